Source: an optimization exercise on an open RTL-to-GDS flow (aim: small area and a short achievable clock period). Production flows keep margins and buffers that such runs may drop. In this exercise RTL edits were held to simulation tests only and were not proved equivalent to the original. Order is by start time. A run may have started before the one above it ended, and the first run may already hold edits. Some runs may be left out. An edit can pass the tests and still lose a function that they never use. Power and IR drop assume default switching activity.

**run.sh**
```bash
#!/bin/bash
# synth_recipe.tcl (not shown) runs the flow's synth.tcl, then flattens the netlist and writes it again
# the make line also repeats each setting of config.mk as NAME=value (left out here)
make -C /OpenROAD-flow-scripts/flow DESIGN_CONFIG=/design/flow/config.mk WORK_HOME=/design/flow/orfs CLKGATE_MAP_FILE= SYNTH_SCRIPT=/design/flow/synth_recipe.tcl finish
```
**config.mk**
```make
export PLATFORM = sky130hd
export DESIGN_NAME = l2_mshr
export DESIGN_NICKNAME = l2_mshr
export VERILOG_FILES = /design/flow/design.v
export SDC_FILE = /design/flow/constraint.sdc
export NUM_CORES = 4
export LEC_CHECK = 0
export CAP_MARGIN = 20
export CORE_MARGIN = 2
export CORE_UTILIZATION = 40
export SETUP_SLACK_MARGIN = 0.6
export SLEW_MARGIN = 20
```
**constraint.sdc**
```tcl
create_clock -name core_clock -period 4.4 [get_ports {clk}]
set_input_delay 0.8800 -clock core_clock [delete_from_list [all_inputs] [get_ports {clk}]]
set_output_delay 0.8800 -clock core_clock [all_outputs]
set_load 0.01 [all_outputs]
```
**design.v**
```verilog
`timescale 1ns/10ps
module mshr_entry_array #(
    parameter int n_entries = 16
) (
    input  logic                         clk,
    input  logic                         rst,
    input  logic [151:0]                 upd,
    input  logic [23:0]                  req_addr,
    input  logic [$clog2(n_entries)-1:0] mshr_i,
    output logic [n_entries*159-1:0]     entries,
    output logic [n_entries-1:0]         valid
);
    localparam int idx_bits = $clog2(n_entries);
    logic         wr_addr, wr_state, wr_line, wr_tag, wr_wm;
    logic [2:0]   d_state;
    logic [11:0]  d_tag;
    logic [11:0]  d_addr;
    logic [127:0] d_line;
    logic [3:0]   d_wm;
    assign wr_addr  = upd[151];
    assign wr_state = upd[151] | upd[150];
    assign wr_line  = upd[151] | upd[149];
    assign wr_tag   = upd[151] | upd[148];
    assign wr_wm    = upd[151] | upd[147];
    assign d_state = upd[146:144] & {3{wr_state}};
    assign d_tag   = upd[143:132] & {12{wr_tag}};
    assign d_addr  = req_addr[11:0] & {12{wr_addr}};
    assign d_line  = upd[131:4] & {128{wr_line}};
    assign d_wm    = upd[3:0] & {4{wr_wm}};
    for (genvar i = 0; i < n_entries; i++) begin : g_entry
        logic         sel;
        logic         v_q;
        logic [2:0]   state_q;
        logic [11:0]  tag_q;
        logic [11:0]  addr_q;
        logic [127:0] line_q;
        logic [3:0]   word_mask_q;
        assign sel = (mshr_i == idx_bits'(i));
        always_ff @(posedge clk or negedge rst) begin
            if (!rst) begin
                v_q <= 1'b0;
            end else if (sel) begin
                v_q <= 1'b1;
            end
        end
        always_ff @(posedge clk) begin
            if (sel && (wr_addr || !v_q)) addr_q <= d_addr;
        end
        always_ff @(posedge clk) begin
            if (sel && (wr_state || !v_q)) state_q <= d_state;
        end
        always_ff @(posedge clk) begin
            if (sel && (wr_line || !v_q)) line_q <= d_line;
        end
        always_ff @(posedge clk) begin
            if (sel && (wr_tag || !v_q)) tag_q <= d_tag;
        end
        always_ff @(posedge clk) begin
            if (sel && (wr_wm || !v_q)) word_mask_q <= d_wm;
        end
        assign valid[i] = v_q;
        assign entries[i*159 +: 159] = {state_q, tag_q, addr_q, line_q, word_mask_q};
    end
endmodule
`timescale 1ns/10ps
module mshr_search #(
    parameter int n_entries = 16
) (
    input  logic                         clk,
    input  logic                         rst,
    input  logic [1:0]                   op,
    input  logic [23:0]                  req_addr,
    input  logic [1:0]                   fwd_msg,
    input  logic [n_entries*159-1:0]     entries,
    input  logic [n_entries-1:0]         valid,
    output logic [$clog2(n_entries)-1:0] mshr_i,
    output logic                         mshr_hit,
    output logic [11:0]                  flag_cmd
);
    localparam int idx_bits = $clog2(n_entries);
    logic [n_entries-1:0] live, set_eq, match, is1;
    for (genvar g = 0; g < n_entries; g++) begin : g_cmp
        logic [2:0]  st;
        assign st        = entries[g*159+156 +: 3];
        assign live[g]   = valid[g] && (st != 3'd0);
        assign is1[g]    = (st == 3'd1);
        assign set_eq[g] = (entries[g*159+136 +: 8] == req_addr[11:4]);
        assign match[g]  = live[g] && set_eq[g] &&
                           (entries[g*159+144 +: 12] == req_addr[23:12]);
    end
    function automatic logic [3:0] hi_idx(input logic [15:0] v);
        logic h3, h2, h1, h0;
        logic [7:0] a;
        logic [3:0] b;
        logic [1:0] c;
        h3 = |v[15:8];
        a  = h3 ? v[15:8] : v[7:0];
        h2 = |a[7:4];
        b  = h2 ? a[7:4] : a[3:0];
        h1 = |b[3:2];
        c  = h1 ? b[3:2] : b[1:0];
        h0 = c[1];
        hi_idx = {h3, h2, h1, h0};
    endfunction
    logic [3:0] m_idx, f_idx;
    logic       any_match, any_set, win_is1, stall;
    assign m_idx     = hi_idx(match);
    assign f_idx     = hi_idx(~live);
    assign any_match = |match;
    assign any_set   = |(live & set_eq);
    assign win_is1   = is1[m_idx];
    assign stall     = any_match && !(fwd_msg == 2'd0 && win_is1);
    always_comb begin
        flag_cmd = '0;
        case (op)
            2'd2: begin
                flag_cmd[11] = any_set;
                flag_cmd[10] = !any_set;
            end
            2'd3: begin
                flag_cmd[9]   = stall;
                flag_cmd[8]   = !stall;
                flag_cmd[7:0] = 8'(m_idx);
            end
            default: ;
        endcase
    end
    always_ff @(posedge clk or negedge rst) begin
        if (!rst) begin
            mshr_i   <= '0;
            mshr_hit <= 1'b0;
        end else if (op != 2'd0) begin
            mshr_i   <= (op == 2'd2) ? f_idx : m_idx;
            mshr_hit <= (op != 2'd2) && any_match;
        end
    end
endmodule
`timescale 1ns/10ps
module mshr_stall_flags #(
    parameter int n_entries = 16
) (
    input  logic                         clk,
    input  logic                         rst,
    input  logic [11:0]                  flag_cmd,
    output logic                         set_conflict,
    output logic                         fwd_stall,
    output logic [$clog2(n_entries)-1:0] fwd_stall_entry
);
    localparam int idx_bits = $clog2(n_entries);
    always_ff @(posedge clk or negedge rst) begin
        if (!rst) begin
            set_conflict <= 1'b0;
        end else if (flag_cmd[11]) begin
            set_conflict <= 1'b1;
        end else if (flag_cmd[10]) begin
            set_conflict <= 1'b0;
        end
    end
    always_ff @(posedge clk or negedge rst) begin
        if (!rst) begin
            fwd_stall <= 1'b0;
        end else if (flag_cmd[9]) begin
            fwd_stall <= 1'b1;
        end else if (flag_cmd[8]) begin
            fwd_stall <= 1'b0;
        end
    end
    always_ff @(posedge clk or negedge rst) begin
        if (!rst) begin
            fwd_stall_entry <= '0;
        end else if (flag_cmd[9]) begin
            fwd_stall_entry <= flag_cmd[idx_bits-1:0];
        end
    end
endmodule
`timescale 1ns/10ps
module l2_mshr #(
    parameter int n_entries = 16
) (
    input  logic                         clk,
    input  logic                         rst,
    input  logic [1:0]                   op,
    input  logic [23:0]                  req_addr,
    input  logic [1:0]                   fwd_msg,
    input  logic [151:0]                 upd,
    output logic                         mshr_hit,
    output logic [$clog2(n_entries)-1:0] mshr_i,
    output logic [158:0]                 entry_rd,
    output logic                         set_conflict,
    output logic                         fwd_stall,
    output logic [$clog2(n_entries)-1:0] fwd_stall_entry
);
    logic [n_entries*159-1:0] entries;
    logic [n_entries-1:0]     valid;
    logic [11:0]              flag_cmd;
    mshr_entry_array #(
        .n_entries (n_entries)
    ) u_array (
        .clk      (clk),
        .rst      (rst),
        .upd      (upd),
        .req_addr (req_addr),
        .mshr_i   (mshr_i),
        .entries  (entries),
        .valid    (valid)
    );
    mshr_search #(
        .n_entries (n_entries)
    ) u_search (
        .clk      (clk),
        .rst      (rst),
        .op       (op),
        .req_addr (req_addr),
        .fwd_msg  (fwd_msg),
        .entries  (entries),
        .valid    (valid),
        .mshr_i   (mshr_i),
        .mshr_hit (mshr_hit),
        .flag_cmd (flag_cmd)
    );
    mshr_stall_flags #(
        .n_entries (n_entries)
    ) u_flags (
        .clk             (clk),
        .rst             (rst),
        .flag_cmd        (flag_cmd),
        .set_conflict    (set_conflict),
        .fwd_stall       (fwd_stall),
        .fwd_stall_entry (fwd_stall_entry)
    );
    always_comb begin
        entry_rd = '0;
        for (int i = 0; i < n_entries; i++) begin
            entry_rd = entry_rd |
                       (entries[i*159 +: 159] & {159{valid[i] && mshr_i == 4'(i)}});
        end
    end
endmodule
```
==> summary.txt, run 1 <==
status finished with violations; violated checks setup timing; I/O pin count between 300 and 400; share of the synthesized area in the top cell type 78.37%; Yosys cell types 73; CP Data Arrival Time approximately 3.6 ns; TritonRoute pass-1 iters 8; grt total ovfl 0; maximum VDD drop 364.0 uV; # setup viols final 18; Final Hold Viols 0; synthesized area 0.09747 mm^2; CTS clk-pin slew, worst paths roughly 0.070 ns; skew final around 0.071 ns; antenna violations before repair 18; DP Area 0.1091 mm^2; CP startpoint kind register; initial DRC count 9117; final WL 361400 um; routed length per placed instance between 30 and 40 um; Num CTS Buffers between 200 and 300; Routed Antenna Nets 0; commonest non-fill, non-tap cell in the layout edfxtp_1; Via density 6.267; top cells by area, synth edfxtp_1 (78%), a221oi_1 (5.7%), a22o_1 (5.7%); via count of the routed design between 60000 and 70000; # nets final 6776; Starting Density about 40%; dpl ws -0.7307 ns; H-Tree Depth 5; Clock Latency Late Sink roughly 0.95 ns; setup ws final -0.05641 ns; die area around 0.25 mm^2; DIE WIDTH between 400 and 500 um; CTS Buffer Depth 4; Max FO, Critical Path 12; Post-synth ARST share 1.050%; EDFF count, synth roughly 2500; final cycle utilization of the critical path 101.3%; core area ~0.24 mm^2; Finished Cell Area 0.1279 mm^2; flops & latches, synth 2571; # clock sinks roughly 2600; Synth Net Count between 5000 and 6000; port bufs 351; CP endpoint kind output port; most frequent cells in the layout edfxtp_1 (2544), a22o_1 (627), buf_4 (490), a221oi_2 (386), clkbuf_16 (319); Non-Filler Instances approximately 10000; Slowest-stage cell, CP dfrtp_4; cell accounting for the most synthesized area edfxtp_1; RSZ-0062 raised after global routing true; sequential fraction of the synthesis area around four fifths; Yosys warnings 4; total track usage 27.50%; share of layout cells above drive strength 1 between 30% and 40%; Cell Rows 181; Die Span Y about 500 um; hold_buf cts 0; Critical Path RT approximately 3.5 ns; P_leak about 43 nW; Setup Crit Path Kind register to output port; Max stage delay on crit path around 0.60 ns; area grow syn2layout 31.26%; Inst Count DP between 9000 and 10000; Post-Syn Area per Cell around 18 um^2; Total Neg Setup Slack -0.4327 ns; Syn Inst Count 5309; fmax 0.2244 GHz; CTS tree built; crit path time final 4.456 ns; WHS about 0.36 ns; Power Density between 400 and 500 mW/mm^2; Slew HR roughly a fifth; largest net degree at the start of global routing 77; Pwr Total roughly 57 mW; worst slew pin tran 1.200 ns; CP Cell Sequence nor2b_4 > nand2_4 > nor2_4 > buf_4 > bufbuf_16 > a22o_1 > a221oi_2 > nand4_1 > buf_2; global-route wire length before repair approximately 480000 um; GP Congestion just over 0.9; Crit path max-delay family simple AND/OR/NAND/NOR gates; Primary FF master, synth edfxtp_1; CP bufs+invs 3; clock root buffer clkbuf_16; vias in the first global route between 50000 and 60000; Final Util 52.70%; HPWL after DPL between 150000 and 200000 um; Max-Cap Viols 0; DRC Markers 0; Max Slew Vio Count 0; Hold Crit Class input pin to asynchronous set/reset pin
[timing repair]
action	4_1_cts	5_1_grt
endpoints found under the hold margin	0	0
gates cloned	62	36
pin swaps	191	241
setup buffers	222	177
gates resized for setup	1072	456
endpoints found under the setup margin	164	323
[path summary, 6_finish.rpt]
kind                                                 from                                        end  slack (ns)  cells past startpoint
setup / recovery           u_search.mshr_i[0]$_DFFE_PN0P_                              entry_rd[157]       -0.06                      9
hold / removal                                        rst              u_search.mshr_hit$_DFFE_PN0P_        0.36                      2
setup reg to reg           u_search.mshr_i[0]$_DFFE_PN0P_  u_array.g_entry[15].line_q[120]$_DFFE_PP_        0.19                     25
hold reg to reg             u_search.mshr_hit$_DFFE_PN0P_              u_search.mshr_hit$_DFFE_PN0P_        0.48                      2
max in group asynchronous                             rst        u_array.g_entry[13].v_q$_DFFE_PN0P_        3.63                      2
min in group core_clock     u_search.mshr_hit$_DFFE_PN0P_              u_search.mshr_hit$_DFFE_PN0P_        0.48                      2
[cells by family (layout without fill, tap and decap cells)]
group,Yosys count,after routing,share of synthesized area (%)
buf+inv,361,1824,1.738
compound gates,1423,1423,12.48
mux,6,6,0.06675
flops,2571,2571,79.07
other cells,0,6,0
simple gates,628,629,3.755
xor+xnor,320,320,2.891
[power by group]
part           internal [mW]  total (mW)  switching, mW
Sequential              27.8        28.1          0.324
Clock                   13.2        22.5           9.35
Combinational           2.38        6.33           3.96
Total                   43.4        57.0           13.6
[sequential cells by signal (all words and copies together) (netlist names)]
register and count:
u_array.g_entry.line_q 2048, u_array.g_entry.addr_q 192, u_array.g_entry.tag_q 192, u_array.g_entry.word_mask_q 64, u_array.g_entry.state_q 48, u_array.g_entry.v_q 16
u_flags.fwd_stall_entry 4, u_search.mshr_i 4, u_flags.fwd_stall 1, u_flags.set_conflict 1, u_search.mshr_hit 1
[synth_stat cells (3+ instances only)]
cell type,instances
nand3_1,25
nor4_1,61
a221oi_1,636
buf_1,19
nor3_1,25
xnor2_1,73
o211ai_1,6
o31ai_2,3
o31ai_1,10
nand4b_1,3
and4_1,3
a21o_1,3
buf_6,19
nand2_1,48
a21oi_1,85
nand3_2,4
o21ai_0,8
or2_2,3
nor2_1,78
a22o_1,636
inv_1,23
and2_1,13
xor2_1,245
edfxtp_1,2544
o211a_1,4
clkbuf_1,279
buf_4,8
mux2i_1,5
nor2b_1,153
nand2b_1,4
or4_4,3
o22ai_1,4
nor4b_1,3
buf_8,9
nand4_1,189
buf_12,4
dfrtp_1,27
[final cells by class]
cell class                      count  area [um^2]
Fill cell                       19070       114800
Sequential cell                  2571        77080
Multi-Input combinational cell   2378        22190
Timing Repair Buffer             1338        15990
Clock buffer                      342         7452
Tap cell                         3202         4006
Clock inverter                    121         1116
Inverter                           23        86.33
Antenna cell                        6        15.01
[worst register-to-register path, cell delays in order (launching register included)]
cell and delay [ns]:
dfrtp_4 0.59, buf_6 0.20, nand4_1 0.20, buf_4 0.19, buf_6 0.10, buf_6 0.10
buf_6 0.11, buf_6 0.11, buf_6 0.11, buf_6 0.11, buf_6 0.10, buf_6 0.10
buf_6 0.10, buf_6 0.11, buf_6 0.11, buf_6 0.11, buf_6 0.10, buf_6 0.10
buf_6 0.10, buf_6 0.11, buf_6 0.10, buf_6 0.10, buf_6 0.12, a21oi_4 0.18
buf_12 0.21, clkbuf_16 0.23
[routing by layer]
layer / part of all wire, % / up-vias / GRT usage [%]
li1: - / 25150 / -
met1: 40 / 32720 / 39.20
met2: 46 / 4034 / 42.47
met3: 10 / 640 / 5.258
met4: 3.9 / 6 / 9.159
met5: 0.0064 / - / 0
==> inputs of run 2 (changes only) <==
--- a/design.v
+++ b/design.v
@@ -9,4 +9,7 @@
     input  logic [$clog2(n_entries)-1:0] mshr_i,
+    input  logic [158:0]                 entry_rd,
     output logic [n_entries*159-1:0]     entries,
-    output logic [n_entries-1:0]         valid
+    output logic [n_entries-1:0]         valid,
+    output logic [n_entries-1:0]         cur_oh,
+    output logic [158:0]                 upd_rec
 );
@@ -29,2 +32,7 @@
     assign d_wm    = upd[3:0] & {4{wr_wm}};
+    assign upd_rec = {wr_state ? d_state : entry_rd[158:156],
+                      wr_tag   ? d_tag   : entry_rd[155:144],
+                      wr_addr  ? d_addr  : entry_rd[143:132],
+                      wr_line  ? d_line  : entry_rd[131:4],
+                      wr_wm    ? d_wm    : entry_rd[3:0]};
     for (genvar i = 0; i < n_entries; i++) begin : g_entry
@@ -60,3 +68,4 @@
         end
-        assign valid[i] = v_q;
+        assign valid[i]  = v_q;
+        assign cur_oh[i] = sel;
         assign entries[i*159 +: 159] = {state_q, tag_q, addr_q, line_q, word_mask_q};
@@ -75,2 +84,4 @@
     input  logic [n_entries-1:0]         valid,
+    input  logic [n_entries-1:0]         cur_oh,
+    output logic [n_entries-1:0]         next_oh,
     output logic [$clog2(n_entries)-1:0] mshr_i,
@@ -80,3 +91,3 @@
     localparam int idx_bits = $clog2(n_entries);
-    logic [n_entries-1:0] live, set_eq, match, is1;
+    logic [n_entries-1:0] live, set_eq, match, is1, m_oh, f_oh;
     for (genvar g = 0; g < n_entries; g++) begin : g_cmp
@@ -104,2 +115,10 @@
     endfunction
+    function automatic logic [15:0] hi_oh(input logic [15:0] v);
+        logic above;
+        above = 1'b0;
+        for (int k = 15; k >= 0; k--) begin
+            hi_oh[k] = v[k] && !above;
+            above    = above || v[k];
+        end
+    endfunction
     logic [3:0] m_idx, f_idx;
@@ -108,5 +127,7 @@
     assign f_idx     = hi_idx(~live);
+    assign m_oh      = hi_oh(match);
+    assign f_oh      = (&live) ? 16'h0001 : hi_oh(~live);
     assign any_match = |match;
     assign any_set   = |(live & set_eq);
-    assign win_is1   = is1[m_idx];
+    assign win_is1   = |(m_oh & is1);
     assign stall     = any_match && !(fwd_msg == 2'd0 && win_is1);
@@ -127,2 +148,9 @@
     end
+    always_comb begin
+        case (op)
+            2'd0:    next_oh = cur_oh;
+            2'd2:    next_oh = f_oh;
+            default: next_oh = any_match ? m_oh : 16'h0001;
+        endcase
+    end
     always_ff @(posedge clk or negedge rst) begin
@@ -194,3 +222,5 @@
     logic [n_entries-1:0]     valid;
+    logic [n_entries-1:0]     cur_oh, next_oh;
     logic [11:0]              flag_cmd;
+    logic [158:0]             upd_rec, rd_next;
     mshr_entry_array #(
@@ -203,4 +233,7 @@
         .mshr_i   (mshr_i),
+        .entry_rd (entry_rd),
         .entries  (entries),
-        .valid    (valid)
+        .valid    (valid),
+        .cur_oh   (cur_oh),
+        .upd_rec  (upd_rec)
     );
@@ -216,2 +249,4 @@
         .valid    (valid),
+        .cur_oh   (cur_oh),
+        .next_oh  (next_oh),
         .mshr_i   (mshr_i),
@@ -231,8 +266,18 @@
     always_comb begin
-        entry_rd = '0;
+        logic same;
+        same    = |(next_oh & cur_oh);
+        rd_next = upd_rec & {159{same}};
         for (int i = 0; i < n_entries; i++) begin
-            entry_rd = entry_rd |
-                       (entries[i*159 +: 159] & {159{valid[i] && mshr_i == 4'(i)}});
-        end
-    end
-endmodule
+            rd_next = rd_next |
+                      (entries[i*159 +: 159] &
+                       {159{next_oh[i] && valid[i] && !cur_oh[i]}});
+        end
+    end
+    always_ff @(posedge clk or negedge rst) begin
+        if (!rst) begin
+            entry_rd <= '0;
+        end else begin
+            entry_rd <= rd_next;
+        end
+    end
+endmodule
==> summary.txt, run 2 <==
Synth Net Count 7124 (+30%); worst slew pin tran 1.116 ns (-0.08385 ns); CTS tree built; crit path from req_addr[11]; filler cell count 22210 (+16%); Slew HR 25.43% (+5.6 points); sequential fraction of the synthesis area 74.23% (-4.8 points); CP endpoint kind register; DP Area 0.1248 mm^2 (+14%); Post-synth ARST share 6.813% (+5.8 points); DIE WIDTH 526.5 um (+5.8%); synthesized area 0.1092 mm^2 (+12%); CTS clk-pin slew, worst paths 0.06 ns (about the same); setup ws final 0.4346 ns (+0.4911 ns); Power Density 453.9 mW/mm^2 (+1.8%); Worst R2R Path Depth 15 (-40%); Die Span Y 526.5 um (+5.8%); H-Tree Depth 5 (unchanged); Post-Syn Area per Cell 15.73 um^2 (-14%); post-synthesis mux area share 0.05042% (-0.016 points); antenna violations before repair 15 (-3); adder-cell share of the synthesized area 0% (unchanged); TritonRoute pass-1 iters 12 (+4); top cells by area, synth edfxtp_1 (70%), dfrtp_1 (4.3%), a22oi_1 (3.7%); total track usage 29.49% (+2.0 points); Clock Latency Late Sink 1.01 ns (+0.06 ns); port bufs 351 (unchanged); Max-Cap Viols 0 (unchanged); Final Hold Viols 0 (unchanged); maximum VDD drop 303.0 uV (-17%); Finished Cell Area 0.1377 mm^2 (+7.6%); R2R Path Start u_array.g_entry[13].addr_q[11]$_DFFE_PP_; final WL 424800 um (+18%); commonest non-fill, non-tap cell in the layout edfxtp_1; routed length per placed instance 35.66 um (-1.5%); Critical Path RT 5.11 ns (+1.59 ns); most frequent cell after synthesis edfxtp_1; Routed Antenna Nets 0 (unchanged); core area 0.2712 mm^2 (+12%); area grow syn2layout 26.11%; post-synthesis xor/xnor area fraction 2.567% (-0.32 points); vias in the first global route 74670 (+27%); CP Cell Sequence dlygate4sd2_1 > buf_12 > buf_4 > xnor2_1 > nand4_1 > nor4_2 > buf_4 > and2_0 > buf_4 > nor4_4 > buf_4 > buf_4 > a41oi_2 > buf_4 > nor3_2 > clkbuf_16 > a222oi_1 > o211ai_1; Cell Rows 191 (+5.5%); skew final 0.1312 ns (+0.06038 ns); Worst path most repeated cell buf_4; cell accounting for the most synthesized area edfxtp_1; flops & latches, synth 2730 (+6.2%); P_leak 46.02 nW (+6.5%); CP Data Arrival Time 4.67 ns (+1.09 ns); Largest register FFs 2048 (unchanged); CTS Buffer Depth 4 (unchanged); Num CTS Buffers 302 (+7.1%); GP Congestion 1.015 (+12%); Commonest cells post-synth edfxtp_1 (2544), a22oi_1 (543), nand2_1 (409); Total Neg Setup Slack 0 ns (+0.4327 ns); WP depth 18 (+9); I/O pin count 352 (unchanged); fmax 0.2522 GHz (+12%); share of layout cells above drive strength 1 21.02% (-9.4 points); Primary FF master, synth edfxtp_1; RSZ-0062 raised after global routing true; dpl ws -0.9391 ns (-0.2084 ns); CP bufs+invs 9 (+6); Max Slew Vio Count 0 (unchanged); Max stage delay on crit path 0.83 ns (+0.23 ns); final cycle utilization of the critical path 90.12% (-11 points); RR Endpoint entry_rd[137]$_DFF_PN0_; Syn Inst Count 6942 (+31%); # nets final 8290 (+22%); initial DRC count 13410 (+47%); largest net degree at the start of global routing 70 (-9.1%); worst setup path end entry_rd[137]$_DFF_PN0_; HPWL after DPL 265200 um (+42%); # setup viols final 0 (-18); Starting Density 40.25% (+0.10 points); clock root buffer clkbuf_16; CP startpoint kind input pin; Yosys warnings 4 (unchanged); via count of the routed design 77560 (+24%); share of the synthesized area in the top cell type 69.97% (-8.4 points); simple-gate share of the synthesized area 6.939% (+3.2 points); die area 0.2772 mm^2 (+12%); Setup Crit Path Kind input pin to register; most frequent cells in the layout edfxtp_1 (2544), buf_4 (717), a22oi_1 (541), nand2_1 (405), clkdlybuf4s50_1 (333); reg-to-reg setup timing slack 0.46 ns (+0.27 ns); Crit path max-delay family buffers and inverters; Slowest-stage cell, CP a222oi_1; status timing/DRC/antenna clean; EDFF count, synth 2544 (unchanged); largest reg by FF count u_array.g_entry.line_q; Max FO, Critical Path 8 (-4); global-route wire length before repair 581800 um (+21%); # clock sinks 2730 (+6.2%); Hold Crit Class register to register; crit path time final 3.965 ns (-0.4911 ns); biggest regs u_array.g_entry.line_q: 2048 flops, u_array.g_entry.addr_q: 192 flops, u_array.g_entry.tag_q: 192 flops; main combinational cell family by area after synthesis compound AO/OA/AOI/OAI gates; Yosys cell types 86 (+18%); post-synthesis compound-gate area fraction 14.10% (+1.6 points); Via density 6.512 (+3.9%); DRC Markers 0 (unchanged); grt total ovfl 0 (unchanged)
==> run 2: what timing repair did <==
| action | CTS | global route |
|---|---|---|
| gates resized for setup | 184 | 139 |
| setup buffers | 47 | 43 |
| endpoints found under the setup margin | 167 | 165 |
| hold buffers | 1 | 0 |
| endpoints found under the hold margin | 10 | 0 |
| cloned | 16 | 14 |
| pin swaps | 63 | 115 |
==> run 2: cells by family after synthesis <==
logic type / count (synthesis)
AOI/OAI and AO/OA: 1943
xor gates and xnor gates: 320
DFF: 2730
and+or+nand+nor: 1403
muxes: 5
buffers and inverters: 541
==> run 2: how the worst min path moves through the flow <==
stage	cells after the start	end	slack, ns	start
CTS	2	entry_rd[131]$_DFF_PN0_	0.43	u_array.g_entry[3].line_q[127]$_DFFE_PP_
floorplan	2	entry_rd[100]$_DFF_PN0_	0.45	u_array.g_entry[1].line_q[96]$_DFFE_PP_
finish	2	entry_rd[7]$_DFF_PN0_	0.43	u_array.g_entry[2].line_q[3]$_DFFE_PP_
global route	2	entry_rd[7]$_DFF_PN0_	0.45	u_array.g_entry[2].line_q[3]$_DFFE_PP_
detailed placement	2	entry_rd[57]$_DFF_PN0_	0.46	u_array.g_entry[1].line_q[53]$_DFFE_PP_
global placement	2	entry_rd[124]$_DFF_PN0_	0.46	u_array.g_entry[1].line_q[120]$_DFFE_PP_
==> run 2: metrics by stage <==
stage                     util (%)  total power [mW]  cells  hold slack [ns]
after floorplan                  -             33.52   6942           0.4490
after global placement       46.00             37.69  11250           0.4558
after detailed placement     46.01             37.76  11250           0.4644
after CTS                    50.17             62.13  11850           0.4295
after global routing         50.76             63.98  11910           0.4543
final                        50.76             62.50  11910           0.4302
==> run 2: worst min-delay path, stage by stage, from the launching register on <==
cell       delay (ns)
edfxtp_1         0.32
a22oi_1          0.06
o2111ai_1        0.10
==> run 2: layout make-up <==
cell class	instances	area, um^2	share of cell area (%)
Antenna cell	6	15.01	0.01090
Clock inverter	129	1121	0.8142
Tap cell	3570	4467	3.244
Multi-Input combinational cell	3671	27680	20.10
Timing Repair Buffer	1367	14870	10.80
Sequential cell	2730	81050	58.87
Clock buffer	401	8348	6.063
Inverter	36	135.1	0.09814
==> run 2: layer usage <==
metal	part of all wire [%]	vias up	GRT usage, %
met2	45	5801	45.29
li1	-	31130	-
met1	39	39720	41.16
met4	4.1	8	11.01
met5	0.023	-	0
met3	12	904	6.324
==> run 2: report_power, final <==
group	internal, mW	total [mW]	switching [mW]
registers	29.7	30.6	0.882
logic	2.93	7.39	4.47
clock network	14.3	24.5	10.2
==> inputs of run 3 (changes only) <==
--- a/design.v
+++ b/design.v
@@ -27,7 +27,7 @@
     assign wr_wm    = upd[151] | upd[147];
-    assign d_state = upd[146:144] & {3{wr_state}};
-    assign d_tag   = upd[143:132] & {12{wr_tag}};
-    assign d_addr  = req_addr[11:0] & {12{wr_addr}};
-    assign d_line  = upd[131:4] & {128{wr_line}};
-    assign d_wm    = upd[3:0] & {4{wr_wm}};
+    assign d_state = upd[146:144];
+    assign d_tag   = upd[143:132];
+    assign d_addr  = req_addr[11:0];
+    assign d_line  = upd[131:4];
+    assign d_wm    = upd[3:0];
     assign upd_rec = {wr_state ? d_state : entry_rd[158:156],
@@ -40,7 +40,3 @@
         logic         v_q;
-        logic [2:0]   state_q;
-        logic [11:0]  tag_q;
-        logic [11:0]  addr_q;
-        logic [127:0] line_q;
-        logic [3:0]   word_mask_q;
+        logic [158:0] rec_q;
         assign sel = (mshr_i == idx_bits'(i));
@@ -54,15 +50,3 @@
         always_ff @(posedge clk) begin
-            if (sel && (wr_addr || !v_q)) addr_q <= d_addr;
-        end
-        always_ff @(posedge clk) begin
-            if (sel && (wr_state || !v_q)) state_q <= d_state;
-        end
-        always_ff @(posedge clk) begin
-            if (sel && (wr_line || !v_q)) line_q <= d_line;
-        end
-        always_ff @(posedge clk) begin
-            if (sel && (wr_tag || !v_q)) tag_q <= d_tag;
-        end
-        always_ff @(posedge clk) begin
-            if (sel && (wr_wm || !v_q)) word_mask_q <= d_wm;
+            if (sel) rec_q <= upd_rec;
         end
@@ -70,3 +54,3 @@
         assign cur_oh[i] = sel;
-        assign entries[i*159 +: 159] = {state_q, tag_q, addr_q, line_q, word_mask_q};
+        assign entries[i*159 +: 159] = rec_q;
     end
==> summary.txt, run 3 <==
EDFF count, synth 2544 (unchanged); CP endpoint kind register; DP Area 0.1229 mm^2 (-1.5%); TritonRoute pass-1 iters 10 (-2); maximum VDD drop 426.3 uV (+41%); Routed Antenna Nets 0 (unchanged); Max Slew Vio Count 0 (unchanged); # clock sinks 2730 (unchanged); via count of the routed design 70950 (-8.5%); fmax 0.2582 GHz (+2.4%); WHS 0.4623 ns (+0.03209 ns); Cell Rows 191 (unchanged); most frequent cells in the layout edfxtp_1 (2544), buf_4 (588), a22oi_1 (560), nand2_1 (384), clkdlybuf4s50_1 (330); Critical Path RT 5.24 ns (+0.13 ns); RSZ-0062 raised after global routing true; # nets final 7926 (-4.4%); Starting Density 40.10% (-0.15 points); vias in the first global route 69920 (-6.4%); filler cell count 22460 (+1.1%); skew final 0.08054 ns (-0.05070 ns); top cells by area, synth edfxtp_1 (71%), dfrtp_1 (4.3%), a22oi_1 (4.0%); Hold Crit Class register to register; Primary FF master, synth edfxtp_1; share of the synthesized area in the top cell type 70.54% (+0.57 points); largest reg by FF count u_array.g_entry.rec_q; Largest register FFs 2544 (+24%); I/O pin count 352 (unchanged); CTS tree built; GP Congestion 0.9696 (-4.4%); Final Hold Viols 0 (unchanged); Setup Crit Path Kind register to register; Synth Net Count 6850 (-3.8%); biggest regs u_array.g_entry.rec_q: 2544 flops, entry_rd: 159 flops, u_array.g_entry.v_q: 16 flops; total track usage 27.10% (-2.4 points); DIE WIDTH 524.3 um (-0.40%); Clock Latency Late Sink 0.97 ns (-0.04 ns); Syn Inst Count 6668 (-3.9%); flops & latches, synth 2730 (unchanged); busiest grt layer met2; Yosys warnings 4 (unchanged); CP startpoint kind register; grt met2 use 43.20% (-2.1 points); synthesized area 0.1083 mm^2 (-0.81%); grt met3 use 4.629% (-1.7 points); global-route wire length before repair 531000 um (-8.7%); grt total ovfl 0 (unchanged); Via density 6.148 (-5.6%); Max FO, Critical Path 8 (unchanged); area grow syn2layout 24.37%; Post-Syn Area per Cell 16.24 um^2 (+3.3%); share of layout cells above drive strength 1 20.43% (-0.59 points); die area 0.2749 mm^2 (-0.80%); core area 0.2700 mm^2 (-0.44%); CTS Buffer Depth 4 (unchanged); Num CTS Buffers 296 (-2.0%); largest net degree at the start of global routing 105 (+50%); CP Data Arrival Time 4.71 ns (+0.04 ns); final WL 383300 um (-9.8%); Slew HR 26.13% (+0.70 points); H-Tree Depth 5 (unchanged); sequential fraction of the synthesis area 74.84% (+0.61 points); DRC Markers 0 (unchanged); cell accounting for the most synthesized area edfxtp_1; CTS clk-pin slew, worst paths 0.06 ns (about the same); crit path time final 3.872 ns (-0.09301 ns); Pwr Total 62.16 mW (-0.54%); HPWL after DPL 237100 um (-11%); Inst Count DP 10900 (-3.2%); final cycle utilization of the critical path 88.01% (-2.1 points); Power Density 461.5 mW/mm^2 (+1.7%); P_leak 45.78 nW (-0.53%); Max-Cap Viols 0 (unchanged); Yosys cell types 87 (+1.2%); Non-Filler Instances 11540 (-3.1%); routed length per placed instance 33.21 um (-6.9%); antenna violations before repair 6 (-9); Finished Cell Area 0.1347 mm^2 (-2.2%); Commonest cells post-synth edfxtp_1 (2544), a22oi_1 (581), nand2_1 (388); Die Span Y 524.3 um (-0.40%); clock root buffer clkbuf_16; most frequent cell after synthesis edfxtp_1; Post-synth ARST share 6.813% (unchanged); initial DRC count 10050 (-25%); port bufs 351 (unchanged); status timing/DRC/antenna clean; worst slew pin tran 1.108 ns (-0.008272 ns); # setup viols final 0 (unchanged); commonest non-fill, non-tap cell in the layout edfxtp_1; global-route met1 utilization 37.49% (-3.7 points)
==> run 3: changes by cell type after synthesis, moves of 45 or more <==
| cell | previous run | this run |
|---|---|---|
| o2111ai_1 | 67 | 115 |
| a211o_1 | 25 | 107 |
| nand3_1 | 182 | 229 |
| mux2_2 | 4 | 50 |
| inv_1 | 35 | 173 |
| and3_1 | 167 | 60 |
| o211ai_1 | 124 | 3 |
| nor2b_1 | 153 | 11 |
| a221o_1 | 53 | 98 |
| a221oi_1 | 97 | 158 |
| clkbuf_1 | 375 | 246 |
| a222oi_1 | 319 | 163 |
| mux2i_1 | 1 | 116 |
| a21oi_1 | 270 | 61 |
==> run 3: metal layers <==
layer | routed length [um] | vias to the layer above
met5 | 20 | -
met4 | 14990 | 2
met3 | 35150 | 671
met2 | 178800 | 3990
met1 | 154300 | 36660
li1 | - | 29620
==> run 3: layout make-up <==
class	count	area (um^2)	area share (%)
diodes	3	7.507	0.005574
flip-flops and latches	2730	81050	60.17
clock buffers	405	8145	6.047
repair buffers	1215	13040	9.684
inverters	173	709.4	0.5267
clock inverters	116	937.1	0.6958
well taps	3570	4467	3.316
multi-input cells	3328	26330	19.55
==> run 3: worst max-delay path: stages, from the launching register on <==
cell and delay, ns:
edfxtp_1 0.48, o31a_1 0.43, buf_4 0.19, nor2b_2 0.26, nand3_1 0.32, or2_2 0.42
nor4_4 0.41, or2_4 0.43, buf_12 0.18, buf_4 0.22, a22oi_1 0.11, and3_1 0.22
o2111ai_1 0.12
==> run 3: what timing repair did <==
item                       4_1_cts  5_1_grt
setup buffers                   42       64
gates resized for setup        157      149
hold buffers                     1        0
hold endpoints to repair        36        0
setup endpoints to repair      164      163
cloned                           7        5
pin swaps                       54      100
==> run 3: cell families after synthesis <==
group,synth area share [%]
simple gates,4.812
xor+xnor,2.588
buf+inv,2.544
compound gates,13.63
flops,74.84
mux,1.592
==> run 3: worst paths after layout <==
| path | from | depth (start not counted) | end | slack, ns |
|---|---|---|---|---|
| worst max register to register | u_array.g_entry[6].rec_q[158]$_DFFE_PP_ | 12 | entry_rd[117]$_DFF_PN0_ | 0.53 |
| worst min register to register | u_array.g_entry[4].rec_q[1]$_DFFE_PP_ | 2 | entry_rd[1]$_DFF_PN0_ | 0.46 |
| max in group asynchronous | rst | 3 | entry_rd[132]$_DFF_PN0_ | 2.73 |
| worst max-delay path | u_array.g_entry[6].rec_q[158]$_DFFE_PP_ | 12 | entry_rd[117]$_DFF_PN0_ | 0.53 |
| min in group asynchronous | rst | 2 | entry_rd[100]$_DFF_PN0_ | 0.58 |
| worst min-delay path | u_array.g_entry[4].rec_q[1]$_DFFE_PP_ | 2 | entry_rd[1]$_DFF_PN0_ | 0.46 |
==> run 3: power by group <==
| part | internal, mW | total [mW] | switching [mW] |
|---|---|---|---|
| clock | 13.7 | 23.7 | 10.0 |
| sequential | 30.6 | 31.5 | 0.982 |
| combinational | 2.55 | 6.90 | 4.35 |
==> run 3: stage by stage <==
| stage | utilization (%) | setup slack [ns] | TNS (ns) |
|---|---|---|---|
| 6_report | 49.88 | 0.5277 | 0 |
| 5_1_grt | 49.88 | 0.5808 | 0 |
| 4_1_cts | 49.36 | 0.5869 | 0 |
| 3_5_place_dp | 45.52 | -1.076 | -135.40 |
| 3_3_place_gp | 45.52 | -1.383 | -125.83 |
| 2_1_floorplan | - | -2.980 | -1745.43 |
==> inputs of run 4 (changes only) <==
--- a/config.mk
+++ b/config.mk
@@ -10,3 +10,3 @@
 export CORE_UTILIZATION = 40
-export SETUP_SLACK_MARGIN = 0.6
+export SETUP_SLACK_MARGIN = 1.6
 export SLEW_MARGIN = 20
==> summary.txt, run 4 <==
Cell Rows 191 (unchanged); die area 0.2749 mm^2 (unchanged); GP Congestion 0.9696 (unchanged); Post-synth ARST share 6.813% (unchanged); Primary FF master, synth edfxtp_1; Num CTS Buffers 296 (unchanged); sequential fraction of the synthesis area 74.84% (unchanged); port bufs 351 (unchanged); post-synthesis compound-gate area fraction 13.63% (unchanged); skew final 0.07807 ns (-0.002477 ns); area grow syn2layout 29.60%; via count of the routed design 73100 (+3.0%); Slew HR 30.15% (+4.0 points); Power Density 448.8 mW/mm^2 (-2.8%); adder-cell share of the synthesized area 0% (unchanged); Routed Antenna Nets 0 (unchanged); DP Area 0.1229 mm^2 (unchanged); RSZ-0062 raised after global routing true; dpl ws -1.076 ns (unchanged); cell accounting for the most synthesized area edfxtp_1; Hold Crit Class register to register; CTS clk-pin slew, worst paths 0.06 ns (about the same); TritonRoute pass-1 iters 8 (-2); initial DRC count 10870 (+8.2%); flops & latches, synth 2730 (unchanged); status timing/DRC/antenna clean; Synth Net Count 6850 (unchanged); Yosys cell types 87 (unchanged); share of layout cells above drive strength 1 26.05% (+5.6 points); CP Cell Sequence xnor2_1 > nand4_1 > nor4_4 > buf_4 > a22oi_2 > nor3b_4 > buf_4 > a21o_4 > buf_6 > a222oi_1 > a21boi_2 > nand3_1 > a2111o_1; final cycle utilization of the critical path 85.08% (-2.9 points); post-synthesis mux area share 1.592% (unchanged); worst slew pin tran 1.042 ns (-0.06590 ns); Sw Share 25.01% (+0.31 points); global-route wire length before repair 541100 um (+1.9%); EDFF count, synth 2544 (unchanged); grt total ovfl 0 (unchanged); Syn Inst Count 6668 (unchanged); Slowest-stage cell, CP edfxtp_1; Max FO, Critical Path 6 (-2); Yosys warnings 4 (unchanged); H-Tree Depth 5 (unchanged); simple-gate share of the synthesized area 4.812% (unchanged); total track usage 27.69% (+0.59 points); Max stage delay on crit path 0.46 ns (-0.02 ns); Worst path most repeated cell buf_4; most frequent cell after synthesis edfxtp_1; post-synthesis xor/xnor area fraction 2.588% (unchanged); I/O pin count 352 (unchanged); HPWL after DPL 237100 um (unchanged); internal power 47.23 mW (+0.90%); most frequent cells in the layout edfxtp_1 (2544), buf_4 (590), a22oi_1 (494), nand2_1 (376), clkbuf_16 (338); CTS tree built; Finished Cell Area 0.1404 mm^2 (+4.2%); DIE WIDTH 524.3 um (unchanged); # clock sinks 2730 (unchanged); Die Span Y 524.3 um (unchanged); synthesized area 0.1083 mm^2 (unchanged); Setup Crit Path Kind register to register; CP endpoint kind register; main combinational cell family by area after synthesis compound AO/OA/AOI/OAI gates; routed length per placed instance 34.31 um (+3.3%); # nets final 8131 (+2.6%); top cells by area, synth edfxtp_1 (71%), dfrtp_1 (4.3%), a22oi_1 (4.0%); largest net degree at the start of global routing 105 (unchanged); largest reg by FF count u_array.g_entry.rec_q; DRC Markers 0 (unchanged); Clock Latency Late Sink 0.97 ns (about the same); final WL 403100 um (+5.2%); CTS Buffer Depth 4 (unchanged); CP Data Arrival Time 4.53 ns (-0.18 ns); setup ws final 0.6566 ns (+0.1290 ns); Clock Power Share 37.8% (-0.4 points); Max Slew Vio Count 0 (unchanged); Max-Cap Viols 0 (unchanged); vias in the first global route 70930 (+1.4%); Starting Density 40.10% (unchanged); part of the power in registers 50.1% (-0.6 points); Final Hold Viols 0 (unchanged); share of the synthesized area in the top cell type 70.54% (unchanged); Largest register FFs 2544 (unchanged); filler cell count 21900 (-2.5%); Critical Path RT 5.18 ns (-0.06 ns); CP bufs+invs 3 (unchanged); core area 0.2700 mm^2 (unchanged); P_leak 49.02 nW (+7.1%); Pwr Total 62.98 mW (+1.3%); crit path time final 3.743 ns (-0.1290 ns); maximum VDD drop 437.1 uV (+2.5%); WHS 0.4619 ns (-0.0004800 ns); commonest non-fill, non-tap cell in the layout edfxtp_1; # setup viols final 0 (unchanged); Via density 6.223 (+1.2%); CP startpoint kind register; Post-Syn Area per Cell 16.24 um^2 (unchanged); Total Neg Setup Slack 0 ns (unchanged); fmax 0.2671 GHz (+3.4%); Crit path max-delay family compound AO/OA/AOI/OAI gates; Combinational Power Share 12.1% (+1.0 points); sw power 15.75 mW (+2.6%); clock root buffer clkbuf_16; antenna violations before repair 15 (+9); Commonest cells post-synth edfxtp_1 (2544), a22oi_1 (581), nand2_1 (388); biggest regs u_array.g_entry.rec_q: 2544 flops, entry_rd: 159 flops, u_array.g_entry.v_q: 16 flops
run 4: changes by cell type in the layout (fill, tap and decap cells not counted), sizes merged, moves of 3 or more:
cell and delta:
buf +162, bufbuf +9, clkbuf +34, clkdlybuf4s15 +3, clkdlybuf4s50 -130, dlygate4sd2 +7
dlymetal6s2s +118
run 4: tightest hold or removal path, cell delays in order (launching register included):
cell,delay (ns)
edfxtp_1,0.34
a211oi_2,0.07
o2111ai_2,0.05
run 4: worst paths after layout:
| path | cells past startpoint | startpoint | slack, ns | endpoint |
|---|---|---|---|---|
| min in group asynchronous | 2 | rst | 0.54 | entry_rd[100]$_DFF_PN0_ |
| max in group asynchronous | 3 | rst | 2.69 | entry_rd[132]$_DFF_PN0_ |
| worst max-delay path | 13 | u_array.g_entry[12].rec_q[145]$_DFFE_PP_ | 0.66 | entry_rd[145]$_DFF_PN0_ |
| worst max register to register | 13 | u_array.g_entry[12].rec_q[145]$_DFFE_PP_ | 0.66 | entry_rd[145]$_DFF_PN0_ |
| worst min-delay path | 2 | u_array.g_entry[0].rec_q[95]$_DFFE_PN_ | 0.46 | entry_rd[95]$_DFF_PN0_ |
| worst min register to register | 2 | u_array.g_entry[0].rec_q[95]$_DFFE_PN_ | 0.46 | entry_rd[95]$_DFF_PN0_ |
run 4: timing repair:
action,CTS,global route
endpoints found under the hold margin,36,0
resized for setup,412,608
setup buffers,154,100
setup endpoints to repair,1007,1034
gates cloned,30,39
hold buffers,1,0
pin swaps,181,391
run 4: power groups by stage:
| stage | Sequential (mW) | Combinational [mW] | Clock, mW |
|---|---|---|---|
| after global placement | 32.0 | 6.55 | 0 |
| final | 31.6 | 7.60 | 23.8 |
| after CTS | 31.5 | 7.05 | 24.0 |
| after global routing | 31.7 | 7.92 | 24.9 |
| after floorplan | 31.8 | 2.93 | 0 |
| after detailed placement | 32.0 | 6.66 | 0 |
run 4: area by class of cell:
type | count | area (um^2) | share of cell area [%]
tap | 3570 | 4467 | 3.183
inverter | 173 | 709.4 | 0.5055
multi-input combinational | 3330 | 27890 | 19.87
timing repair buffer | 1418 | 17070 | 12.16
sequential | 2730 | 81120 | 57.80
clock buffer | 405 | 8145 | 5.803
antenna | 5 | 12.51 | 0.008915
clock inverter | 116 | 937.1 | 0.6677
run 4: cell families after synthesis:
logic type	Yosys count
buf+inv	613
mux	166
xor+xnor	320
flops	2730
simple gates	1035
compound gates	1804
run 4: stage by stage:
stage / util, % / std cells
2_1_floorplan: - / 6668
5_1_grt: 51.97 / 11750
3_5_place_dp: 45.52 / 10900
6_report: 51.97 / 11750
4_1_cts: 50.39 / 11600
3_3_place_gp: 45.52 / 10900
run 4: layer usage:
| metal | global-route usage [%] | wire length [um] |
|---|---|---|
| met3 | 4.817 | 40740 |
| met4 | 10.25 | 15890 |
| met2 | 44.09 | 187300 |
| met5 | 0 | 32 |
| met1 | 38.13 | 159100 |
==> inputs of run 5 (changes only) <==
--- a/design.v
+++ b/design.v
@@ -12,2 +12,3 @@
     output logic [n_entries-1:0]         valid,
+    output logic [n_entries-1:0]         live,
     output logic [n_entries-1:0]         cur_oh,
@@ -40,2 +41,3 @@
         logic         v_q;
+        logic         live_q;
         logic [158:0] rec_q;
@@ -49,2 +51,9 @@
         end
+        always_ff @(posedge clk or negedge rst) begin
+            if (!rst) begin
+                live_q <= 1'b0;
+            end else if (sel) begin
+                live_q <= |upd_rec[158:156];
+            end
+        end
         always_ff @(posedge clk) begin
@@ -53,2 +62,3 @@
         assign valid[i]  = v_q;
+        assign live[i]   = live_q;
         assign cur_oh[i] = sel;
@@ -67,3 +77,3 @@
     input  logic [n_entries*159-1:0]     entries,
-    input  logic [n_entries-1:0]         valid,
+    input  logic [n_entries-1:0]         live,
     input  logic [n_entries-1:0]         cur_oh,
@@ -75,3 +85,3 @@
     localparam int idx_bits = $clog2(n_entries);
-    logic [n_entries-1:0] live, set_eq, match, is1, m_oh, f_oh;
+    logic [n_entries-1:0] set_eq, match, is1, m_oh, f_oh;
     for (genvar g = 0; g < n_entries; g++) begin : g_cmp
@@ -79,3 +89,2 @@
         assign st        = entries[g*159+156 +: 3];
-        assign live[g]   = valid[g] && (st != 3'd0);
         assign is1[g]    = (st == 3'd1);
@@ -205,3 +214,3 @@
     logic [n_entries*159-1:0] entries;
-    logic [n_entries-1:0]     valid;
+    logic [n_entries-1:0]     valid, live;
     logic [n_entries-1:0]     cur_oh, next_oh;
@@ -220,2 +229,3 @@
         .valid    (valid),
+        .live     (live),
         .cur_oh   (cur_oh),
@@ -232,3 +242,3 @@
         .entries  (entries),
-        .valid    (valid),
+        .live     (live),
         .cur_oh   (cur_oh),
==> summary.txt, run 5 <==
largest reg by FF count u_array.g_entry.rec_q; Cell Rows 191 (unchanged); area grow syn2layout 27.24%; Crit path max-delay family simple AND/OR/NAND/NOR gates; Commonest cells post-synth edfxtp_1 (2544), nand2_1 (883), a22oi_1 (362); Largest register FFs 2544 (unchanged); filler cell count 22280 (+1.7%); initial DRC count 11130 (+2.3%); routed length per placed instance 33.92 um (-1.1%); global-route wire length before repair 551200 um (+1.9%); Yosys cell types 80 (-8.0%); clock root buffer clkbuf_16; Max Slew Vio Count 0 (unchanged); sequential fraction of the synthesis area 74.66% (-0.18 points); setup ws final 0.3966 ns (-0.2600 ns); most frequent cell after synthesis edfxtp_1; Post-Syn Area per Cell 15.77 um^2 (-2.9%); CTS tree built; worst slew pin tran 1.270 ns (+0.2284 ns); die area 0.2769 mm^2 (+0.73%); biggest regs u_array.g_entry.rec_q: 2544 flops, entry_rd: 159 flops; Yosys warnings 4 (unchanged); Slew HR 15.30% (-15 points); CTS clk-pin slew, worst paths 0.06 ns (about the same); final WL 403100 um (about the same); H-Tree Depth 5 (unchanged); Synth Net Count 7099 (+3.6%); Final Hold Viols 0 (unchanged); flops & latches, synth 2746 (+0.59%); Via density 6.226 (about the same); CP Data Arrival Time 4.81 ns (+0.28 ns); largest net degree at the start of global routing 121 (+15%); fmax 0.2498 GHz (-6.5%); RR Endpoint entry_rd[69]$_DFF_PN0_; maximum VDD drop 435.8 uV (-0.30%); port bufs 351 (unchanged); area of the multi-input gates 0.02842 mm^2 (+1.9%); DRC Markers 0 (unchanged); vias in the first global route 72020 (+1.5%); CP Cell Sequence clkdlybuf4s50_1 > buf_12 > buf_4 > xnor2_4 > nand2_1 > nor3_4 > buf_4 > nand2_1 > o21ba_2 > a211oi_2 > nor2_1 > or4_4 > buf_16 > a221o_1 > a211o_1; grt total ovfl 0 (unchanged); Pwr Total 72.15 mW (+15%); top cells by area, synth edfxtp_1 (70%), dfrtp_1 (4.6%), nand2_1 (3.0%); Syn Inst Count 6917 (+3.7%); share of layout cells above drive strength 1 24.46% (-1.6 points); P_leak 48.50 nW (-1.1%); final cycle utilization of the critical path 90.99% (+5.9 points); DIE WIDTH 526.3 um (+0.37%); core area 0.2710 mm^2 (+0.35%); synthesized area 0.1091 mm^2 (+0.74%); CTS Buffer Depth 4 (unchanged); Hold Crit Class register to register; CP bufs+invs 5 (+2); cell accounting for the most synthesized area edfxtp_1; Starting Density 40.26% (+0.15 points); Max stage delay on crit path 0.57 ns (+0.11 ns); GP Congestion 0.9813 (+1.2%); total track usage 27.75% (+0.060 points); Seq. cell area 0.08151 mm^2 (+0.48%); Post-synth ARST share 7.356% (+0.54 points); TritonRoute pass-1 iters 9 (+1); share of the synthesized area in the top cell type 70.02% (-0.52 points); status timing/DRC/antenna clean; R2R Path Start u_array.g_entry[14].rec_q[142]$_DFFE_PP_; dpl ws -1.093 ns (-0.01678 ns); most frequent cells in the layout edfxtp_1 (2544), nand2_1 (872), buf_4 (641), a22oi_1 (353), clkbuf_16 (336); crit path time final 4.003 ns (+0.2600 ns); Primary FF master, synth edfxtp_1; CP startpoint kind input pin; Num CTS Buffers 303 (+2.4%); Die Span Y 526.3 um (+0.37%); # clock sinks 2746 (+0.59%); antenna violations before repair 9 (-6); Slowest-stage cell, CP or4_4; Worst R2R Path Depth 12 (-1); commonest non-fill, non-tap cell in the layout edfxtp_1; Setup Crit Path Kind input pin to register; reg-to-reg setup timing slack 0.43 ns (-0.23 ns); Hold Path Origin u_array.g_entry[4].rec_q[109]$_DFFE_PP_; I/O pin count 352 (unchanged); Critical Path RT 5.21 ns (+0.03 ns); CP endpoint kind register; Routed Antenna Nets 0 (unchanged); hold depth 2 (unchanged); Max-Cap Viols 0 (unchanged); RSZ-0062 raised after global routing true; Clock Latency Late Sink 0.99 ns (+0.02 ns); Power Density 519.7 mW/mm^2 (+16%); # setup viols final 0 (unchanged); Worst Hold Endpoint entry_rd[109]$_DFF_PN0_; HPWL after DPL 242600 um (+2.3%); # nets final 8260 (+1.6%); via count of the routed design 73980 (+1.2%); Max FO, Critical Path 21 (+15); Total Neg Setup Slack 0 ns (unchanged); skew final 0.07602 ns (-0.002048 ns); EDFF count, synth 2544 (unchanged)
==> run 5: worst max-delay path by stage <==
| stage | from | endpoint | slack, ns | cells past startpoint |
|---|---|---|---|---|
| after floorplan | u_search.mshr_i[0]$_DFFE_PN0N_ | entry_rd[137]$_DFF_PN0_ | -3.53 | 12 |
| after global placement | req_addr[23] | entry_rd[5]$_DFF_PN0_ | -1.09 | 16 |
| after detailed placement | req_addr[23] | entry_rd[5]$_DFF_PN0_ | -1.09 | 16 |
| after CTS | req_addr[23] | entry_rd[87]$_DFF_PN0_ | 0.48 | 17 |
| after global routing | u_array.g_entry[10].rec_q[154]$_DFFE_PP_ | entry_rd[52]$_DFF_PN0_ | 0.37 | 16 |
| final | req_addr[4] | entry_rd[69]$_DFF_PN0_ | 0.40 | 15 |
==> run 5: cells by family after synthesis <==
kind of cell	count (synthesis)	synth area share (%)
buffers and inverters	476	1.846
xor gates and xnor gates	320	2.569
and+or+nand+nor	1685	7.505
AOI/OAI and AO/OA	1524	11.72
muxes	166	1.709
DFF	2746	74.66
==> run 5: metal layers <==
metal	share of wire (%)	vias up	track usage [%]
met5	0.0057	-	0
met4	3.4	4	8.742
met3	9.7	662	5.377
met2	46	4432	43.40
met1	41	38290	39.09
li1	-	30580	-
==> run 5: repair_timing <==
item,in CTS,in global routing
hold buffers,1,0
cloned,9,30
pin swaps,40,142
resized for setup,135,482
setup buffers,38,74
hold endpoints to repair,49,0
setup endpoints to repair,845,968
==> run 5: stage by stage <==
step	std cells	instance area, um^2	util [%]	hold WS [ns]
after global routing	11880	138800	51.22	0.4779
after detailed placement	11190	124600	45.98	0.4394
after floorplan	6917	110200	-	0.4252
after CTS	11780	135600	50.04	0.4493
final	11880	138800	51.22	0.4505
after global placement	11190	124600	45.98	0.4344
==> run 5: layout make-up <==
type | instances | share of cell area, %
tap | 3570 | 3.218
multi-input combinational | 3696 | 20.47
clock buffer | 401 | 6.042
timing repair buffer | 1308 | 10.54
antenna | 3 | 0.005408
clock inverter | 135 | 0.8806
sequential | 2746 | 58.72
inverter | 23 | 0.1217
==> run 5: worst min-delay path, stage by stage, from the launching register on <==
cell and delay [ns]:
edfxtp_1 0.32, nand2_1 0.05, nand4_1 0.06
==> run 5: power breakdown <==
part           internal (mW)  switching, mW
combinational           4.92           7.91
clock                   14.6           10.3
sequential              32.7           1.80
==> inputs of run 6 (changes only) <==
==> flow/run.sh (new file) <==
#!/bin/bash
# The standard layout, with plain buffers on the ports instead of the delay
# cells buffer_ports picks by default; hold repair adds delay where needed.
set -euo pipefail
echo 'export BUFFER_PORTS_ARGS = -buffer_cell sky130_fd_sc_hd__buf_4' >> config.mk
bash standard.sh > standard.log 2>&1
==> standard.sh (new file) <==
#!/bin/bash
# synth_recipe.tcl (not shown) runs the flow's synth.tcl, then flattens the netlist and writes it again
# the make line also repeats each setting of config.mk as NAME=value (left out here)
make -C /OpenROAD-flow-scripts/flow DESIGN_CONFIG=/design/flow/config.mk WORK_HOME=/design/flow/orfs CLKGATE_MAP_FILE= SYNTH_SCRIPT=/design/flow/synth_recipe.tcl "${@:-finish}"
--- a/config.mk
+++ b/config.mk
@@ -10,3 +10,5 @@
 export CORE_UTILIZATION = 40
-export SETUP_SLACK_MARGIN = 1.6
+export SETUP_SLACK_MARGIN = 1.5
 export SLEW_MARGIN = 20
+export TNS_END_PERCENT = 10
+export BUFFER_PORTS_ARGS = -buffer_cell sky130_fd_sc_hd__buf_4
removed: run.sh
==> summary.txt, run 6 <==
final cycle utilization of the critical path 91.65% (+0.66 points); Die Span Y 526.3 um (unchanged); DRC Markers 0 (unchanged); # clock sinks 2746 (unchanged); fmax 0.2480 GHz (-0.72%); maximum VDD drop 367.1 uV (-16%); skew final 0.08847 ns (+0.01245 ns); reg-to-reg setup timing slack 0.37 ns (-0.06 ns); hold_buf cts 0 (-1); biggest regs u_array.g_entry.rec_q: 2544 flops, entry_rd: 159 flops; Final Hold Viols 0 (unchanged); CP endpoint kind register; DIE WIDTH 526.3 um (unchanged); # nets final 8068 (-2.3%); Num CTS Buffers 293 (-3.3%); Critical Path RT 5.12 ns (-0.09 ns); CTS clk-pin slew, worst paths 0.06 ns (about the same); sw power 19.97 mW (-0.15%); Synth Net Count 7099 (unchanged); via count of the routed design 72930 (-1.4%); share of the synthesized area in the top cell type 70.02% (unchanged); vias in the first global route 71480 (-0.76%); Non-Filler Instances 11700 (-1.6%); core area 0.2710 mm^2 (unchanged); largest net degree at the start of global routing 119 (-1.7%); RR Endpoint entry_rd[61]$_DFF_PN0_; dpl ws -0.8502 ns (+0.2425 ns); Cell Rows 191 (unchanged); EDFF count, synth 2544 (unchanged); R2R Path Start u_array.g_entry[4].live_q$_DFFE_PN0P_; antenna violations before repair 12 (+3); Setup Crit Path Kind register to register; Syn Inst Count 6917 (unchanged); worst slew pin tran 1.150 ns (-0.1203 ns); Max Slew Vio Count 0 (unchanged); Post-synth ARST share 7.356% (unchanged); commonest non-fill, non-tap cell in the layout edfxtp_1; most frequent cell after synthesis edfxtp_1; TritonRoute pass-1 iters 9 (unchanged); Max FO, Critical Path 6 (-71%); final WL 394700 um (-2.1%); Hold Crit Class input pin to asynchronous set/reset pin; area grow syn2layout 22.71%; Largest register FFs 2544 (unchanged); largest reg by FF count u_array.g_entry.rec_q; flops & latches, synth 2746 (unchanged); HPWL after DPL 240800 um (-0.71%); initial DRC count 10590 (-4.8%); crit path from u_array.g_entry[4].live_q$_DFFE_PN0P_; die area 0.2769 mm^2 (unchanged); I/O pin count 352 (unchanged); Sw Share 27.81% (+0.092 points); Via density 6.236 (+0.16%); most frequent cells in the layout edfxtp_1 (2544), buf_4 (944), nand2_1 (876), a22oi_1 (353), clkbuf_16 (301); total track usage 27.60% (-0.15 points); CP startpoint kind register; RSZ-0062 raised after global routing true; CP Data Arrival Time 4.75 ns (-0.06 ns); Primary FF master, synth edfxtp_1; port bufs 351 (unchanged); Power Density 536.3 mW/mm^2 (+3.2%); CTS tree built; CTS Buffer Depth 4 (unchanged); clock root buffer clkbuf_16; internal power 51.83 mW (-0.61%); Commonest cells post-synth edfxtp_1 (2544), nand2_1 (883), a22oi_1 (362); Clock Power Share 35.1% (+0.7 points); setup ws final 0.3676 ns (-0.02897 ns); cell accounting for the most synthesized area edfxtp_1; Post-Syn Area per Cell 15.77 um^2 (unchanged); global-route wire length before repair 549400 um (-0.34%); top cells by area, synth edfxtp_1 (70%), dfrtp_1 (4.6%), nand2_1 (3.0%); Pwr Total 71.80 mW (-0.48%); synthesized area 0.1091 mm^2 (unchanged); # setup viols final 0 (unchanged); Yosys warnings 4 (unchanged); Routed Antenna Nets 0 (unchanged); routed length per placed instance 33.75 um (-0.51%); grt total ovfl 0 (unchanged); Inst Count DP 11110 (-0.70%); H-Tree Depth 5 (unchanged); GP Congestion 0.9796 (-0.17%); Clock Latency Late Sink 0.91 ns (-0.08 ns); Slew HR 23.32% (+8.0 points); share of layout cells above drive strength 1 25.00% (+0.55 points); filler cell count 22680 (+1.8%); P_leak 45.92 nW (-5.3%); Yosys cell types 80 (unchanged); Starting Density 40.26% (unchanged); crit path time final 4.032 ns (+0.02897 ns); sequential fraction of the synthesis area 74.66% (unchanged); Worst R2R Path Depth 12 (unchanged); Max-Cap Viols 0 (unchanged); part of the power in registers 48.2% (+0.4 points); status timing/DRC/antenna clean; Combinational Power Share 16.7% (-1.1 points)
run 6: worst max path at each step:
stage | endpoint | depth (start not counted)
2_1_floorplan | entry_rd[137]$_DFF_PN0_ | 12
3_3_place_gp | entry_rd[147]$_DFF_PN0_ | 17
6_report | entry_rd[61]$_DFF_PN0_ | 12
3_5_place_dp | entry_rd[5]$_DFF_PN0_ | 15
4_1_cts | entry_rd[60]$_DFF_PN0_ | 15
5_1_grt | entry_rd[60]$_DFF_PN0_ | 13
run 6: cell families (layout without fill, tap and decap cells):
logic type,after synthesis,count (layout),share of synthesized area (%)
other,0,2,0
multiplexers,166,166,1.709
flip-flops,2746,2746,74.66
AND/OR/NAND/NOR,1685,1685,7.505
AO/OA/AOI/OAI,1524,1525,11.72
buffers and inverters,476,1681,1.846
XOR/XNOR,320,320,2.569
run 6: cell type report:
class	instances	area [um^2]	area share [%]
diodes	2	5.005	0.003738
clock buffers	393	8124	6.068
clock inverters	139	1622	1.211
inverters	23	168.9	0.1262
multi-input cells	3696	27370	20.44
flip-flops and latches	2746	81460	60.85
well taps	3570	4467	3.337
repair buffers	1126	10650	7.957
run 6: metrics by stage:
stage / TNS, ns / hold slack (ns) / utilization, % / cell area (um^2)
floorplan: -1649.58 / 0.4252 / - / 110200
global placement: -119.82 / 0.4351 / 45.29 / 122700
detailed placement: -113.99 / 0.4428 / 45.29 / 122700
CTS: 0 / 0.006356 / 49.10 / 133100
global route: 0 / 0.01608 / 49.40 / 133900
finish: 0 / 0.005647 / 49.40 / 133900
run 6: metal layers:
layer	routed length (um)	GRT usage, %	up-vias
met5	34	0	-
met4	15070	9.442	6
met3	38150	5.060	734
met2	179900	42.84	4368
met1	161500	39.07	37650
li1	-	-	30170
run 6: timing repair:
item,CTS,global route
gates cloned,4,4
pin swaps,31,44
gates resized for setup,58,100
setup buffers,17,23
endpoints found under the setup margin,774,809
run 6: worst max-delay path, cell delays in order (launching register included):
cell	delay [ns]
dfrtp_1	0.60
nand2_1	0.30
or3_1	0.59
or2_1	0.31
and3_4	0.16
a211oi_2	0.23
nor2_1	0.09
or4_4	0.57
buf_8	0.17
buf_16	0.15
buf_12	0.16
nand2_2	0.07
or4b_4	0.45
run 6: power by group through the flow:
stage / clock network [mW] / logic [mW] / registers (mW)
final: 25.2 / 12.0 / 34.6
after global routing: 26.5 / 12.6 / 34.7
after CTS: 25.5 / 11.6 / 34.5
after detailed placement: 0 / 11.1 / 35.0
after global placement: 0 / 11.0 / 35.0
after floorplan: 0 / 5.42 / 34.6
==> inputs of run 7 (changes only) <==
--- a/design.v
+++ b/design.v
@@ -8,3 +8,3 @@
     input  logic [23:0]                  req_addr,
-    input  logic [$clog2(n_entries)-1:0] mshr_i,
+    input  logic [n_entries-1:0]         cur_oh,
     input  logic [158:0]                 entry_rd,
@@ -13,3 +13,3 @@
     output logic [n_entries-1:0]         live,
-    output logic [n_entries-1:0]         cur_oh,
+    output logic [n_entries-1:0]         shadow,
     output logic [158:0]                 upd_rec
@@ -38,2 +38,3 @@
                       wr_wm    ? d_wm    : entry_rd[3:0]};
+    logic [n_entries-1:0] sel_v;
     for (genvar i = 0; i < n_entries; i++) begin : g_entry
@@ -43,3 +44,4 @@
         logic [158:0] rec_q;
-        assign sel = (mshr_i == idx_bits'(i));
+        assign sel = cur_oh[i];
+        assign sel_v[i] = sel;
         always_ff @(posedge clk or negedge rst) begin
@@ -63,5 +65,33 @@
         assign live[i]   = live_q;
-        assign cur_oh[i] = sel;
         assign entries[i*159 +: 159] = rec_q;
     end
+    logic [19:0]          new_ts;
+    logic                 new_live;
+    logic [n_entries-1:0] eqn;
+    assign new_ts   = upd_rec[155:136];
+    assign new_live = |upd_rec[158:156];
+    for (genvar j = 0; j < n_entries; j++) begin : g_eqn
+        assign eqn[j] = live[j] && (entries[j*159+136 +: 20] == new_ts);
+    end
+    for (genvar i = 0; i < n_entries; i++) begin : g_dup
+        logic [n_entries-1:0] hid;
+        for (genvar j = 0; j < n_entries; j++) begin : g_with
+            if (j > i) begin : g_pair
+                logic dup_q;
+                always_ff @(posedge clk or negedge rst) begin
+                    if (!rst) begin
+                        dup_q <= 1'b0;
+                    end else if (sel_v[i]) begin
+                        dup_q <= new_live && eqn[j];
+                    end else if (sel_v[j]) begin
+                        dup_q <= new_live && eqn[i];
+                    end
+                end
+                assign hid[j] = dup_q;
+            end else begin : g_none
+                assign hid[j] = 1'b0;
+            end
+        end
+        assign shadow[i] = |hid;
+    end
 endmodule
@@ -78,4 +108,7 @@
     input  logic [n_entries-1:0]         live,
-    input  logic [n_entries-1:0]         cur_oh,
+    input  logic [n_entries-1:0]         shadow,
+    input  logic [158:0]                 entry_rd,
+    output logic [n_entries-1:0]         cur_oh,
     output logic [n_entries-1:0]         next_oh,
+    output logic                         same,
     output logic [$clog2(n_entries)-1:0] mshr_i,
@@ -108,2 +141,8 @@
     endfunction
+    function automatic logic [3:0] oh_idx(input logic [15:0] v);
+        oh_idx = '0;
+        for (int k = 0; k < 16; k++) begin
+            if (v[k]) oh_idx = oh_idx | 4'(k);
+        end
+    endfunction
     function automatic logic [15:0] hi_oh(input logic [15:0] v);
@@ -118,5 +157,5 @@
     logic       any_match, any_set, win_is1, stall;
-    assign m_idx     = hi_idx(match);
+    assign m_idx     = oh_idx(m_oh);
     assign f_idx     = hi_idx(~live);
-    assign m_oh      = hi_oh(match);
+    assign m_oh      = match & ~shadow;
     assign f_oh      = (&live) ? 16'h0001 : hi_oh(~live);
@@ -148,2 +187,20 @@
     end
+    logic match_cur, shadow_cur, f_cur;
+    assign match_cur  = (|entry_rd[158:156]) && (entry_rd[155:136] == req_addr[23:4]);
+    assign shadow_cur = |(shadow & cur_oh);
+    assign f_cur      = |(f_oh & cur_oh);
+    always_comb begin
+        case (op)
+            2'd0:    same = 1'b1;
+            2'd2:    same = f_cur;
+            default: same = (match_cur && !shadow_cur) || (!any_match && cur_oh[0]);
+        endcase
+    end
+    always_ff @(posedge clk or negedge rst) begin
+        if (!rst) begin
+            cur_oh <= n_entries'(1);
+        end else begin
+            cur_oh <= next_oh;
+        end
+    end
     always_ff @(posedge clk or negedge rst) begin
@@ -214,3 +271,3 @@
     logic [n_entries*159-1:0] entries;
-    logic [n_entries-1:0]     valid, live;
+    logic [n_entries-1:0]     valid, live, shadow;
     logic [n_entries-1:0]     cur_oh, next_oh;
@@ -225,3 +282,3 @@
         .req_addr (req_addr),
-        .mshr_i   (mshr_i),
+        .cur_oh   (cur_oh),
         .entry_rd (entry_rd),
@@ -230,3 +287,3 @@
         .live     (live),
-        .cur_oh   (cur_oh),
+        .shadow   (shadow),
         .upd_rec  (upd_rec)
@@ -243,4 +300,7 @@
         .live     (live),
+        .shadow   (shadow),
+        .entry_rd (entry_rd),
         .cur_oh   (cur_oh),
         .next_oh  (next_oh),
+        .same     (same),
         .mshr_i   (mshr_i),
@@ -259,11 +319,14 @@
     );
+    logic                 same;
+    logic [n_entries-1:0] rsel;
+    logic [3:0][158:0]    q;
+    assign rsel = next_oh & valid & ~cur_oh;
     always_comb begin
-        logic same;
-        same    = |(next_oh & cur_oh);
-        rd_next = upd_rec & {159{same}};
-        for (int i = 0; i < n_entries; i++) begin
-            rd_next = rd_next |
-                      (entries[i*159 +: 159] &
-                       {159{next_oh[i] && valid[i] && !cur_oh[i]}});
+        for (int k = 0; k < 4; k++) begin
+            q[k] = '0;
+            for (int i = 4*k; i < 4*k+4; i++) begin
+                q[k] = q[k] | (entries[i*159 +: 159] & {159{rsel[i]}});
+            end
         end
+        rd_next = ((q[0] | q[1]) | (q[2] | q[3])) | (upd_rec & {159{same}});
     end
==> summary.txt, run 7 <==
final WL 529400 um (+34%); top cells by area, synth edfxtp_1 (64%), dfrtp_1 (7.0%), a22oi_1 (3.2%); CP startpoint kind register; flops & latches, synth 2882 (+5.0%); Post-Syn Area per Cell 15.10 um^2 (-4.3%); antenna violations before repair 28 (+16); Setup Crit Path Kind register to register; Starting Density 40.28% (about the same); I/O pin count 352 (unchanged); CTS Buffer Depth 4 (unchanged); reg-to-reg setup timing slack 1.01 ns (+0.64 ns); RR Endpoint entry_rd[94]$_DFF_PN0_; Worst path most repeated cell buf_4; Routed Antenna Nets 0 (unchanged); # nets final 9201 (+14%); status timing/DRC/antenna clean; Via density 6.617 (+6.1%); CP endpoint kind register; maximum VDD drop 337.9 uV (-8.0%); EDFF count, synth 2544 (unchanged); Slew HR 11.46% (-12 points); Pwr Total 78.24 mW (+9.0%); global-route wire length before repair 706200 um (+29%); Post-synth ARST share 11.73% (+4.4 points); Syn Inst Count 7940 (+15%); largest net degree at the start of global routing 119 (unchanged); setup ws final 1.008 ns (+0.6401 ns); Largest register FFs 2544 (unchanged); Final Hold Viols 0 (unchanged); Cell Rows 200 (+4.7%); via count of the routed design 87530 (+20%); routed length per placed instance 40.02 um (+19%); CTS tree built; CP Data Arrival Time 4.17 ns (-0.58 ns); Num CTS Buffers 302 (+3.1%); most frequent cell after synthesis edfxtp_1; # clock sinks 2882 (+5.0%); HPWL after DPL 317400 um (+32%); TritonRoute pass-1 iters 10 (+1); final cycle utilization of the critical path 77.10% (-15 points); Primary FF master, synth edfxtp_1; # setup viols final 0 (unchanged); share of the synthesized area in the top cell type 63.74% (-6.3 points); initial DRC count 15820 (+49%); DRC Markers 0 (unchanged); DIE WIDTH 551.4 um (+4.8%); vias in the first global route 82640 (+16%); port bufs 351 (unchanged); dpl ws -0.1236 ns (+0.7267 ns); Crit path max-delay family simple AND/OR/NAND/NOR gates; fmax 0.2948 GHz (+19%); Power Density 523.3 mW/mm^2 (-2.4%); Clock Latency Late Sink 0.93 ns (+0.02 ns); Inst Count DP 12340 (+11%); largest reg by FF count u_array.g_entry.rec_q; R2R Path Start u_search.cur_oh[1]$_DFF_PN0_; Max-Cap Viols 0 (unchanged); Critical Path RT 5.17 ns (+0.05 ns); Max stage delay on crit path 0.48 ns (-0.12 ns); total track usage 33.71% (+6.1 points); synthesized area 0.1199 mm^2 (+9.9%); share of layout cells above drive strength 1 25.56% (+0.56 points); CP Cell Sequence buf_8 > nand3b_1 > nand4b_1 > buf_4 > nand2b_4 > buf_4 > buf_16 > a22oi_1 > nand4_1 > or3_1 > a221o_1; Max FO, Critical Path 28 (+22); area grow syn2layout 24.75%; Worst R2R Path Depth 11 (-1); Die Span Y 551.4 um (+4.8%); cell accounting for the most synthesized area edfxtp_1; Non-Filler Instances 13230 (+13%); Max Slew Vio Count 0 (unchanged); H-Tree Depth 5 (unchanged); grt total ovfl 0 (unchanged); P_leak 52.05 nW (+13%); Commonest cells post-synth edfxtp_1 (2544), nand2_1 (600), a22oi_1 (506); clock root buffer clkbuf_16; RSZ-0062 raised after global routing true; Slowest-stage cell, CP dfrtp_4; commonest non-fill, non-tap cell in the layout edfxtp_1; skew final 0.05487 ns (-0.03360 ns); most frequent cells in the layout edfxtp_1 (2544), buf_4 (972), nand2_1 (575), a22oi_1 (461), xor2_1 (343); worst slew pin tran 1.328 ns (+0.1780 ns); CTS clk-pin slew, worst paths 0.06 ns (about the same); Synth Net Count 8122 (+14%); CP bufs+invs 4 (+1); die area 0.3040 mm^2 (+9.8%); Yosys warnings 4 (unchanged); Hold Crit Class input pin to asynchronous set/reset pin; Yosys cell types 91 (+14%); GP Congestion 1.018 (+3.9%); sequential fraction of the synthesis area 70.79% (-3.9 points); core area 0.2975 mm^2 (+9.8%); crit path time final 3.392 ns (-0.6401 ns); biggest regs u_array.g_entry.rec_q: 2544 flops, entry_rd: 159 flops, u_array.g_dup.g_with.g_pair.dup_q: 120 flops
run 7: cell types whose count changed after synthesis, sizes merged, moves of 135 or more:
cell	change
buf	+175
nand3	+156
nand2	-283
a22oi	+144
xor2	+242
dfrtp	+135
a221o	-153
run 7: layout make-up:
type	count	area [um^2]
clock buffer	409	8542
clock inverter	148	1650
antenna	17	42.54
sequential	2882	84920
timing repair buffer	1329	14820
multi-input combinational	4453	34420
tap	3939	4928
fill	24580	148000
inverter	51	198.9
run 7: kinds of logic (layout without fill, tap and decap cells):
group | count (synthesis) | in the layout | share of synthesized area (%)
AND/OR/NAND/NOR | 1771 | 1771 | 7.800
XOR/XNOR | 658 | 658 | 4.808
flip-flops | 2882 | 2882 | 70.79
buffers and inverters | 605 | 1937 | 2.393
other | 0 | 17 | 0
AO/OA/AOI/OAI | 1760 | 1760 | 11.67
multiplexers | 264 | 264 | 2.541
run 7: worst max-delay path by stage:
stage | startpoint | endpoint | slack, ns | cells after the start
floorplan | u_search.cur_oh[2]$_DFF_PN0_ | entry_rd[118]$_DFF_PN0_ | 0.84 | 11
global placement | req_addr[11] | entry_rd[47]$_DFF_PN0_ | -0.11 | 13
detailed placement | upd[151] | u_array.g_dup[2].g_with[12].g_pair.dup_q$_DFFE_PN0P_ | -0.12 | 15
CTS | entry_rd[140]$_DFF_PN0_ | u_array.g_dup[10].g_with[11].g_pair.dup_q$_DFFE_PN0P_ | 1.10 | 12
global route | u_array.g_dup[3].g_with[5].g_pair.dup_q$_DFFE_PN0P_ | entry_rd[126]$_DFF_PN0_ | 0.99 | 17
finish | u_search.cur_oh[1]$_DFF_PN0_ | entry_rd[94]$_DFF_PN0_ | 1.01 | 11
run 7: what timing repair did:
action                                 in CTS  in global routing
cloned                                     43                 12
gates resized for setup                   263                101
hold buffers                                0                  0
setup endpoints to repair                 533                425
pin swaps                                  89                 55
endpoints found under the hold margin       0                  0
setup buffers                             191                 65
run 7: per-layer routing:
layer,vias to the layer above,routed length (um),track usage [%]
li1,34190,-,-
met1,44780,200200,46.72
met2,7194,227300,49.22
met3,1348,70260,8.445
met4,18,31490,16.96
met5,-,131,0
run 7: power breakdown:
| part | total (mW) | internal (mW) | leakage (nW) | switching (mW) |
|---|---|---|---|---|
| registers | 36.5 | 34.0 | 27.6 | 2.45 |
| logic | 15.2 | 5.53 | 19.4 | 9.63 |
| clock network | 26.6 | 15.5 | 4.99 | 11.1 |
run 7: per-stage QoR:
step                instance area, um^2  util [%]  setup TNS, ns  hold slack [ns]
global placement                 133600     44.89         -3.278           0.4376
global route                     149500     50.25              0          0.08988
finish                           149500     50.26              0          0.08488
floorplan                        121400         -              0           0.4248
CTS                              148100     49.78              0          0.06554
detailed placement               133600     44.89         -2.683           0.4436
==> inputs of run 8 (changes only) <==
--- a/config.mk
+++ b/config.mk
@@ -9,3 +9,5 @@
 export CORE_MARGIN = 2
-export CORE_UTILIZATION = 40
+export CORE_UTILIZATION = 55
+export CTS_CLUSTER_DIAMETER = 60
+export CTS_CLUSTER_SIZE = 25
 export SETUP_SLACK_MARGIN = 1.5
==> summary.txt, run 8 <==
flops & latches, synth 2882 (unchanged); H-Tree Depth 4 (-1); CP startpoint kind register; Critical Path RT 5.14 ns (-0.03 ns); largest net degree at the start of global routing 122 (+2.5%); Max FO, Critical Path 10 (-64%); Via density 7.257 (+9.7%); worst slew pin tran 1.388 ns (+0.05983 ns); P_leak 48.94 nW (-6.0%); clock root buffer clkbuf_16; synthesized area 0.1199 mm^2 (unchanged); I/O pin count 352 (unchanged); CP endpoint kind register; dpl ws -0.05774 ns (+0.06584 ns); core area 0.2170 mm^2 (-27%); Non-Filler Instances 11810 (-11%); Pwr Total 70.37 mW (-10%); DIE WIDTH 470.8 um (-15%); via count of the routed design 85680 (-2.1%); Syn Inst Count 7940 (unchanged); CP Cell Sequence xor2_1 > nor4_1 > buf_4 > and3_1 > and4_2 > or2_4 > buf_12 > nand2_1 > nand4_1 > a2111o_1; Post-Syn Area per Cell 15.10 um^2 (unchanged); most frequent cell after synthesis edfxtp_1; global-route wire length before repair 659000 um (-6.7%); Yosys warnings 4 (unchanged); Hold Crit Class input pin to asynchronous set/reset pin; most frequent cells in the layout edfxtp_1 (2544), buf_4 (946), nand2_1 (556), a22oi_1 (465), xor2_1 (339); sequential fraction of the synthesis area 70.79% (unchanged); CTS tree built; die area 0.2217 mm^2 (-27%); status timing/DRC/antenna clean; Die Span Y 470.8 um (-15%); grt total ovfl 0 (unchanged); TritonRoute pass-1 iters 11 (+1); Clock Latency Late Sink 0.91 ns (-0.02 ns); Total Neg Setup Slack 0 ns (unchanged); busiest grt layer met2; share of layout cells above drive strength 1 23.29% (-2.3 points); WHS 0.06329 ns (-0.02159 ns); area grow syn2layout 18.24%; grt met3 use 10.09% (+1.6 points); fmax 0.2928 GHz (-0.69%); global-route met1 utilization 60.49% (+14 points); DP Area 0.1322 mm^2 (-1.1%); # nets final 8959 (-2.6%); Largest register FFs 2544 (unchanged); CTS clk-pin slew, worst paths 0.09 ns (+0.03 ns); HPWL after DPL 306300 um (-3.5%); maximum VDD drop 496.5 uV (+47%); Post-synth ARST share 11.73% (unchanged); total track usage 42.96% (+9.3 points); Starting Density 55.25% (+15 points); Yosys cell types 91 (unchanged); Finished Cell Area 0.1417 mm^2 (-5.2%); Slowest-stage cell, CP edfxtp_1; Setup Crit Path Kind register to register; Synth Net Count 8122 (unchanged); antenna violations before repair 18 (-36%); EDFF count, synth 2544 (unchanged); largest reg by FF count u_array.g_entry.rec_q; setup ws final 0.9843 ns (-0.02346 ns); commonest non-fill, non-tap cell in the layout edfxtp_1; # clock sinks 2882 (unchanged); CTS Buffer Depth 3 (-1); Slew HR 7.468% (-4.0 points); routed length per placed instance 41.13 um (+2.8%); grt met2 use 62.42% (+13 points); skew final 0.05412 ns (-0.0007441 ns); Commonest cells post-synth edfxtp_1 (2544), nand2_1 (600), a22oi_1 (506); crit path time final 3.416 ns (+0.02346 ns); biggest regs u_array.g_entry.rec_q: 2544 flops, entry_rd: 159 flops, u_array.g_dup.g_with.g_pair.dup_q: 120 flops; Final Hold Viols 0 (unchanged); Max stage delay on crit path 0.48 ns (about the same); initial DRC count 16490 (+4.3%); Cell Rows 171 (-14%); Routed Antenna Nets 0 (unchanged); top cells by area, synth edfxtp_1 (64%), dfrtp_1 (7.0%), a22oi_1 (3.2%); Max Slew Vio Count 0 (unchanged); Power Density 496.5 mW/mm^2 (-5.1%); Primary FF master, synth edfxtp_1; CP Data Arrival Time 4.15 ns (-0.02 ns); Inst Count DP 11280 (-8.6%); # setup viols final 0 (unchanged); vias in the first global route 80350 (-2.8%); DRC Markers 0 (unchanged); Num CTS Buffers 184 (-39%); share of the synthesized area in the top cell type 63.74% (unchanged); final WL 485600 um (-8.3%); final cycle utilization of the critical path 77.63% (+0.53 points); GP Congestion 1.083 (+6.3%); Final Util 65.33% (+15 points); port bufs 351 (unchanged); cell accounting for the most synthesized area edfxtp_1; RSZ-0062 raised after global routing true; Max-Cap Viols 0 (unchanged)
[run 8: logic make-up after synthesis]
logic type | after synthesis | share of synthesized area (%)
XOR/XNOR | 658 | 4.808
multiplexers | 264 | 2.541
AO/OA/AOI/OAI | 1760 | 11.67
AND/OR/NAND/NOR | 1771 | 7.800
flip-flops | 2882 | 70.79
buffers and inverters | 605 | 2.393
[run 8: cell type report]
| class | count | area [um^2] |
|---|---|---|
| Antenna cell | 13 | 32.53 |
| Clock buffer | 219 | 4902 |
| Clock inverter | 129 | 1667 |
| Fill cell | 15410 | 75230 |
| Inverter | 51 | 195.2 |
| Multi-Input combinational cell | 4453 | 34200 |
| Sequential cell | 2882 | 84920 |
| Tap cell | 2854 | 3571 |
| Timing Repair Buffer | 1205 | 12230 |
[run 8: timing repair]
action	4_1_cts	5_1_grt
pin swaps	81	30
setup endpoints to repair	365	322
setup buffers	97	53
cloned	9	5
hold buffers	0	0
resized for setup	165	79
[run 8: final timing paths]
kind / cells past startpoint / start / slack, ns / endpoint
min in group core_clock: 3 / fwd_msg[0] / 0.27 / u_flags.fwd_stall$_DFFE_PN0P_
max in group asynchronous: 2 / rst / 3.24 / u_array.g_dup[3].g_with[14].g_pair.dup_q$_DFFE_PN0P_
max reg2reg: 10 / u_array.g_entry[4].rec_q[150]$_DFFE_PP_ / 0.98 / entry_rd[136]$_DFF_PN0_
min: 1 / rst / 0.06 / entry_rd[105]$_DFF_PN0_
max: 10 / u_array.g_entry[4].rec_q[150]$_DFFE_PP_ / 0.98 / entry_rd[136]$_DFF_PN0_
min reg2reg: 1 / u_array.g_entry[9].v_q$_DFFE_PN0P_ / 0.46 / u_array.g_entry[9].v_q$_DFFE_PN0P_
[run 8: power breakdown]
group          switching (mW)  internal [mW]  total, mW
Clock                    10.3           9.24       19.5
Sequential               2.41           34.0       36.4
Combinational            9.18           5.30       14.5
Total                    21.9           48.5       70.4
[run 8: layer usage]
metal	up-vias	wire length, um
met4	10	30770
met5	-	223
met1	43440	179800
met2	7347	210400
met3	1289	64410
li1	33600	-
[run 8: worst max-delay path: cells and delay by family (launching register included)]
family	cells	cell delay, ns
compound gates	1	0.44
buf+inv	2	0.39
xor+xnor	1	0.37
flops	1	0.48
simple gates	6	1.54
==> inputs of run 9 (changes only) <==
--- a/design.v
+++ b/design.v
@@ -76,6 +76,16 @@
     for (genvar i = 0; i < n_entries; i++) begin : g_dup
-        logic [n_entries-1:0] hid;
+        logic [n_entries-1:0] hid_d;
+        logic                 shadow_q;
         for (genvar j = 0; j < n_entries; j++) begin : g_with
             if (j > i) begin : g_pair
-                logic dup_q;
+                logic dup_q, dup_d;
+                always_comb begin
+                    if (sel_v[i]) begin
+                        dup_d = new_live && eqn[j];
+                    end else if (sel_v[j]) begin
+                        dup_d = new_live && eqn[i];
+                    end else begin
+                        dup_d = dup_q;
+                    end
+                end
                 always_ff @(posedge clk or negedge rst) begin
@@ -83,14 +93,19 @@
                         dup_q <= 1'b0;
-                    end else if (sel_v[i]) begin
-                        dup_q <= new_live && eqn[j];
-                    end else if (sel_v[j]) begin
-                        dup_q <= new_live && eqn[i];
+                    end else begin
+                        dup_q <= dup_d;
                     end
                 end
-                assign hid[j] = dup_q;
+                assign hid_d[j] = dup_d;
             end else begin : g_none
-                assign hid[j] = 1'b0;
+                assign hid_d[j] = 1'b0;
             end
         end
-        assign shadow[i] = |hid;
+        always_ff @(posedge clk or negedge rst) begin
+            if (!rst) begin
+                shadow_q <= 1'b0;
+            end else begin
+                shadow_q <= |hid_d;
+            end
+        end
+        assign shadow[i] = shadow_q;
     end
@@ -274,3 +289,3 @@
     logic [11:0]              flag_cmd;
-    logic [158:0]             upd_rec, rd_next;
+    logic [158:0]             upd_rec;
     mshr_entry_array #(
@@ -321,12 +336,13 @@
     logic [n_entries-1:0] rsel;
-    logic [3:0][158:0]    q;
+    logic [158:0]         rd_lo_d, rd_hi_d, rd_lo_q, rd_hi_q;
     assign rsel = next_oh & valid & ~cur_oh;
     always_comb begin
-        for (int k = 0; k < 4; k++) begin
-            q[k] = '0;
-            for (int i = 4*k; i < 4*k+4; i++) begin
-                q[k] = q[k] | (entries[i*159 +: 159] & {159{rsel[i]}});
-            end
+        rd_lo_d = '0;
+        rd_hi_d = upd_rec & {159{same}};
+        for (int i = 0; i < n_entries/2; i++) begin
+            rd_lo_d = rd_lo_d | (entries[i*159 +: 159] & {159{rsel[i]}});
+        end
+        for (int i = n_entries/2; i < n_entries; i++) begin
+            rd_hi_d = rd_hi_d | (entries[i*159 +: 159] & {159{rsel[i]}});
         end
-        rd_next = ((q[0] | q[1]) | (q[2] | q[3])) | (upd_rec & {159{same}});
     end
@@ -334,7 +350,10 @@
         if (!rst) begin
-            entry_rd <= '0;
+            rd_lo_q <= '0;
+            rd_hi_q <= '0;
         end else begin
-            entry_rd <= rd_next;
+            rd_lo_q <= rd_lo_d;
+            rd_hi_q <= rd_hi_d;
         end
     end
+    assign entry_rd = rd_lo_q | rd_hi_q;
 endmodule
==> summary.txt, run 9 <==
Setup Crit Path Kind register to register; violated checks hold timing; Critical Path RT 5.21 ns (+0.07 ns); vias in the first global route 81950 (+2.0%); EDFF count, synth 2544 (unchanged); via count of the routed design 86720 (+1.2%); Post-Syn Area per Cell 14.52 um^2 (-3.8%); GP Congestion 1.002 (-7.4%); H-Tree Depth 4 (unchanged); largest reg by FF count u_array.g_entry.rec_q; Die Span Y 478.2 um (+1.6%); top cells by area, synth edfxtp_1 (62%), dfrtp_1 (10%), xnor2_1 (2.8%); Slew HR 14.39% (+6.9 points); final WL 452400 um (-6.8%); final cycle utilization of the critical path 73.07% (-4.6 points); fmax 0.3110 GHz (+6.2%); Routed Antenna Nets 0 (unchanged); Max-Cap Viols 0 (unchanged); I/O pin count 352 (unchanged); Yosys cell types 84 (-7.7%); filler cell count 16220 (+5.2%); flops & latches, synth 3055 (+6.0%); total track usage 38.47% (-4.5 points); most frequent cells in the layout edfxtp_1 (2544), buf_4 (928), nand4_1 (534), dfrtp_1 (483), a22oi_1 (413); antenna violations before repair 25 (+7); Max Slew Vio Count 0 (unchanged); Max FO, Critical Path 7 (-3); WHS -0.03767 ns (-0.1010 ns); # nets final 9390 (+4.8%); Syn Inst Count 8517 (+7.3%); Cell Rows 174 (+1.8%); cell accounting for the most synthesized area edfxtp_1; RSZ-0062 raised after global routing true; P_leak 51.07 nW (+4.4%); CTS tree built; HPWL after DPL 268900 um (-12%); CTS clk-pin slew, worst paths 0.09 ns (about the same); area grow syn2layout 17.50%; Clock Latency Late Sink 0.89 ns (-0.02 ns); synthesized area 0.1237 mm^2 (+3.2%); Post-synth ARST share 16.73% (+5.0 points); grt total ovfl 0 (unchanged); Pwr Total 74.06 mW (+5.2%); TritonRoute pass-1 iters 9 (-2); CP startpoint kind register; core area 0.2242 mm^2 (+3.4%); Final Util 64.82% (-0.51 points); maximum VDD drop 488.7 uV (-1.6%); Starting Density 55.16% (-0.084 points); CP Data Arrival Time 4.02 ns (-0.13 ns); CTS Buffer Depth 3 (unchanged); biggest regs u_array.g_entry.rec_q: 2544 flops, rd_hi_q: 159 flops, rd_lo_q: 159 flops; Yosys warnings 4 (unchanged); share of layout cells above drive strength 1 20.46% (-2.8 points); commonest non-fill, non-tap cell in the layout edfxtp_1; share of the synthesized area in the top cell type 61.76% (-2.0 points); Hold Crit Class input pin to asynchronous set/reset pin; routed length per placed instance 36.54 um (-11%); # clock sinks 3055 (+6.0%); DRC Markers 0 (unchanged); most frequent cell after synthesis edfxtp_1; status finished with violations; Largest register FFs 2544 (unchanged); die area 0.2287 mm^2 (+3.2%); largest net degree at the start of global routing 124 (+1.6%); port bufs 351 (unchanged); Final Hold Viols 1 (+1); Primary FF master, synth edfxtp_1; clock root buffer clkbuf_16; Via density 7.004 (-3.5%); DIE WIDTH 478.2 um (+1.6%); sequential fraction of the synthesis area 72.10% (+1.3 points); initial DRC count 12880 (-22%); worst slew pin tran 1.272 ns (-0.1155 ns); global-route wire length before repair 623900 um (-5.3%); CP endpoint kind register; Power Density 509.5 mW/mm^2 (+2.6%); Synth Net Count 8699 (+7.1%); crit path time final 3.215 ns (-0.2004 ns); skew final 0.05391 ns (-0.0002149 ns); Num CTS Buffers 190 (+3.3%); Commonest cells post-synth edfxtp_1 (2544), nand4_1 (534), clkbuf_1 (523); # setup viols final 0 (unchanged)
==> run 9: cell types whose count changed after synthesis, sizes merged, moves of 215 or more <==
cell,change
nand4,+288
clkbuf,+280
a221o,+215
or3,+230
o21ai,+304
xor2,-337
nand2,-314
==> run 9: per-layer routing <==
metal	share of wire [%]	up-vias	global-route usage, %	routed length [um]
met4	4.8	14	16.29	21750
met3	12	1076	8.608	54410
li1	-	35310	-	-
met2	45	5955	57.50	202000
met5	0.021	-	0	93
met1	39	44370	54.76	174200
==> run 9: final timing paths <==
check	startpoint	endpoint	slack [ns]	depth (start not counted)
max in group asynchronous	rst	u_array.g_dup[0].g_with[4].g_pair.dup_q$_DFF_PN0_	3.04	3
worst min-delay path	rst	rd_hi_q[144]$_DFF_PN0_	-0.04	1
worst max register to register	u_search.cur_oh[10]$_DFF_PN0_	rd_hi_q[6]$_DFF_PN0_	1.18	13
worst min register to register	u_array.g_entry[1].rec_q[93]$_DFFE_PP_	rd_lo_q[93]$_DFF_PN0_	0.47	1
worst max-delay path	u_search.cur_oh[10]$_DFF_PN0_	rd_hi_q[6]$_DFF_PN0_	1.18	13
min in group core_clock	upd[36]	u_array.g_entry[14].rec_q[36]$_DFFE_PP_	0.44	3
==> run 9: cell families (layout without fill, tap and decap cells) <==
| group | count (synthesis) | after routing | synth area share [%] |
|---|---|---|---|
| flip-flops | 3055 | 3055 | 72.10 |
| XOR/XNOR | 407 | 407 | 2.882 |
| multiplexers | 69 | 69 | 0.5725 |
| buffers and inverters | 896 | 1754 | 2.873 |
| AO/OA/AOI/OAI | 1983 | 1983 | 12.16 |
| other | 0 | 14 | 0 |
| AND/OR/NAND/NOR | 2107 | 2108 | 9.420 |
==> run 9: report_power, final <==
part	switching (mW)	total, mW	internal, mW
clock	10.6	20.2	9.61
sequential	1.69	37.3	35.6
combinational	10.9	16.5	5.64
==> run 9: cell type report <==
class,count,area [um^2],share of cell area [%]
multi-input cells,4567,32730,22.52
well taps,2992,3744,2.576
clock buffers,220,4972,3.421
repair buffers,1176,11940,8.213
inverters,218,828.3,0.5699
flip-flops and latches,3055,89260,61.41
clock inverters,140,1836,1.263
diodes,14,35.03,0.02410
==> run 9: stage by stage <==
step                      instances  setup WS (ns)  TNS, ns  cell area, um^2  hold slack (ns)
after detailed placement      11830       -0.09601  -0.2112           135300           0.4536
after CTS                     12290          1.275        0           144200          0.06788
after global routing          12370          1.198        0           145300          0.01646
after global placement        11830        -0.5162   -17.87           135300           0.4540
final                         12380          1.185        0           145300         -0.03767
after floorplan                8517         0.9644        0           125800           0.4278
==> run 9: critical path: stages, from the launching register on <==
cell	delay, ns
dfrtp_4	0.52
a222oi_1	0.58
nand3_1	0.26
nor4_2	0.29
buf_4	0.17
nand3_4	0.06
o41ai_4	0.24
buf_4	0.18
buf_12	0.14
buf_12	0.15
buf_4	0.14
buf_16	0.16
o211ai_1	0.11
nand4_1	0.13
==> run 9: repair_timing <==
item                       CTS  global route
hold buffers                 0             0
hold endpoints to repair     0             0
gates resized for setup    143            56
setup buffers               86            54
gates cloned                20            20
setup endpoints to repair  659           493
pin swaps                   83            74
==> inputs of run 10 (changes only) <==
==> design.v: back to that of run 7 <==
--- a/config.mk
+++ b/config.mk
@@ -9,3 +9,3 @@
 export CORE_MARGIN = 2
-export CORE_UTILIZATION = 55
+export CORE_UTILIZATION = 62
 export CTS_CLUSTER_DIAMETER = 60
==> summary.txt, run 10 <==
status timing/DRC/antenna clean; R2R Path Start u_array.g_entry[14].rec_q[152]$_DFFE_PP_; crit path time final 3.518 ns (+0.3024 ns); Critical Path RT 5.16 ns (-0.05 ns); global-route wire length before repair 653700 um (+4.8%); DRC Markers 0 (unchanged); Syn Inst Count 7940 (-6.8%); Via density 7.666 (+9.4%); Final Hold Viols 0 (-1); CTS clk-pin slew, worst paths 0.09 ns (about the same); Num CTS Buffers 176 (-7.4%); Finished Cell Area 0.1408 mm^2 (-3.1%); port bufs 351 (unchanged); most frequent cell after synthesis edfxtp_1; Yosys cell types 91 (+8.3%); DIE WIDTH 443.7 um (-7.2%); fmax 0.2843 GHz (-8.6%); largest reg by FF count u_array.g_entry.rec_q; Routed Antenna Nets 0 (unchanged); Post-synth ARST share 11.73% (-5.0 points); total track usage 48.19% (+9.7 points); RSZ-0062 raised after global routing true; # nets final 8938 (-4.8%); Post-Syn Area per Cell 15.10 um^2 (+3.9%); area grow syn2layout 17.46% (about the same); Setup Crit Path Kind register to register; Hold Crit Class input pin to asynchronous set/reset pin; Max Slew Vio Count 0 (unchanged); setup ws final 0.8823 ns (-0.3024 ns); Worst R2R Path Depth 11 (-2); TritonRoute pass-1 iters 10 (+1); dpl ws 0.05054 ns (+0.1465 ns); worst slew pin tran 1.140 ns (-0.1321 ns); antenna violations before repair 31 (+24%); Primary FF master, synth edfxtp_1; via count of the routed design 87760 (+1.2%); HPWL after DPL 299700 um (+11%); RR Endpoint entry_rd[146]$_DFF_PN0_; clock root buffer clkbuf_16; commonest non-fill, non-tap cell in the layout edfxtp_1; routed length per placed instance 42.32 um (+16%); Max-Cap Viols 0 (unchanged); share of layout cells above drive strength 1 22.71% (+2.2 points); GP Congestion 1.087 (+8.4%); die area 0.1969 mm^2 (-14%); Clock Latency Late Sink 0.90 ns (about the same); reg-to-reg setup timing slack 0.88 ns (-0.30 ns); maximum VDD drop 580.5 uV (+19%); H-Tree Depth 4 (unchanged); CP endpoint kind register; vias in the first global route 82070 (+0.14%); crit path from u_array.g_entry[14].rec_q[152]$_DFFE_PP_; Max FO, Critical Path 16 (+9); CP startpoint kind register; core area 0.1924 mm^2 (-14%); final WL 484500 um (+7.1%); Synth Net Count 8122 (-6.6%); EDFF count, synth 2544 (unchanged); Power Density 494.9 mW/mm^2 (-2.9%); Starting Density 62.30% (+7.1 points); Largest register FFs 2544 (unchanged); I/O pin count 352 (unchanged); largest net degree at the start of global routing 126 (+1.6%); CP Data Arrival Time 4.27 ns (+0.25 ns); flops & latches, synth 2882 (-5.7%); skew final 0.06676 ns (+0.01285 ns); Die Span Y 443.7 um (-7.2%); Slew HR 23.98% (+9.6 points); CTS Buffer Depth 3 (unchanged); final cycle utilization of the critical path 79.95% (+6.9 points); cell accounting for the most synthesized area edfxtp_1; top cells by area, synth edfxtp_1 (64%), dfrtp_1 (7.0%), a22oi_1 (3.2%); Cell Rows 161 (-7.5%); share of the synthesized area in the top cell type 63.74% (+2.0 points); most frequent cells in the layout edfxtp_1 (2544), buf_4 (919), nand2_1 (563), a22oi_1 (465), xor2_1 (345); CTS tree built; P_leak 48.68 nW (-4.7%); initial DRC count 18080 (+40%); worst setup path end entry_rd[146]$_DFF_PN0_; synthesized area 0.1199 mm^2 (-3.1%); sequential fraction of the synthesis area 70.79% (-1.3 points); grt total ovfl 0 (unchanged); biggest regs u_array.g_entry.rec_q: 2544 flops, entry_rd: 159 flops, u_array.g_dup.g_with.g_pair.dup_q: 120 flops; # setup viols final 0 (unchanged); Yosys warnings 4 (unchanged); Commonest cells post-synth edfxtp_1 (2544), nand2_1 (600), a22oi_1 (506); # clock sinks 2882 (-5.7%); DP Area 0.1314 mm^2 (-2.9%)
## run 10: where the power goes
part | internal (mW) | switching (mW)
registers | 34.0 | 2.49
logic | 5.30 | 9.27
clock network | 8.59 | 10.1
total | 47.9 | 21.8
## run 10: worst min path at each step
stage,cells past startpoint,slack [ns],to,start
floorplan,2,0.42,entry_rd[87]$_DFF_PN0_,u_array.g_entry[4].rec_q[87]$_DFFE_PP_
global placement,2,0.44,entry_rd[124]$_DFF_PN0_,u_array.g_entry[4].rec_q[124]$_DFFE_PP_
detailed placement,2,0.43,entry_rd[87]$_DFF_PN0_,u_array.g_entry[4].rec_q[87]$_DFFE_PP_
CTS,1,0.02,entry_rd[10]$_DFF_PN0_,rst
global route,1,0.08,entry_rd[122]$_DFF_PN0_,rst
finish,1,0.08,entry_rd[122]$_DFF_PN0_,rst
## run 10: critical path, stage by stage (launching register included)
cell and delay (ns):
edfxtp_1 0.56, xor2_1 0.37, nor4_1 0.09, nand2_1 0.08, buf_4 0.15, nor4_4 0.07
or2_4 0.45, a222oi_1 0.77, nand3_1 0.22, a2111oi_2 0.25, o211ai_1 0.16, buf_4 0.16
## run 10: metal layers
layer,global-route usage (%),vias to the layer above,part of all wire [%]
li1,-,33520,-
met1,65.21,43400,33
met2,69.45,9043,43
met3,14.82,1778,16
met4,28.12,28,7.3
met5,0,-,0.047
## run 10: cell families after synthesis
group | after synthesis | synth area share [%]
flops | 2882 | 70.79
simple gates | 1771 | 7.800
compound gates | 1760 | 11.67
xor+xnor | 658 | 4.808
buf+inv | 605 | 2.393
mux | 264 | 2.541
## run 10: cell type report
class                           count  area [um^2]
Antenna cell                       18        45.04
Clock buffer                      216         4710
Clock inverter                    111         1469
Fill cell                       11800        51590
Inverter                           51        191.4
Multi-Input combinational cell   4453        34050
Sequential cell                  2882        84920
Tap cell                         2526         3161
Timing Repair Buffer             1192        12240
## run 10: repair_timing
| item | CTS | global route |
|---|---|---|
| setup buffers | 85 | 87 |
| endpoints found under the setup margin | 451 | 488 |
| hold buffers | 0 | 0 |
| resized for setup | 133 | 106 |
| gates cloned | 16 | 3 |
| pin swaps | 63 | 64 |
## run 10: per-stage QoR
| stage | power, mW | hold WS, ns | TNS (ns) | std cells | util, % |
|---|---|---|---|---|---|
| after floorplan | 42.32 | 0.4248 | 0 | 7940 | - |
| after global placement | 49.49 | 0.4366 | -0.002309 | 10910 | 68.32 |
| after detailed placement | 49.80 | 0.4325 | 0 | 10910 | 68.33 |
| after CTS | 68.53 | 0.01853 | 0 | 11340 | 72.52 |
| after global routing | 70.77 | 0.08425 | 0 | 11430 | 73.16 |
| final | 69.67 | 0.08050 | 0 | 11450 | 73.18 |
==> inputs of run 11 (changes only) <==
==> design.v: back to that of run 9 <==
--- a/config.mk
+++ b/config.mk
@@ -9,5 +9,6 @@
 export CORE_MARGIN = 2
-export CORE_UTILIZATION = 62
+export CORE_UTILIZATION = 55
 export CTS_CLUSTER_DIAMETER = 60
 export CTS_CLUSTER_SIZE = 25
+export HOLD_SLACK_MARGIN = 0.05
 export SETUP_SLACK_MARGIN = 1.5
==> summary.txt, run 11 <==
CP startpoint kind register; share of layout cells above drive strength 1 20.45% (-2.3 points); Max-Cap Viols 0 (unchanged); grt met3 use 8.608% (-6.2 points); H-Tree Depth 4 (unchanged); CTS Buffer Depth 3 (unchanged); part of the power in registers 50.4% (-1.9 points); cell accounting for the most synthesized area edfxtp_1; Max stage delay on crit path 0.59 ns (-0.18 ns); total track usage 38.47% (-9.7 points); Yosys warnings 4 (unchanged); Cell Rows 174 (+8.1%); clock root buffer clkbuf_16; busiest grt layer met2; post-synthesis xor/xnor area fraction 2.882% (-1.9 points); most frequent cell after synthesis edfxtp_1; dpl ws -0.09601 ns (-0.1465 ns); Pwr Total 74.08 mW (+6.3%); Post-synth ARST share 16.73% (+5.0 points); HPWL after DPL 268900 um (-10%); Yosys cell types 84 (-7.7%); DP Area 0.1353 mm^2 (+3.0%); main combinational cell family by area after synthesis compound AO/OA/AOI/OAI gates; Inst Count DP 11830 (+8.4%); maximum VDD drop 491.8 uV (-15%); Post-Syn Area per Cell 14.52 um^2 (-3.8%); WHS 0.4381 ns (+0.3576 ns); Final Util 64.82% (-8.4 points); Starting Density 55.16% (-7.1 points); Synth Net Count 8699 (+7.1%); Via density 7.023 (-8.4%); Die Span Y 478.2 um (+7.8%); Commonest cells post-synth edfxtp_1 (2544), nand4_1 (534), clkbuf_1 (523); I/O pin count 352 (unchanged); top cells by area, synth edfxtp_1 (62%), dfrtp_1 (10%), xnor2_1 (2.8%); Non-Filler Instances 12380 (+8.2%); Sw Share 31.30% (about the same); reg-to-reg setup timing slack 1.18 ns (+0.30 ns); Syn Inst Count 8517 (+7.3%); # nets final 9391 (+5.1%); simple-gate share of the synthesized area 9.420% (+1.6 points); Critical Path RT 5.21 ns (+0.05 ns); Routed Antenna Nets 0 (unchanged); CP Cell Sequence a222oi_1 > nand3_1 > nor4_2 > buf_4 > nand3_4 > o41ai_4 > buf_4 > buf_12 > buf_12 > buf_4 > buf_16 > o211ai_1 > nand4_1; global-route wire length before repair 623900 um (-4.6%); EDFF count, synth 2544 (unchanged); Worst path most repeated cell buf_4; Max Slew Vio Count 0 (unchanged); RSZ-0062 raised after global routing true; CP Data Arrival Time 4.03 ns (-0.24 ns); fmax 0.3109 GHz (+9.4%); status timing/DRC/antenna clean; Slowest-stage cell, CP a222oi_1; # setup viols final 0 (unchanged); Total Neg Setup Slack 0 ns (unchanged); worst slew pin tran 1.241 ns (+0.1011 ns); CTS tree built; port bufs 351 (unchanged); GP Congestion 1.002 (-7.8%); final cycle utilization of the critical path 73.11% (-6.8 points); Largest register FFs 2544 (unchanged); post-synthesis compound-gate area fraction 12.16% (+0.49 points); biggest regs u_array.g_entry.rec_q: 2544 flops, rd_hi_q: 159 flops, rd_lo_q: 159 flops; adder-cell share of the synthesized area 0% (unchanged); Slew HR 16.48% (-7.5 points); TritonRoute pass-1 iters 6 (-4); crit path time final 3.217 ns (-0.3010 ns); flops & latches, synth 3055 (+6.0%); DRC Markers 0 (unchanged); area grow syn2layout 17.51% (about the same); antenna violations before repair 25 (-19%); largest net degree at the start of global routing 124 (-1.6%); most frequent cells in the layout edfxtp_1 (2544), buf_4 (928), nand4_1 (534), dfrtp_1 (483), a22oi_1 (413); global-route met1 utilization 54.76% (-10 points); CTS clk-pin slew, worst paths 0.10 ns (about the same); Num CTS Buffers 190 (+8.0%); Hold Crit Class input pin to register; Finished Cell Area 0.1454 mm^2 (+3.2%); initial DRC count 13130 (-27%); # clock sinks 3055 (+6.0%); Final Hold Viols 0 (unchanged); largest reg by FF count u_array.g_entry.rec_q; core area 0.2242 mm^2 (+17%); synthesized area 0.1237 mm^2 (+3.2%); vias in the first global route 81950 (-0.14%); routed length per placed instance 36.53 um (-14%); Clock Power Share 27.3% (+0.5 points); DIE WIDTH 478.2 um (+7.8%); sw power 23.19 mW (+6.3%); Power Density 509.7 mW/mm^2 (+3.0%); Clock Latency Late Sink 0.89 ns (about the same); via count of the routed design 86970 (-0.90%); skew final 0.05812 ns (-0.008646 ns); Setup Crit Path Kind register to register; die area 0.2287 mm^2 (+16%); P_leak 51.08 nW (+4.9%); commonest non-fill, non-tap cell in the layout edfxtp_1; share of the synthesized area in the top cell type 61.76% (-2.0 points); final WL 452400 um (-6.6%); setup ws final 1.183 ns (+0.3010 ns); Primary FF master, synth edfxtp_1; internal power 50.90 mW (+6.3%); post-synthesis mux area share 0.5725% (-2.0 points); CP endpoint kind register; Combinational Power Share 22.3% (+1.4 points); sequential fraction of the synthesis area 72.10% (+1.3 points); grt total ovfl 0 (unchanged); Max FO, Critical Path 7 (-9); grt met2 use 57.50% (-12 points)
run 11: changes by cell type in the layout (fill, tap and decap cells not counted), sizes merged, moves of 85 or more:
cell and delta:
a221o +215, a222oi -203, dfrtp +173, inv +159, mux2 -135, nand2 -314
nand3 +85, nand4 +288, nor2 +93, o211ai +207, o21ai +304, or3 +230
xnor2 +86, xor2 -337
run 11: cell families after synthesis:
logic type      Yosys count
xor+xnor                407
flops                  3055
buf+inv                 896
mux                      69
simple gates           2107
compound gates         1983
run 11: area by class of cell:
cell class	instances	area, um^2
fill	16220	78880
timing repair buffer	1177	11950
sequential	3055	89260
tap	2992	3744
clock inverter	140	1836
inverter	218	828.3
antenna	15	37.54
multi-input combinational	4567	32730
clock buffer	220	4972
run 11: power groups by stage:
stage                     logic [mW]  registers, mW  clock network (mW)
after global placement          14.7           37.8                   0
final                           16.5           37.3                20.2
after detailed placement        15.0           37.9                   0
after floorplan                 7.49           37.6                   0
after global routing            17.2           37.5                21.3
after CTS                       15.6           37.3                20.3
run 11: worst paths after layout:
| check | start | endpoint | cells past startpoint |
|---|---|---|---|
| worst max-delay path | u_search.cur_oh[10]$_DFF_PN0_ | rd_hi_q[6]$_DFF_PN0_ | 13 |
| worst min-delay path | upd[36] | u_array.g_entry[14].rec_q[36]$_DFFE_PP_ | 3 |
| worst max register to register | u_search.cur_oh[10]$_DFF_PN0_ | rd_hi_q[6]$_DFF_PN0_ | 13 |
| worst min register to register | u_array.g_entry[1].rec_q[62]$_DFFE_PP_ | rd_lo_q[62]$_DFF_PN0_ | 1 |
| max in group asynchronous | rst | u_array.g_dup[0].g_with[4].g_pair.dup_q$_DFF_PN0_ | 4 |
| min in group asynchronous | rst | rd_hi_q[144]$_DFF_PN0_ | 2 |
run 11: layer usage:
| layer | wire, um | vias up |
|---|---|---|
| met5 | 155 | - |
| met4 | 21640 | 16 |
| met3 | 54010 | 1088 |
| met2 | 202200 | 5980 |
| met1 | 174400 | 44560 |
| li1 | - | 35330 |
run 11: critical path, delay by kind of cell (launching register included):
kind | cells | cell delay [ns]
and+or+nand+nor | 4 | 0.74
buffers and inverters | 6 | 0.94
AOI/OAI and AO/OA | 3 | 0.94
DFF | 1 | 0.52
run 11: repair_timing:
item / CTS / global route
hold buffers: 0 / 1
resized for setup: 143 / 56
setup buffers: 86 / 54
endpoints found under the setup margin: 659 / 493
hold endpoints to repair: 0 / 1
cloned: 20 / 20
pin swaps: 83 / 74

## port drivers added, routing unchanged
How much do the figures lean on ideal ports? The routed layouts below were timed once more, with nothing changed but the port constraints.
Step 1 assumes that a clkbuf_16 drives the clock port and a buf_2 every other input.
Step 2 moves the port delays by t, midway between the first and last clock arrival at a register: inputs arrive t later, outputs are due t later. That takes back most of the time a late clock gives input paths.
a / b / c = ideal / step 1 / step 2; a / b = the first two.
| run | t (ns) | setup WS [ns] | hold slack, ns | worst setup path after step 2 | cell pins on the clock port's net |
|---|---|---|---|---|---|
| run 1 | 1.032 | -0.056 / -0.167 / -0.601 | 0.359 / 0.273 / 0.483 | input to register | 1 |
| run 2 | 1.053 | 0.435 / 0.463 / -0.528 | 0.430 / 0.430 / 0.430 | input to register | 1 |
| run 3 | 1.024 | 0.528 / 0.528 / -0.351 | 0.462 / 0.462 / 0.462 | input to register | 1 |
| run 4 | 1.030 | 0.657 / 0.657 / -0.284 | 0.462 / 0.462 / 0.462 | input to register | 1 |
| run 5 | 1.039 | 0.397 / 0.429 / -0.581 | 0.451 / 0.451 / 0.451 | input to register | 1 |
| run 6 | 0.960 | 0.368 / 0.368 / -0.375 | 0.006 / -0.036 / 0.428 | input to register | 1 |
| run 7 | 1.003 | 1.008 / 1.008 / 0.111 | 0.085 / 0.051 / 0.457 | input to register | 1 |
| run 8 | 0.980 | 0.984 / 0.984 / 0.120 | 0.063 / 0.016 / 0.465 | input to register | 1 |
| run 9 | 0.955 | 1.185 / 1.162 / 0.289 | -0.038 / -0.080 / 0.470 | input to register | 1 |
| run 10 | 0.963 | 0.882 / 0.882 / 0.042 | 0.081 / 0.042 / 0.459 | input to register | 1 |
| run 11 | 0.961 | 1.183 / 1.161 / 0.288 | 0.438 / 0.368 / 0.463 | input to register | 1 |
With both steps, setup timing fails in 5 of these runs, where it was met with ideal ports. The setup slack of run 5, which loses most, moves by +0.032 ns with the drivers and by -0.978 ns with both steps.
